This design comes from an exercise in tuning for small area and few clock cycles on the open sky130 flow, not from production work.
At most, simulation tests tie the RTL to the original design; equivalence was not proved.
The runs stand in the order in which they began. Some may have run side by side, so a run need not build on the results above it, and the first need not be the original design.
Some runs may be left out. An edit can pass the tests and still lose a function that they never use.
No functional check of the RTL was part of run 3.
Power figures rest on the tool's default switching activity, not on a simulated workload.

==> flow/config.mk <==
export PLATFORM = sky130hd
export DESIGN_NAME = source_text_tokenizer_unit
export DESIGN_NICKNAME = source_text_tokenizer_unit
export VERILOG_FILES = /design/flow/design.v
export SDC_FILE = /design/flow/constraint.sdc
export NUM_CORES = 4
export LEC_CHECK = 0
export CAP_MARGIN = 20
export CORE_MARGIN = 2
export CORE_UTILIZATION = 40
export SLEW_MARGIN = 20
==> flow/constraint.sdc <==
create_clock -name core_clock -period 6.0 [get_ports {clock}]
set_input_delay 1.2000 -clock core_clock [delete_from_list [all_inputs] [get_ports {clock}]]
set_output_delay 1.2000 -clock core_clock [all_outputs]
set_load 0.01 [all_outputs]
==> flow/design.v <==
   localparam POS_BITS    = 16;
   localparam LEN_BITS    = 16;
   localparam KIND_BITS   = 5;
   localparam MODE_BITS   = 3;
   localparam QUEUE_DEPTH = 4;
   localparam QPTR_BITS   = 2;
   localparam QCNT_BITS   = 3;
   localparam [7:0] CHAR_QUOTE = 8'h22;
   localparam [7:0] CHAR_SPACE = 8'h20;
   localparam [7:0] CHAR_TAB   = 8'h09;
   localparam [7:0] CHAR_ZERO  = 8'h30;
   localparam [7:0] CHAR_NINE  = 8'h39;
   localparam [7:0] CHAR_X     = 8'h78;
   localparam [7:0] CHAR_B     = 8'h62;
   localparam [KIND_BITS-1:0] KIND_STRING = 5'd21;
   localparam [KIND_BITS-1:0] KIND_SPACES = 5'd22;
   localparam [KIND_BITS-1:0] KIND_TABS   = 5'd23;
   localparam [KIND_BITS-1:0] KIND_WORD   = 5'd24;
   localparam [KIND_BITS-1:0] KIND_NUMBER = 5'd25;
   localparam [MODE_BITS-1:0] MODE_NONE   = 3'd0;
   localparam [MODE_BITS-1:0] MODE_STRING = 3'd1;
   localparam [MODE_BITS-1:0] MODE_SPACES = 3'd2;
   localparam [MODE_BITS-1:0] MODE_TABS   = 3'd3;
   localparam [MODE_BITS-1:0] MODE_WORD   = 3'd4;
   localparam [MODE_BITS-1:0] MODE_NUMBER = 3'd5;
   localparam [MODE_BITS-1:0] MODE_ZERO   = 3'd6;
   localparam ST_BITS = MODE_BITS + POS_BITS + LEN_BITS + POS_BITS;
   localparam RES_BITS = KIND_BITS + POS_BITS + LEN_BITS + 2;
   function automatic [RES_BITS-1:0] make_res(input [KIND_BITS-1:0] kind,
         input [POS_BITS-1:0] start, input [LEN_BITS-1:0] length, input open_string);
      make_res = {kind, start, length, open_string, 1'b0};
   endfunction
   function automatic is_letter(input [7:0] c);
      is_letter = ((c >= 8'h61) && (c <= 8'h7A)) || ((c >= 8'h41) && (c <= 8'h5A));
   endfunction
   function automatic is_digit(input [7:0] c);
      is_digit = (c >= CHAR_ZERO) && (c <= CHAR_NINE);
   endfunction
   function automatic [KIND_BITS:0] single_kind(input [7:0] c);
      case (c)
         8'h2B:   single_kind = {1'b1, 5'd0};
         8'h2D:   single_kind = {1'b1, 5'd1};
         8'h2A:   single_kind = {1'b1, 5'd2};
         8'h3D:   single_kind = {1'b1, 5'd3};
         8'h26:   single_kind = {1'b1, 5'd4};
         8'h2F:   single_kind = {1'b1, 5'd5};
         8'h21:   single_kind = {1'b1, 5'd6};
         8'h25:   single_kind = {1'b1, 5'd7};
         8'h5E:   single_kind = {1'b1, 5'd8};
         8'h28:   single_kind = {1'b1, 5'd9};
         8'h29:   single_kind = {1'b1, 5'd10};
         8'h5B:   single_kind = {1'b1, 5'd11};
         8'h5D:   single_kind = {1'b1, 5'd12};
         8'h7B:   single_kind = {1'b1, 5'd13};
         8'h7D:   single_kind = {1'b1, 5'd14};
         8'h3C:   single_kind = {1'b1, 5'd15};
         8'h3E:   single_kind = {1'b1, 5'd16};
         8'h0A:   single_kind = {1'b1, 5'd17};
         8'h3B:   single_kind = {1'b1, 5'd18};
         8'h2C:   single_kind = {1'b1, 5'd19};
         8'h27:   single_kind = {1'b1, 5'd20};
         default: single_kind = 6'd0;
      endcase
   endfunction
   function automatic extends_run(input [MODE_BITS-1:0] m, input [7:0] c);
      case (m)
         MODE_STRING: extends_run = 1'b1;
         MODE_SPACES: extends_run = (c == CHAR_SPACE);
         MODE_TABS:   extends_run = (c == CHAR_TAB);
         MODE_WORD:   extends_run = is_letter(c);
         MODE_NUMBER: extends_run = is_digit(c);
         MODE_ZERO:   extends_run = is_digit(c) || (c == CHAR_X) || (c == CHAR_B);
         default:     extends_run = 1'b0;
      endcase
   endfunction
   function automatic [KIND_BITS-1:0] mode_kind(input [MODE_BITS-1:0] m);
      case (m)
         MODE_STRING: mode_kind = KIND_STRING;
         MODE_SPACES: mode_kind = KIND_SPACES;
         MODE_TABS:   mode_kind = KIND_TABS;
         MODE_WORD:   mode_kind = KIND_WORD;
         default:     mode_kind = KIND_NUMBER;
      endcase
   endfunction
module stt_step (
   cur, char_byte, source_end, nxt, res0, res1, res_count
);
   localparam POS_BITS    = 16;
   localparam LEN_BITS    = 16;
   localparam KIND_BITS   = 5;
   localparam MODE_BITS   = 3;
   localparam QUEUE_DEPTH = 4;
   localparam QPTR_BITS   = 2;
   localparam QCNT_BITS   = 3;
   localparam [7:0] CHAR_QUOTE = 8'h22;
   localparam [7:0] CHAR_SPACE = 8'h20;
   localparam [7:0] CHAR_TAB   = 8'h09;
   localparam [7:0] CHAR_ZERO  = 8'h30;
   localparam [7:0] CHAR_NINE  = 8'h39;
   localparam [7:0] CHAR_X     = 8'h78;
   localparam [7:0] CHAR_B     = 8'h62;
   localparam [KIND_BITS-1:0] KIND_STRING = 5'd21;
   localparam [KIND_BITS-1:0] KIND_SPACES = 5'd22;
   localparam [KIND_BITS-1:0] KIND_TABS   = 5'd23;
   localparam [KIND_BITS-1:0] KIND_WORD   = 5'd24;
   localparam [KIND_BITS-1:0] KIND_NUMBER = 5'd25;
   localparam [MODE_BITS-1:0] MODE_NONE   = 3'd0;
   localparam [MODE_BITS-1:0] MODE_STRING = 3'd1;
   localparam [MODE_BITS-1:0] MODE_SPACES = 3'd2;
   localparam [MODE_BITS-1:0] MODE_TABS   = 3'd3;
   localparam [MODE_BITS-1:0] MODE_WORD   = 3'd4;
   localparam [MODE_BITS-1:0] MODE_NUMBER = 3'd5;
   localparam [MODE_BITS-1:0] MODE_ZERO   = 3'd6;
   localparam ST_BITS = MODE_BITS + POS_BITS + LEN_BITS + POS_BITS;
   localparam RES_BITS = KIND_BITS + POS_BITS + LEN_BITS + 2;
   function automatic [RES_BITS-1:0] make_res(input [KIND_BITS-1:0] kind,
         input [POS_BITS-1:0] start, input [LEN_BITS-1:0] length, input open_string);
      make_res = {kind, start, length, open_string, 1'b0};
   endfunction
   function automatic is_letter(input [7:0] c);
      is_letter = ((c >= 8'h61) && (c <= 8'h7A)) || ((c >= 8'h41) && (c <= 8'h5A));
   endfunction
   function automatic is_digit(input [7:0] c);
      is_digit = (c >= CHAR_ZERO) && (c <= CHAR_NINE);
   endfunction
   function automatic [KIND_BITS:0] single_kind(input [7:0] c);
      case (c)
         8'h2B:   single_kind = {1'b1, 5'd0};
         8'h2D:   single_kind = {1'b1, 5'd1};
         8'h2A:   single_kind = {1'b1, 5'd2};
         8'h3D:   single_kind = {1'b1, 5'd3};
         8'h26:   single_kind = {1'b1, 5'd4};
         8'h2F:   single_kind = {1'b1, 5'd5};
         8'h21:   single_kind = {1'b1, 5'd6};
         8'h25:   single_kind = {1'b1, 5'd7};
         8'h5E:   single_kind = {1'b1, 5'd8};
         8'h28:   single_kind = {1'b1, 5'd9};
         8'h29:   single_kind = {1'b1, 5'd10};
         8'h5B:   single_kind = {1'b1, 5'd11};
         8'h5D:   single_kind = {1'b1, 5'd12};
         8'h7B:   single_kind = {1'b1, 5'd13};
         8'h7D:   single_kind = {1'b1, 5'd14};
         8'h3C:   single_kind = {1'b1, 5'd15};
         8'h3E:   single_kind = {1'b1, 5'd16};
         8'h0A:   single_kind = {1'b1, 5'd17};
         8'h3B:   single_kind = {1'b1, 5'd18};
         8'h2C:   single_kind = {1'b1, 5'd19};
         8'h27:   single_kind = {1'b1, 5'd20};
         default: single_kind = 6'd0;
      endcase
   endfunction
   function automatic extends_run(input [MODE_BITS-1:0] m, input [7:0] c);
      case (m)
         MODE_STRING: extends_run = 1'b1;
         MODE_SPACES: extends_run = (c == CHAR_SPACE);
         MODE_TABS:   extends_run = (c == CHAR_TAB);
         MODE_WORD:   extends_run = is_letter(c);
         MODE_NUMBER: extends_run = is_digit(c);
         MODE_ZERO:   extends_run = is_digit(c) || (c == CHAR_X) || (c == CHAR_B);
         default:     extends_run = 1'b0;
      endcase
   endfunction
   function automatic [KIND_BITS-1:0] mode_kind(input [MODE_BITS-1:0] m);
      case (m)
         MODE_STRING: mode_kind = KIND_STRING;
         MODE_SPACES: mode_kind = KIND_SPACES;
         MODE_TABS:   mode_kind = KIND_TABS;
         MODE_WORD:   mode_kind = KIND_WORD;
         default:     mode_kind = KIND_NUMBER;
      endcase
   endfunction
   input  wire [ST_BITS-1:0]  cur;
   input  wire [7:0]          char_byte;
   input  wire                source_end;
   output reg  [ST_BITS-1:0]  nxt;
   output reg  [RES_BITS-1:0] res0;
   output reg  [RES_BITS-1:0] res1;
   output reg  [1:0]          res_count;
   wire [MODE_BITS-1:0] cur_mode   = cur[ST_BITS-1 -: MODE_BITS];
   wire [POS_BITS-1:0]  cur_start  = cur[POS_BITS+LEN_BITS+POS_BITS-1 -: POS_BITS];
   wire [LEN_BITS-1:0]  cur_length = cur[LEN_BITS+POS_BITS-1 -: LEN_BITS];
   wire [POS_BITS-1:0]  cur_pos    = cur[POS_BITS-1:0];
   reg                  ext;
   reg [KIND_BITS:0]    sk;
   reg [LEN_BITS-1:0]   len_inc;
   reg [MODE_BITS-1:0]  m;
   reg [MODE_BITS-1:0]  nxt_mode;
   reg [POS_BITS-1:0]   nxt_start;
   reg [LEN_BITS-1:0]   nxt_length;
   reg [POS_BITS-1:0]   nxt_pos;
   reg [RES_BITS-1:0]   tok;
   always @* begin
      ext     = (cur_mode != MODE_NONE) && extends_run(cur_mode, char_byte);
      sk      = single_kind(char_byte);
      len_inc = (cur_length == {LEN_BITS{1'b1}}) ? cur_length : cur_length + 1'b1;
      m       = MODE_NONE;
      tok     = {RES_BITS{1'b0}};
      nxt_mode   = cur_mode;
      nxt_start  = cur_start;
      nxt_length = cur_length;
      nxt_pos    = cur_pos + 1'b1;
      res0       = {RES_BITS{1'b0}};
      res1       = {RES_BITS{1'b0}};
      res_count  = 2'd0;
      if (ext) begin
         nxt_length = len_inc;
         if (cur_mode == MODE_ZERO) begin
            nxt_mode = MODE_NUMBER;
         end
         if (cur_mode == MODE_STRING && char_byte == CHAR_QUOTE) begin
            res0      = make_res(KIND_STRING, cur_start, len_inc, 1'b0);
            res_count = 2'd1;
            nxt_mode  = MODE_NONE;
         end
      end else begin
         if (cur_mode != MODE_NONE) begin
            res0      = make_res(mode_kind(cur_mode), cur_start, cur_length, 1'b0);
            res_count = 2'd1;
            nxt_mode  = MODE_NONE;
         end
         if (sk[KIND_BITS]) begin
            tok = make_res(sk[KIND_BITS-1:0], cur_pos, 1, 1'b0);
            if (res_count[0]) res1 = tok;
            else              res0 = tok;
            res_count = res_count + 2'd1;
         end else begin
            if (char_byte == CHAR_QUOTE) m = MODE_STRING;
            else if (char_byte == CHAR_SPACE) m = MODE_SPACES;
            else if (char_byte == CHAR_TAB) m = MODE_TABS;
            else if (is_letter(char_byte)) m = MODE_WORD;
            else if (char_byte == CHAR_ZERO) m = MODE_ZERO;
            else if (is_digit(char_byte)) m = MODE_NUMBER;
            if (m != MODE_NONE) begin
               nxt_mode   = m;
               nxt_start  = cur_pos;
               nxt_length = 1;
            end
         end
      end
      if (source_end) begin
         if (nxt_mode != MODE_NONE && res_count != 2'd2) begin
            tok = make_res(mode_kind(nxt_mode), nxt_start, nxt_length,
                           nxt_mode == MODE_STRING);
            if (res_count[0]) res1 = tok;
            else              res0 = tok;
            res_count = res_count + 2'd1;
         end
         if (res_count == 2'd1) res0[0] = 1'b1;
         if (res_count == 2'd2) res1[0] = 1'b1;
         nxt_mode   = MODE_NONE;
         nxt_start  = {POS_BITS{1'b0}};
         nxt_length = {LEN_BITS{1'b0}};
         nxt_pos    = {POS_BITS{1'b0}};
      end
      nxt = {nxt_mode, nxt_start, nxt_length, nxt_pos};
   end
endmodule
module stt_queue (
   clock, reset, push_count, push_data0, push_data1, space_two, out_valid, out_ready, out_data
);
   localparam POS_BITS    = 16;
   localparam LEN_BITS    = 16;
   localparam KIND_BITS   = 5;
   localparam MODE_BITS   = 3;
   localparam QUEUE_DEPTH = 4;
   localparam QPTR_BITS   = 2;
   localparam QCNT_BITS   = 3;
   localparam [7:0] CHAR_QUOTE = 8'h22;
   localparam [7:0] CHAR_SPACE = 8'h20;
   localparam [7:0] CHAR_TAB   = 8'h09;
   localparam [7:0] CHAR_ZERO  = 8'h30;
   localparam [7:0] CHAR_NINE  = 8'h39;
   localparam [7:0] CHAR_X     = 8'h78;
   localparam [7:0] CHAR_B     = 8'h62;
   localparam [KIND_BITS-1:0] KIND_STRING = 5'd21;
   localparam [KIND_BITS-1:0] KIND_SPACES = 5'd22;
   localparam [KIND_BITS-1:0] KIND_TABS   = 5'd23;
   localparam [KIND_BITS-1:0] KIND_WORD   = 5'd24;
   localparam [KIND_BITS-1:0] KIND_NUMBER = 5'd25;
   localparam [MODE_BITS-1:0] MODE_NONE   = 3'd0;
   localparam [MODE_BITS-1:0] MODE_STRING = 3'd1;
   localparam [MODE_BITS-1:0] MODE_SPACES = 3'd2;
   localparam [MODE_BITS-1:0] MODE_TABS   = 3'd3;
   localparam [MODE_BITS-1:0] MODE_WORD   = 3'd4;
   localparam [MODE_BITS-1:0] MODE_NUMBER = 3'd5;
   localparam [MODE_BITS-1:0] MODE_ZERO   = 3'd6;
   localparam ST_BITS = MODE_BITS + POS_BITS + LEN_BITS + POS_BITS;
   localparam RES_BITS = KIND_BITS + POS_BITS + LEN_BITS + 2;
   function automatic [RES_BITS-1:0] make_res(input [KIND_BITS-1:0] kind,
         input [POS_BITS-1:0] start, input [LEN_BITS-1:0] length, input open_string);
      make_res = {kind, start, length, open_string, 1'b0};
   endfunction
   function automatic is_letter(input [7:0] c);
      is_letter = ((c >= 8'h61) && (c <= 8'h7A)) || ((c >= 8'h41) && (c <= 8'h5A));
   endfunction
   function automatic is_digit(input [7:0] c);
      is_digit = (c >= CHAR_ZERO) && (c <= CHAR_NINE);
   endfunction
   function automatic [KIND_BITS:0] single_kind(input [7:0] c);
      case (c)
         8'h2B:   single_kind = {1'b1, 5'd0};
         8'h2D:   single_kind = {1'b1, 5'd1};
         8'h2A:   single_kind = {1'b1, 5'd2};
         8'h3D:   single_kind = {1'b1, 5'd3};
         8'h26:   single_kind = {1'b1, 5'd4};
         8'h2F:   single_kind = {1'b1, 5'd5};
         8'h21:   single_kind = {1'b1, 5'd6};
         8'h25:   single_kind = {1'b1, 5'd7};
         8'h5E:   single_kind = {1'b1, 5'd8};
         8'h28:   single_kind = {1'b1, 5'd9};
         8'h29:   single_kind = {1'b1, 5'd10};
         8'h5B:   single_kind = {1'b1, 5'd11};
         8'h5D:   single_kind = {1'b1, 5'd12};
         8'h7B:   single_kind = {1'b1, 5'd13};
         8'h7D:   single_kind = {1'b1, 5'd14};
         8'h3C:   single_kind = {1'b1, 5'd15};
         8'h3E:   single_kind = {1'b1, 5'd16};
         8'h0A:   single_kind = {1'b1, 5'd17};
         8'h3B:   single_kind = {1'b1, 5'd18};
         8'h2C:   single_kind = {1'b1, 5'd19};
         8'h27:   single_kind = {1'b1, 5'd20};
         default: single_kind = 6'd0;
      endcase
   endfunction
   function automatic extends_run(input [MODE_BITS-1:0] m, input [7:0] c);
      case (m)
         MODE_STRING: extends_run = 1'b1;
         MODE_SPACES: extends_run = (c == CHAR_SPACE);
         MODE_TABS:   extends_run = (c == CHAR_TAB);
         MODE_WORD:   extends_run = is_letter(c);
         MODE_NUMBER: extends_run = is_digit(c);
         MODE_ZERO:   extends_run = is_digit(c) || (c == CHAR_X) || (c == CHAR_B);
         default:     extends_run = 1'b0;
      endcase
   endfunction
   function automatic [KIND_BITS-1:0] mode_kind(input [MODE_BITS-1:0] m);
      case (m)
         MODE_STRING: mode_kind = KIND_STRING;
         MODE_SPACES: mode_kind = KIND_SPACES;
         MODE_TABS:   mode_kind = KIND_TABS;
         MODE_WORD:   mode_kind = KIND_WORD;
         default:     mode_kind = KIND_NUMBER;
      endcase
   endfunction
   input  wire                clock;
   input  wire                reset;
   input  wire [1:0]          push_count;
   input  wire [RES_BITS-1:0] push_data0;
   input  wire [RES_BITS-1:0] push_data1;
   output wire                space_two;
   output wire                out_valid;
   input  wire                out_ready;
   output wire [RES_BITS-1:0] out_data;
   reg  [RES_BITS-1:0]   mem_ff [0:QUEUE_DEPTH-1];
   reg  [QPTR_BITS-1:0]  wr_ptr_ff;
   reg  [QPTR_BITS-1:0]  rd_ptr_ff;
   reg  [QCNT_BITS-1:0]  count_ff;
   wire                  pop;
   wire [QPTR_BITS-1:0]  wr_next;
   assign pop       = out_valid && out_ready;
   assign out_valid = (count_ff != {QCNT_BITS{1'b0}});
   assign out_data  = mem_ff[rd_ptr_ff];
   assign space_two = (count_ff <= QUEUE_DEPTH - 2);
   assign wr_next   = wr_ptr_ff + 1'b1;
   always @(posedge clock) begin
      if (reset) begin
         wr_ptr_ff <= {QPTR_BITS{1'b0}};
         rd_ptr_ff <= {QPTR_BITS{1'b0}};
         count_ff  <= {QCNT_BITS{1'b0}};
      end else begin
         wr_ptr_ff <= wr_ptr_ff + push_count;
         rd_ptr_ff <= pop ? rd_ptr_ff + 1'b1 : rd_ptr_ff;
         count_ff  <= count_ff + push_count - pop;
      end
   end
   always @(posedge clock) begin
      if (push_count != 2'd0) begin
         mem_ff[wr_ptr_ff] <= push_data0;
      end
      if (push_count == 2'd2) begin
         mem_ff[wr_next] <= push_data1;
      end
   end
endmodule
module source_text_tokenizer_unit (
   input  wire          clock,
   input  wire          reset,
   input  wire          req_tvalid,
   output wire          req_tready,
   input  wire [7:0]    req_tdata,    
   input  wire          req_tlast,    
   output wire          rsp_tvalid,
   input  wire          rsp_tready,
   output wire [71:0]   rsp_tdata,    
   output wire          rsp_tuser,    
   output wire          rsp_tlast     
);
   localparam POS_BITS    = 16;
   localparam LEN_BITS    = 16;
   localparam KIND_BITS   = 5;
   localparam MODE_BITS   = 3;
   localparam QUEUE_DEPTH = 4;
   localparam QPTR_BITS   = 2;
   localparam QCNT_BITS   = 3;
   localparam [7:0] CHAR_QUOTE = 8'h22;
   localparam [7:0] CHAR_SPACE = 8'h20;
   localparam [7:0] CHAR_TAB   = 8'h09;
   localparam [7:0] CHAR_ZERO  = 8'h30;
   localparam [7:0] CHAR_NINE  = 8'h39;
   localparam [7:0] CHAR_X     = 8'h78;
   localparam [7:0] CHAR_B     = 8'h62;
   localparam [KIND_BITS-1:0] KIND_STRING = 5'd21;
   localparam [KIND_BITS-1:0] KIND_SPACES = 5'd22;
   localparam [KIND_BITS-1:0] KIND_TABS   = 5'd23;
   localparam [KIND_BITS-1:0] KIND_WORD   = 5'd24;
   localparam [KIND_BITS-1:0] KIND_NUMBER = 5'd25;
   localparam [MODE_BITS-1:0] MODE_NONE   = 3'd0;
   localparam [MODE_BITS-1:0] MODE_STRING = 3'd1;
   localparam [MODE_BITS-1:0] MODE_SPACES = 3'd2;
   localparam [MODE_BITS-1:0] MODE_TABS   = 3'd3;
   localparam [MODE_BITS-1:0] MODE_WORD   = 3'd4;
   localparam [MODE_BITS-1:0] MODE_NUMBER = 3'd5;
   localparam [MODE_BITS-1:0] MODE_ZERO   = 3'd6;
   localparam ST_BITS = MODE_BITS + POS_BITS + LEN_BITS + POS_BITS;
   localparam RES_BITS = KIND_BITS + POS_BITS + LEN_BITS + 2;
   function automatic [RES_BITS-1:0] make_res(input [KIND_BITS-1:0] kind,
         input [POS_BITS-1:0] start, input [LEN_BITS-1:0] length, input open_string);
      make_res = {kind, start, length, open_string, 1'b0};
   endfunction
   function automatic is_letter(input [7:0] c);
      is_letter = ((c >= 8'h61) && (c <= 8'h7A)) || ((c >= 8'h41) && (c <= 8'h5A));
   endfunction
   function automatic is_digit(input [7:0] c);
      is_digit = (c >= CHAR_ZERO) && (c <= CHAR_NINE);
   endfunction
   function automatic [KIND_BITS:0] single_kind(input [7:0] c);
      case (c)
         8'h2B:   single_kind = {1'b1, 5'd0};
         8'h2D:   single_kind = {1'b1, 5'd1};
         8'h2A:   single_kind = {1'b1, 5'd2};
         8'h3D:   single_kind = {1'b1, 5'd3};
         8'h26:   single_kind = {1'b1, 5'd4};
         8'h2F:   single_kind = {1'b1, 5'd5};
         8'h21:   single_kind = {1'b1, 5'd6};
         8'h25:   single_kind = {1'b1, 5'd7};
         8'h5E:   single_kind = {1'b1, 5'd8};
         8'h28:   single_kind = {1'b1, 5'd9};
         8'h29:   single_kind = {1'b1, 5'd10};
         8'h5B:   single_kind = {1'b1, 5'd11};
         8'h5D:   single_kind = {1'b1, 5'd12};
         8'h7B:   single_kind = {1'b1, 5'd13};
         8'h7D:   single_kind = {1'b1, 5'd14};
         8'h3C:   single_kind = {1'b1, 5'd15};
         8'h3E:   single_kind = {1'b1, 5'd16};
         8'h0A:   single_kind = {1'b1, 5'd17};
         8'h3B:   single_kind = {1'b1, 5'd18};
         8'h2C:   single_kind = {1'b1, 5'd19};
         8'h27:   single_kind = {1'b1, 5'd20};
         default: single_kind = 6'd0;
      endcase
   endfunction
   function automatic extends_run(input [MODE_BITS-1:0] m, input [7:0] c);
      case (m)
         MODE_STRING: extends_run = 1'b1;
         MODE_SPACES: extends_run = (c == CHAR_SPACE);
         MODE_TABS:   extends_run = (c == CHAR_TAB);
         MODE_WORD:   extends_run = is_letter(c);
         MODE_NUMBER: extends_run = is_digit(c);
         MODE_ZERO:   extends_run = is_digit(c) || (c == CHAR_X) || (c == CHAR_B);
         default:     extends_run = 1'b0;
      endcase
   endfunction
   function automatic [KIND_BITS-1:0] mode_kind(input [MODE_BITS-1:0] m);
      case (m)
         MODE_STRING: mode_kind = KIND_STRING;
         MODE_SPACES: mode_kind = KIND_SPACES;
         MODE_TABS:   mode_kind = KIND_TABS;
         MODE_WORD:   mode_kind = KIND_WORD;
         default:     mode_kind = KIND_NUMBER;
      endcase
   endfunction
   reg  [ST_BITS-1:0]   state_ff;
   wire [ST_BITS-1:0]   state_in;
   wire [ST_BITS-1:0]   step_nxt;
   wire [RES_BITS-1:0]  step_res0;
   wire [RES_BITS-1:0]  step_res1;
   wire [1:0]           step_count;
   wire [1:0]           push_count;
   wire                 accept;
   wire [RES_BITS-1:0]  head;
   assign accept     = req_tvalid && req_tready;
   assign push_count = accept ? step_count : 2'd0;
   assign state_in   = accept ? step_nxt : state_ff;
   stt_step u_step (
      .cur        (state_ff),
      .char_byte  (req_tdata),
      .source_end (req_tlast),
      .nxt        (step_nxt),
      .res0       (step_res0),
      .res1       (step_res1),
      .res_count  (step_count)
   );
   stt_queue u_queue (
      .clock      (clock),
      .reset      (reset),
      .push_count (push_count),
      .push_data0 (step_res0),
      .push_data1 (step_res1),
      .space_two  (req_tready),
      .out_valid  (rsp_tvalid),
      .out_ready  (rsp_tready),
      .out_data   (head)
   );
   always @(posedge clock) begin
      if (reset) begin
         state_ff <= {ST_BITS{1'b0}};
      end else begin
         state_ff <= state_in;
      end
   end
   assign rsp_tdata = {3'b000, {(32 - LEN_BITS){1'b0}}, head[LEN_BITS+1:2],
                       {(32 - POS_BITS){1'b0}}, head[POS_BITS+LEN_BITS+1 -: POS_BITS],
                       head[RES_BITS-1 -: KIND_BITS]};
   assign rsp_tuser = head[1];
   assign rsp_tlast = head[0];
endmodule
==> flow/run.sh <==
#!/bin/bash
# synth_recipe.tcl (not shown) runs the flow's synth.tcl, then flattens the netlist and writes it again
# the make line also repeats each setting of config.mk as NAME=value (left out here)
make -C /OpenROAD-flow-scripts/flow DESIGN_CONFIG=/design/flow/config.mk WORK_HOME=/design/flow/orfs CLKGATE_MAP_FILE= SYNTH_SCRIPT=/design/flow/synth_recipe.tcl finish
==> results by group, run 1 <==
Status
  – Status: finished clean

Layout
  – Area growth syn-to-layout: 13.50%
  – Final instance count without filler cells: 1534
  – Net count, final: 1150
  – Antenna cell count: 0
  – Finished Cell Area: roughly 0.014 sq mm
  – Fraction of layout cells with a size suffix above 1: 15.56%

Placed design
  – Dpl cells: 1494
  – Placement Setup Slack: 0.05760 ns
  – HPWL Detailed: 19.89 mm
  – Port buffer count: between 50 and 60
  – GPL Wtd Cong: 0.8665
  – Cell area after placement: 0.01300 sq mm

Synthesis
  – Syn avg cell area: 11.06 sq um
  – Share of synthesized cell area in full adder, half adder and majority cells: less than 1%
  – Library cells used by synthesis: 88
  – Count of state elements after synthesis: 216
  – Synth Cell Area: 0.01210 sq mm
  – Complex-gate fraction of the synthesized area: 17.40%
  – Simple-Gate Fraction of Synth Area: 14.73%
  – Asr flop ratio synth: 0%
  – Post-synthesis xor/xnor area fraction: 1.520%
  – YS warnings: 3
  – Sequential share of the synthesized area: 48.63%
  – EDFF count, synth: roughly 160
  – Area contributors post-synth: edfxtp_1 (39%), dfxtp_1 (9.9%), mux4_2 (7.3%), a22o_1 (4.8%), nor2_1 (4.7%)
  – Most instantiated library cell after synthesis: edfxtp_1
  – Top FF cell, synth: edfxtp_1
  – Post-synthesis cell count: 1094
  – Largest family of logic cells by synthesized area: compound AO/OA/AOI/OAI gates
  – Largest area contributor in the netlist: edfxtp_1
  – Commonest cells post-synth: edfxtp_1 (156), nor2_1 (153), a22o_1 (66), dfxtp_1 (60), clkbuf_1 (54)
  – Yosys top cell area share: roughly two fifths
  – Mux cell area share after synthesis: between 10% and 20%

Routing
  – DRT Pass-1 Iters: 5
  – Via count: between 8000 and 9000
  – Post-Route WL: 30.53 mm
  – DRC Markers: 0
  – Post-route ant nets: 0
  – DR vias/cell: 5.750
  – DR WL/cell: 19.90 microns
  – 1st-iter DRT viols: 692

Timing
  – Worst Skew: 0.02579 ns
  – Fin. max-slew vios: 0
  – RSZ-0062 raised after global routing: false
  – Max Clk Rate: about 180 MHz
  – Setup ws final: 0.5727 ns
  – Fin crit share: 90.45%
  – Slew margin rel.: ~34%
  – Worst-case hold slack: 0.5377 ns
  – Setup violators final: 0
  – Post-layout min period: 5.427 ns
  – Slew @ Worst Pin: 0.9819 ns
  – Final hold viol count: 0

Setup path
  – Worst setup path class: input port to flop
  – R2R cell count: 20
  – Critical path's slowest cell: clkdlybuf4s50_1
  – WP buf/inv: 4
  – CP Cell Sequence: clkdlybuf4s50_1 -> nand3b_1 -> a2111oi_0 -> a2111o_1 -> nand4bb_1 -> ha_1 -> a21oi_1 -> ha_1 -> nor2b_1 -> o31ai_4 -> xnor2_1 -> a21o_1 -> and2_1 -> inv_1 -> ha_1 -> inv_1 -> ha_1 -> inv_1 -> fa_1 -> xnor2_1 -> xnor2_1 -> nor2_1
  – CP endpoint: u_queue.count_ff[2]
  – Worst Path Required: around 6.4 ns
  – Worst R2R Start: state_ff[48]
  – Critical Path Stages: 22
  – Worst R2R Setup Slack: 1.42 ns
  – Worst EP arrival: 5.83 ns
  – Kind of cell adding the most delay to the critical path: compound AO/OA/AOI/OAI gates
  – CP startpoint: req_tdata[2]
  – Cell mode on critical path: ha_1
  – Worst R2R End: u_queue.count_ff[2]
  – Largest stage delay, worst path: 0.61 ns
  – CP endpoint kind: flop
  – Element type at the critical path start: input port
  – Crit path max fanout: 12

Floorplanning
  – Initial Utilization: 40.73%
  – Core area: 0.02972 sq mm
  – Die ar.: 0.03166 sq mm
  – Die width: 177.9 microns
  – Die Span Y: 177.9 microns
  – Io pins: 89
  – Row count: 63

CTS
  – Clock sink total: ~220
  – Total CTS buffers: 22
  – Setup repair bufs after CTS: 0
  – Resized cells post-CTS: 0
  – Clock slew at reported path FFs: 0.07 ns
  – Skew-Pair Late Insertion Delay: roughly 0.52 ns
  – CTS H-tree depth: 1
  – CTS Root Cell: clkbuf_16
  – Hold Buf Count CTS: 0
  – Maximum clock path buffer count: 3
  – TritonCTS clock tree: done

Pwr
  – P_sw: around 1.1 mW
  – Seq pwr share: 43.1%
  – Clock Power Share: 34.7%
  – Power Dens Cells: 292.4 mW/mm^2
  – Cell-internal power: 2.911 mW
  – Combinational power share: around 22%
  – Leak Pwr: just under 5 nW
  – Switching power share of the total: 27.54%
  – Total power: approximately 4.0 mW
  – VDD IR max: 0.1568 mV

Global route
  – Largest net degree at the start of global routing: 40
  – Vias in the first global route: 8530
  – Antenna violations before repair: 0
  – Tot GR Track Use: about a fifth
  – Grt ovf: 0
  – First-pass GRT wire length: 48.54 mm

Min path
  – Tightest Hold Check Type: flop to flop

Run
  – Max-cap violations: 0
==> layout by cell type, fill, tap and decap left out, types with 5 or more instances in the layout <==
cell type          n
edfxtp_1         156
nor2_1           152
a22o_1            66
dfxtp_1           58
nand2_1           53
clkdlybuf4s50_1   52
buf_4             51
a21oi_1           49
mux4_2            39
conb_1            35
o21ai_0           34
a22oi_1           33
mux2i_1           31
clkbuf_16         22
nor3_1            21
nand4_1           17
nand3_1           15
and3_1            13
xor2_1            13
or3_1             12
inv_1             11
o22ai_1           11
a21o_1             9
xnor2_1            8
o31ai_1            8
ha_1               8
and2_1             7
nand2b_1           7
nor2b_1            7
o21ai_4            6
mux2_2             6
a31oi_1            6
nor3b_1            5
nor2_4             5
==> power by group through the flow <==
stage	combinational (mW)	clock, mW	sequential (mW)
after floorplan	0.611	0	1.69
after global placement	0.896	0	1.77
after detailed placement	0.895	0	1.77
after CTS	0.899	1.42	1.74
after global routing	0.956	1.47	1.75
final	0.889	1.40	1.73
==> how the worst min path moves through the flow <==
stage,from,to,slack [ns],depth (start not counted)
3_5_place_dp,u_queue.rd_ptr_ff[1],flop,0.52,2
2_1_floorplan,u_queue.rd_ptr_ff[1],flop,0.48,2
6_report,u_queue.rd_ptr_ff[1],u_queue.rd_ptr_ff[1],0.54,2
3_3_place_gp,u_queue.rd_ptr_ff[1],flop,0.51,2
4_1_cts,u_queue.rd_ptr_ff[1],flop,0.54,2
5_1_grt,u_queue.rd_ptr_ff[0],u_queue.rd_ptr_ff[0],0.56,2
==> worst reg2reg max path, delay by kind of cell (launching register included) <==
family / cells / cell delay (ns)
AND/OR/NAND/NOR: 6 / 1.55
adder cells (fa/ha/maj): 4 / 1.00
AO/OA/AOI/OAI: 4 / 0.80
XOR/XNOR: 3 / 0.48
flip-flops: 1 / 0.47
buffers and inverters: 3 / 0.15
==> per-layer routing <==
metal,track usage [%],vias to the layer above,routed length [microns]
met1,27.46,4325,13750
met4,4.918,0,507
met2,32.07,281,14640
met3,2.228,43,1636
met5,0,-,0
li1,-,4171,-
==> registers in the layout (all words and copies together), names as in the netlist, named ones only <==
name	cells
state_ff	51
u_queue.wr_ptr_ff	2
u_queue.count_ff	3
u_queue.rd_ptr_ff	2
u_queue.mem_ff	156
==> layout make-up <==
type / count / area (sq um)
Multi-Input combinational cell: 771 / 5637
Sequential cell: 216 / 5893
Inverter: 11 / 41.29
Tap cell: 390 / 488.0
Fill cell: 2701 / 15980
Clock buffer: 26 / 565.5
Clock inverter: 14 / 163.9
Timing Repair Buffer: 106 / 948.4
==> stage by stage <==
| stage | setup TNS [ns] | util [%] |
|---|---|---|
| final | 0 | 46.23 |
| after global routing | 0 | 46.23 |
| after CTS | 0 | 46.21 |
| after detailed placement | 0 | 43.75 |
| after global placement | 0 | 43.75 |
| after floorplan | -25.59 | - |
==> kinds of logic (layout without fill, tap and decap cells) <==
family / Yosys count / in the layout
mux: 76 / 76
flops: 216 / 216
other cells: 1 / 35
xor+xnor: 21 / 21
fa+ha+maj: 9 / 9
compound gates: 275 / 275
simple gates: 355 / 355
buf+inv: 141 / 157
Testbench counts, summed over its fixed seeds: cycles 20,442.
==> run 2, diff against run 1 <==
==> flow/design.v (replaced) <==
   localparam POS_BITS    = 16;
   localparam LEN_BITS    = 16;
   localparam KIND_BITS   = 5;
   localparam MODE_BITS   = 3;
   localparam QUEUE_DEPTH = 4;
   localparam QPTR_BITS   = 2;
   localparam QCNT_BITS   = 3;
   localparam [7:0] CHAR_QUOTE = 8'h22;
   localparam [7:0] CHAR_SPACE = 8'h20;
   localparam [7:0] CHAR_TAB   = 8'h09;
   localparam [7:0] CHAR_ZERO  = 8'h30;
   localparam [7:0] CHAR_NINE  = 8'h39;
   localparam [7:0] CHAR_X     = 8'h78;
   localparam [7:0] CHAR_B     = 8'h62;
   localparam [KIND_BITS-1:0] KIND_STRING = 5'd21;
   localparam [KIND_BITS-1:0] KIND_SPACES = 5'd22;
   localparam [KIND_BITS-1:0] KIND_TABS   = 5'd23;
   localparam [KIND_BITS-1:0] KIND_WORD   = 5'd24;
   localparam [KIND_BITS-1:0] KIND_NUMBER = 5'd25;
   localparam [MODE_BITS-1:0] MODE_NONE   = 3'd0;
   localparam [MODE_BITS-1:0] MODE_STRING = 3'd1;
   localparam [MODE_BITS-1:0] MODE_SPACES = 3'd2;
   localparam [MODE_BITS-1:0] MODE_TABS   = 3'd3;
   localparam [MODE_BITS-1:0] MODE_WORD   = 3'd4;
   localparam [MODE_BITS-1:0] MODE_NUMBER = 3'd5;
   localparam [MODE_BITS-1:0] MODE_ZERO   = 3'd6;
   localparam ST_BITS = MODE_BITS + POS_BITS + LEN_BITS + POS_BITS;
   localparam RES_BITS = KIND_BITS + POS_BITS + LEN_BITS + 2;
   function automatic [RES_BITS-1:0] make_res(input [KIND_BITS-1:0] kind,
         input [POS_BITS-1:0] start, input [LEN_BITS-1:0] length, input open_string);
      make_res = {kind, start, length, open_string, 1'b0};
   endfunction
   function automatic is_letter(input [7:0] c);
      is_letter = ((c >= 8'h61) && (c <= 8'h7A)) || ((c >= 8'h41) && (c <= 8'h5A));
   endfunction
   function automatic is_digit(input [7:0] c);
      is_digit = (c >= CHAR_ZERO) && (c <= CHAR_NINE);
   endfunction
   function automatic [KIND_BITS:0] single_kind(input [7:0] c);
      case (c)
         8'h2B:   single_kind = {1'b1, 5'd0};
         8'h2D:   single_kind = {1'b1, 5'd1};
         8'h2A:   single_kind = {1'b1, 5'd2};
         8'h3D:   single_kind = {1'b1, 5'd3};
         8'h26:   single_kind = {1'b1, 5'd4};
         8'h2F:   single_kind = {1'b1, 5'd5};
         8'h21:   single_kind = {1'b1, 5'd6};
         8'h25:   single_kind = {1'b1, 5'd7};
         8'h5E:   single_kind = {1'b1, 5'd8};
         8'h28:   single_kind = {1'b1, 5'd9};
         8'h29:   single_kind = {1'b1, 5'd10};
         8'h5B:   single_kind = {1'b1, 5'd11};
         8'h5D:   single_kind = {1'b1, 5'd12};
         8'h7B:   single_kind = {1'b1, 5'd13};
         8'h7D:   single_kind = {1'b1, 5'd14};
         8'h3C:   single_kind = {1'b1, 5'd15};
         8'h3E:   single_kind = {1'b1, 5'd16};
         8'h0A:   single_kind = {1'b1, 5'd17};
         8'h3B:   single_kind = {1'b1, 5'd18};
         8'h2C:   single_kind = {1'b1, 5'd19};
         8'h27:   single_kind = {1'b1, 5'd20};
         default: single_kind = 6'd0;
      endcase
   endfunction
   function automatic extends_run(input [MODE_BITS-1:0] m, input [7:0] c);
      case (m)
         MODE_STRING: extends_run = 1'b1;
         MODE_SPACES: extends_run = (c == CHAR_SPACE);
         MODE_TABS:   extends_run = (c == CHAR_TAB);
         MODE_WORD:   extends_run = is_letter(c);
         MODE_NUMBER: extends_run = is_digit(c);
         MODE_ZERO:   extends_run = is_digit(c) || (c == CHAR_X) || (c == CHAR_B);
         default:     extends_run = 1'b0;
      endcase
   endfunction
   function automatic [KIND_BITS-1:0] mode_kind(input [MODE_BITS-1:0] m);
      case (m)
         MODE_STRING: mode_kind = KIND_STRING;
         MODE_SPACES: mode_kind = KIND_SPACES;
         MODE_TABS:   mode_kind = KIND_TABS;
         MODE_WORD:   mode_kind = KIND_WORD;
         default:     mode_kind = KIND_NUMBER;
      endcase
   endfunction
module source_text_tokenizer_unit (
   input  wire          clock,
   input  wire          reset,
   input  wire          req_tvalid,
   output wire          req_tready,
   input  wire [7:0]    req_tdata,    
   input  wire          req_tlast,    
   output wire          rsp_tvalid,
   input  wire          rsp_tready,
   output wire [71:0]   rsp_tdata,    
   output wire          rsp_tuser,    
   output wire          rsp_tlast     
);
   localparam POS_BITS    = 16;
   localparam LEN_BITS    = 16;
   localparam KIND_BITS   = 5;
   localparam MODE_BITS   = 3;
   localparam QUEUE_DEPTH = 4;
   localparam QPTR_BITS   = 2;
   localparam QCNT_BITS   = 3;
   localparam [7:0] CHAR_QUOTE = 8'h22;
   localparam [7:0] CHAR_SPACE = 8'h20;
   localparam [7:0] CHAR_TAB   = 8'h09;
   localparam [7:0] CHAR_ZERO  = 8'h30;
   localparam [7:0] CHAR_NINE  = 8'h39;
   localparam [7:0] CHAR_X     = 8'h78;
   localparam [7:0] CHAR_B     = 8'h62;
   localparam [KIND_BITS-1:0] KIND_STRING = 5'd21;
   localparam [KIND_BITS-1:0] KIND_SPACES = 5'd22;
   localparam [KIND_BITS-1:0] KIND_TABS   = 5'd23;
   localparam [KIND_BITS-1:0] KIND_WORD   = 5'd24;
   localparam [KIND_BITS-1:0] KIND_NUMBER = 5'd25;
   localparam [MODE_BITS-1:0] MODE_NONE   = 3'd0;
   localparam [MODE_BITS-1:0] MODE_STRING = 3'd1;
   localparam [MODE_BITS-1:0] MODE_SPACES = 3'd2;
   localparam [MODE_BITS-1:0] MODE_TABS   = 3'd3;
   localparam [MODE_BITS-1:0] MODE_WORD   = 3'd4;
   localparam [MODE_BITS-1:0] MODE_NUMBER = 3'd5;
   localparam [MODE_BITS-1:0] MODE_ZERO   = 3'd6;
   localparam ST_BITS = MODE_BITS + POS_BITS + LEN_BITS + POS_BITS;
   localparam RES_BITS = KIND_BITS + POS_BITS + LEN_BITS + 2;
   function automatic [RES_BITS-1:0] make_res(input [KIND_BITS-1:0] kind,
         input [POS_BITS-1:0] start, input [LEN_BITS-1:0] length, input open_string);
      make_res = {kind, start, length, open_string, 1'b0};
   endfunction
   function automatic is_letter(input [7:0] c);
      is_letter = ((c >= 8'h61) && (c <= 8'h7A)) || ((c >= 8'h41) && (c <= 8'h5A));
   endfunction
   function automatic is_digit(input [7:0] c);
      is_digit = (c >= CHAR_ZERO) && (c <= CHAR_NINE);
   endfunction
   function automatic [KIND_BITS:0] single_kind(input [7:0] c);
      case (c)
         8'h2B:   single_kind = {1'b1, 5'd0};
         8'h2D:   single_kind = {1'b1, 5'd1};
         8'h2A:   single_kind = {1'b1, 5'd2};
         8'h3D:   single_kind = {1'b1, 5'd3};
         8'h26:   single_kind = {1'b1, 5'd4};
         8'h2F:   single_kind = {1'b1, 5'd5};
         8'h21:   single_kind = {1'b1, 5'd6};
         8'h25:   single_kind = {1'b1, 5'd7};
         8'h5E:   single_kind = {1'b1, 5'd8};
         8'h28:   single_kind = {1'b1, 5'd9};
         8'h29:   single_kind = {1'b1, 5'd10};
         8'h5B:   single_kind = {1'b1, 5'd11};
         8'h5D:   single_kind = {1'b1, 5'd12};
         8'h7B:   single_kind = {1'b1, 5'd13};
         8'h7D:   single_kind = {1'b1, 5'd14};
         8'h3C:   single_kind = {1'b1, 5'd15};
         8'h3E:   single_kind = {1'b1, 5'd16};
         8'h0A:   single_kind = {1'b1, 5'd17};
         8'h3B:   single_kind = {1'b1, 5'd18};
         8'h2C:   single_kind = {1'b1, 5'd19};
         8'h27:   single_kind = {1'b1, 5'd20};
         default: single_kind = 6'd0;
      endcase
   endfunction
   function automatic extends_run(input [MODE_BITS-1:0] m, input [7:0] c);
      case (m)
         MODE_STRING: extends_run = 1'b1;
         MODE_SPACES: extends_run = (c == CHAR_SPACE);
         MODE_TABS:   extends_run = (c == CHAR_TAB);
         MODE_WORD:   extends_run = is_letter(c);
         MODE_NUMBER: extends_run = is_digit(c);
         MODE_ZERO:   extends_run = is_digit(c) || (c == CHAR_X) || (c == CHAR_B);
         default:     extends_run = 1'b0;
      endcase
   endfunction
   function automatic [KIND_BITS-1:0] mode_kind(input [MODE_BITS-1:0] m);
      case (m)
         MODE_STRING: mode_kind = KIND_STRING;
         MODE_SPACES: mode_kind = KIND_SPACES;
         MODE_TABS:   mode_kind = KIND_TABS;
         MODE_WORD:   mode_kind = KIND_WORD;
         default:     mode_kind = KIND_NUMBER;
      endcase
   endfunction
   reg  [POS_BITS-1:0]  last_pos_ff;
   reg                  fresh_ff;
   reg  [MODE_BITS-1:0] mode_ff;
   reg  [POS_BITS-1:0]  start_ff;
   reg  [LEN_BITS-1:0]  length_ff;
   reg                  pend_ff;
   reg  [KIND_BITS-1:0] pend_kind_ff;
   wire [7:0]          c    = req_tdata;
   wire                last = req_tlast;
   wire [POS_BITS-1:0] pos  = fresh_ff ? {POS_BITS{1'b0}} : last_pos_ff + 1'b1;
   wire                run     = (mode_ff != MODE_NONE);
   wire                ext     = run && extends_run(mode_ff, c);
   wire                close   = ext && (mode_ff == MODE_STRING) && (c == CHAR_QUOTE);
   wire [KIND_BITS:0]  sk      = single_kind(c);
   wire [LEN_BITS-1:0] len_inc = (length_ff == {LEN_BITS{1'b1}}) ? length_ff
                                                                 : length_ff + 1'b1;
   reg  [MODE_BITS-1:0] new_mode;
   always @* begin
      if (c == CHAR_QUOTE)      new_mode = MODE_STRING;
      else if (c == CHAR_SPACE) new_mode = MODE_SPACES;
      else if (c == CHAR_TAB)   new_mode = MODE_TABS;
      else if (is_letter(c))    new_mode = MODE_WORD;
      else if (c == CHAR_ZERO)  new_mode = MODE_ZERO;
      else if (is_digit(c))     new_mode = MODE_NUMBER;
      else                      new_mode = MODE_NONE;
   end
   wire r_has  = (run && !ext) || close || (ext && last);
   wire r_user = ext && last && !close && (mode_ff == MODE_STRING);
   wire s_has  = !ext && (sk[KIND_BITS] || (last && new_mode != MODE_NONE));
   wire [KIND_BITS-1:0] s_kind = sk[KIND_BITS] ? sk[KIND_BITS-1:0] : mode_kind(new_mode);
   assign rsp_tvalid = pend_ff || (req_tvalid && r_has);
   assign req_tready = rsp_tready || (!pend_ff && !r_has);
   wire   accept     = req_tvalid && req_tready;
   always @(posedge clock) begin
      if (reset) begin
         fresh_ff <= 1'b1;
         mode_ff  <= MODE_NONE;
         pend_ff  <= 1'b0;
      end else begin
         if (accept)          pend_ff <= s_has;
         else if (rsp_tready) pend_ff <= 1'b0;
         if (accept) begin
            fresh_ff <= last;
            if (last || close)      mode_ff <= MODE_NONE;
            else if (ext)           mode_ff <= (mode_ff == MODE_ZERO) ? MODE_NUMBER : mode_ff;
            else if (sk[KIND_BITS]) mode_ff <= MODE_NONE;
            else                    mode_ff <= new_mode;
         end
      end
   end
   always @(posedge clock) begin
      if (accept) begin
         last_pos_ff  <= pos;
         if (!ext) start_ff <= pos;
         length_ff    <= ext ? len_inc : {{(LEN_BITS-1){1'b0}}, 1'b1};
         pend_kind_ff <= s_kind;
      end
   end
   wire [KIND_BITS-1:0] o_kind  = pend_ff ? pend_kind_ff : mode_kind(mode_ff);
   wire [LEN_BITS-1:0]  o_len   = ext ? len_inc : length_ff;
   assign rsp_tdata = {3'b000, {(32 - LEN_BITS){1'b0}}, o_len,
                       {(32 - POS_BITS){1'b0}}, start_ff, o_kind};
   assign rsp_tuser = pend_ff ? (pend_kind_ff == KIND_STRING) : r_user;
   assign rsp_tlast = pend_ff ? fresh_ff : (last && !s_has);
endmodule
==> run 2 against run 1 <==
  * Clock skew fell by 0.020 ns
  * First-iteration DRC count fell by 70%
  * Wire length fell by 71%
  * Hold slack improved by 0.066 ns
  * Utilization rose by 2.9 points
  * Largest cell class is now multi-input gates
==> results by group, run 2 <==
Placed design
  – Cell area after placement: 0.004618 sq mm (was 0.01300 sq mm)
  – HPWL Detailed: 6.520 mm (was 19.89 mm)
  – Placement Setup Slack: 0.4719 ns (was 0.05760 ns)
  – Port buffer count: 53 (unchanged)
  – GPL Wtd Cong: 0.8639 (was 0.8665)

CTS
  – Total CTS buffers: 9 (was 22)
  – TritonCTS clock tree: done (unchanged)
  – Clock sink total: 58 (was 216)
  – Resized cells post-CTS: 0 (unchanged)
  – Skew-Pair Late Insertion Delay: 0.34 ns (was 0.52 ns)
  – CTS H-tree depth: 3 (was 1)
  – Setup repair bufs after CTS: 0 (unchanged)
  – Maximum clock path buffer count: 2 (was 3)
  – CTS Root Cell: clkbuf_8 (was clkbuf_16)
  – Clock slew at reported path FFs: 0.06 ns (was 0.07 ns)
  – Hold Buf Count CTS: 0 (unchanged)

Synthesis
  – Commonest cells post-synth: edfxtp_1 (53), nor2_1 (49), buf_4 (35), nand2_1 (34), xor2_1 (21) (was edfxtp_1 (156), nor2_1 (153), a22o_1 (66), dfxtp_1 (60), clkbuf_1 (54))
  – Largest family of logic cells by synthesized area: simple AND/OR/NAND/NOR gates (was compound AO/OA/AOI/OAI gates)
  – Most instantiated library cell after synthesis: edfxtp_1 (unchanged)
  – Asr flop ratio synth: 0% (unchanged)
  – Simple-Gate Fraction of Synth Area: 23.69% (was 14.73%)
  – Count of state elements after synthesis: 58 (was 216)
  – Post-synthesis cell count: 423 (was 1094)
  – YS warnings: 1 (was 3)
  – Largest area contributor in the netlist: edfxtp_1 (unchanged)
  – Library cells used by synthesis: 70 (was 88)
  – Top FF cell, synth: edfxtp_1 (unchanged)
  – Synth Cell Area: 0.004068 sq mm (was 0.01210 sq mm)
  – EDFF count, synth: 53 (was 156)
  – Yosys top cell area share: 39.13% (was 38.71%)
  – Complex-gate fraction of the synthesized area: 13.75% (was 17.40%)
  – Mux cell area share after synthesis: 2.553% (was 10.38%)
  – Post-synthesis xor/xnor area fraction: 7.321% (was 1.520%)
  – Share of synthesized cell area in full adder, half adder and majority cells: 0.6152% (was 0.9925%)
  – Area contributors post-synth: edfxtp_1 (39%), buf_4 (6.5%), nor2_1 (4.5%), xor2_1 (4.5%), nand2_1 (3.1%) (was edfxtp_1 (39%), dfxtp_1 (9.9%), mux4_2 (7.3%), a22o_1 (4.8%), nor2_1 (4.7%))
  – Syn avg cell area: 9.616 sq um (was 11.06 sq um)
  – Sequential share of the synthesized area: 41.59% (was 48.63%)

Setup path
  – WP buf/inv: 3 (was 4)
  – Worst R2R Start: length_ff[0] (was state_ff[48])
  – CP startpoint: req_tdata[7] (was req_tdata[2])
  – Worst EP arrival: 4.33 ns (was 5.83 ns)
  – Kind of cell adding the most delay to the critical path: buffers and inverters (was compound AO/OA/AOI/OAI gates)
  – CP Cell Sequence: clkdlybuf4s50_1 -> or4_4 -> o311a_1 -> a31oi_4 -> a2bb2oi_4 -> buf_4 -> nor3_2 -> mux2_1 -> clkdlybuf4s50_1 (was clkdlybuf4s50_1 -> nand3b_1 -> a2111oi_0 -> a2111o_1 -> nand4bb_1 -> ha_1 -> a21oi_1 -> ha_1 -> nor2b_1 -> o31ai_4 -> xnor2_1 -> a21o_1 -> and2_1 -> inv_1 -> ha_1 -> inv_1 -> ha_1 -> inv_1 -> fa_1 -> xnor2_1 -> xnor2_1 -> nor2_1)
  – Crit path max fanout: 27 (was 12)
  – Element type at the critical path start: input port (unchanged)
  – Critical path's slowest cell: or4_4 (was clkdlybuf4s50_1)
  – Worst Path Required: 4.80 ns (was 6.40 ns)
  – CP endpoint kind: output port (was flop)
  – Worst setup path class: input port to output port (was input port to flop)
  – Cell mode on critical path: clkdlybuf4s50_1 (was ha_1)
  – Largest stage delay, worst path: 0.59 ns (was 0.61 ns)

Timing
  – Setup violators final: 0 (unchanged)
  – Setup TNS: 0 ns (unchanged)
  – Setup ws final: 0.4695 ns (was 0.5727 ns)
  – Final hold viol count: 0 (unchanged)
  – Slew margin rel.: 54.21% (was 33.71%)
  – Max Clk Rate: 180.8 MHz (was 184.3 MHz)
  – RSZ-0062 raised after global routing: false (unchanged)
  – Fin. max-slew vios: 0 (unchanged)
  – Fin crit share: 92.18% (was 90.45%)
  – Post-layout min period: 5.531 ns (was 5.427 ns)
  – Worst Skew: 0.005685 ns (was 0.02579 ns)
  – Slew @ Worst Pin: 0.6859 ns (was 0.9819 ns)

Status
  – Status: finished clean (unchanged)

Floorplanning
  – Die Span Y: 104.8 microns (was 177.9 microns)
  – Io pins: 89 (unchanged)
  – Die width: 104.8 microns (was 177.9 microns)
  – Initial Utilization: 41.42% (was 40.73%)
  – Core area: 0.009819 sq mm (was 0.02972 sq mm)
  – Row count: 36 (was 63)
  – Die ar.: 0.01099 sq mm (was 0.03166 sq mm)

Global route
  – Largest net degree at the start of global routing: 28 (was 40)
  – Vias in the first global route: 2974 (was 8530)
  – Tot GR Track Use: 16.07% (was 19.50%)
  – Grt ovf: 0 (unchanged)
  – Antenna violations before repair: 0 (unchanged)
  – First-pass GRT wire length: 14.22 mm (was 48.54 mm)

Pwr
  – Seq pwr share: 47.5% (was 43.1%)
  – VDD IR max: 0.1028 mV (was 0.1568 mV)
  – Switching power share of the total: 25.48% (was 27.54%)
  – P_sw: 0.2672 mW (was 1.106 mW)
  – Combinational power share: 16.2% (was 22.1%)
  – Leak Pwr: 1.731 nW (was 4.814 nW)
  – Cell-internal power: 0.7817 mW (was 2.911 mW)
  – Clock Power Share: 36.3% (was 34.7%)
  – Power Dens Cells: 217.4 mW/mm^2 (was 292.4 mW/mm^2)

Layout
  – Fraction of layout cells with a size suffix above 1: 10.04% (was 15.56%)
  – Most frequent cells in the layout: clkdlybuf4s50_1 (53), edfxtp_1 (53), nor2_1 (49) (was edfxtp_1 (156), nor2_1 (152), a22o_1 (66))
  – Area growth syn-to-layout: 18.61% (was 13.50%)
  – Net count, final: 489 (was 1150)
  – Antenna cell count: 0 (unchanged)
  – Sequential cell area: 0.001692 sq mm (was 0.005893 sq mm)
  – Filler Cell Count: 971 (was 2701)
  – Finished Cell Area: 0.004825 sq mm (was 0.01374 sq mm)
  – Multi-input logic area: 0.002087 sq mm (was 0.005637 sq mm)
  – Largest regs: last_pos_ff: 16 flops, length_ff: 16 flops, start_ff: 16 flops (was u_queue.mem_ff: 156 flops, state_ff: 51 flops, u_queue.count_ff: 3 flops)

Routing
  – DRC Markers: 0 (unchanged)
  – DR WL/cell: 14.25 microns (was 19.90 microns)
  – Via count: 3233 (was 8820)
  – DRT Pass-1 Iters: 4 (was 5)
  – Post-route ant nets: 0 (unchanged)
  – Post-Route WL: 8.708 mm (was 30.53 mm)
  – 1st-iter DRT viols: 211 (was 692)
  – DR vias/cell: 5.291 (was 5.750)

Min path
  – Hold_sp: last_pos_ff[0] (was u_queue.rd_ptr_ff[1])
  – Tightest Hold Check Type: flop to flop (unchanged)

Run
  – Max-cap violations: 0 (unchanged)
-- run 2: cell count changes in the layout (fill, tap and decap cells not counted), sizes merged, moves of 32 or more --
cell	delta
edfxtp	-103
a21oi	-42
mux4	-39
dfxtp	-55
nor2	-109
o21ai	-32
buf	-39
a22o	-66
-- run 2: worst paths after layout --
check,slack (ns),endpoint,depth (start not counted)
setup reg to reg,3.52,length_ff[11],8
setup / recovery,0.47,rsp_tdata[51],9
hold / removal,0.60,start_ff[0],1
hold reg to reg,0.60,start_ff[0],1
-- run 2: kinds of logic after synthesis --
logic type,Yosys count
AO/OA/AOI/OAI,70
XOR/XNOR,34
adder cells (fa/ha/maj),2
buffers and inverters,70
flip-flops,58
multiplexers,10
other,1
AND/OR/NAND/NOR,178
-- run 2: routing by layer --
metal  vias to the layer above  routed length [microns]  global-route usage, %
li1                       1571                        -                      -
met1                      1537                     3799                  20.36
met2                       107                     4242                  26.39
met3                        18                      471                  3.244
met4                         0                      195                  7.333
met5                         -                        0                      0
-- run 2: power by group through the flow --
stage,clock network (mW),logic (mW),registers [mW]
after CTS,0.389,0.170,0.498
after floorplan,0,0.117,0.503
after global routing,0.407,0.184,0.503
final,0.381,0.169,0.498
after global placement,0,0.168,0.506
after detailed placement,0,0.169,0.507
-- run 2: layout make-up --
| type | instances | area share, % |
|---|---|---|
| Multi-Input combinational cell | 329 | 43.26 |
| Sequential cell | 58 | 35.06 |
| Timing Repair Buffer | 68 | 13.33 |
| Tap cell | 133 | 3.449 |
| Clock buffer | 9 | 2.567 |
| Clock inverter | 6 | 1.712 |
| Inverter | 8 | 0.6224 |
-- run 2: worst reg2reg max path: stages, from the launching register on --
cell and delay (ns):
edfxtp_1 0.47, ha_1 0.30, nand4_1 0.26, nor4_2 0.09, buf_4 0.19, or3_1 0.41, nor3_1 0.29, xnor2_1 0.17
nor2_1 0.05
-- run 2: stage by stage --
| step | total power [mW] | cells | hold WS, ns | utilization, % |
|---|---|---|---|---|
| global placement | 0.6739 | 596 | 0.5836 | 47.03 |
| global route | 1.094 | 611 | 0.6194 | 49.13 |
| detailed placement | 0.6763 | 596 | 0.5976 | 47.03 |
| floorplan | 0.6202 | 457 | 0.5552 | - |
| CTS | 1.058 | 611 | 0.6067 | 49.13 |
| finish | 1.049 | 611 | 0.6037 | 49.13 |
Testbench counts for the RTL of run 2, summed over its fixed seeds: cycles 20,435.
==> run 3, diff against run 2 <==
--- a/flow/design.v
+++ b/flow/design.v
@@ -179,68 +179,79 @@
          default:     mode_kind = KIND_NUMBER;
       endcase
    endfunction
+   localparam [KIND_BITS-1:0] KIND_ZERO = 5'd26;    
    reg  [POS_BITS-1:0]  last_pos_ff;
    reg                  fresh_ff;
-   reg  [MODE_BITS-1:0] mode_ff;
+   reg  [KIND_BITS-1:0] kind_ff;
    reg  [POS_BITS-1:0]  start_ff;
    reg  [LEN_BITS-1:0]  length_ff;
    reg                  pend_ff;
-   reg  [KIND_BITS-1:0] pend_kind_ff;
    wire [7:0]          c    = req_tdata;
    wire                last = req_tlast;
    wire [POS_BITS-1:0] pos  = fresh_ff ? {POS_BITS{1'b0}} : last_pos_ff + 1'b1;
-   wire                run     = (mode_ff != MODE_NONE);
-   wire                ext     = run && extends_run(mode_ff, c);
-   wire                close   = ext && (mode_ff == MODE_STRING) && (c == CHAR_QUOTE);
+   wire k_zero   = kind_ff[4] && kind_ff[3] && kind_ff[1];
+   wire run      = !fresh_ff && kind_ff[4] && (kind_ff[3] || (kind_ff[2] && (kind_ff[1] || kind_ff[0])));
+   wire k_string = !kind_ff[3] && !kind_ff[1] &&  kind_ff[0];
+   wire k_spaces = !kind_ff[3] &&  kind_ff[1] && !kind_ff[0];
+   wire k_tabs   = !kind_ff[3] &&  kind_ff[1] &&  kind_ff[0];
+   wire k_word   =  kind_ff[3] && !kind_ff[1] && !kind_ff[0];
+   wire k_number =  kind_ff[3] && !kind_ff[1] &&  kind_ff[0];
+   wire [KIND_BITS-1:0] o_kind = {kind_ff[4:2], kind_ff[1] && !k_zero, kind_ff[0] || k_zero};
+   wire c_letter = is_letter(c);
+   wire c_digit  = is_digit(c);
+   wire c_quote  = (c == CHAR_QUOTE);
+   wire ext = run && ((k_string) ||
+                      (k_spaces && c == CHAR_SPACE) ||
+                      (k_tabs   && c == CHAR_TAB) ||
+                      (k_word   && c_letter) ||
+                      (k_number && c_digit) ||
+                      (k_zero   && (c_digit || c == CHAR_X || c == CHAR_B)));
+   wire close = ext && k_string && c_quote;
    wire [KIND_BITS:0]  sk      = single_kind(c);
    wire [LEN_BITS-1:0] len_inc = (length_ff == {LEN_BITS{1'b1}}) ? length_ff
                                                                  : length_ff + 1'b1;
-   reg  [MODE_BITS-1:0] new_mode;
+   reg  [KIND_BITS-1:0] new_kind;
    always @* begin
-      if (c == CHAR_QUOTE)      new_mode = MODE_STRING;
-      else if (c == CHAR_SPACE) new_mode = MODE_SPACES;
-      else if (c == CHAR_TAB)   new_mode = MODE_TABS;
-      else if (is_letter(c))    new_mode = MODE_WORD;
-      else if (c == CHAR_ZERO)  new_mode = MODE_ZERO;
-      else if (is_digit(c))     new_mode = MODE_NUMBER;
-      else                      new_mode = MODE_NONE;
+      if (c_quote)              new_kind = KIND_STRING;
+      else if (c == CHAR_SPACE) new_kind = KIND_SPACES;
+      else if (c == CHAR_TAB)   new_kind = KIND_TABS;
+      else if (c_letter)        new_kind = KIND_WORD;
+      else if (c == CHAR_ZERO)  new_kind = KIND_ZERO;
+      else if (c_digit)         new_kind = KIND_NUMBER;
+      else                      new_kind = 5'd0;
    end
+   wire new_run = c_quote || c == CHAR_SPACE || c == CHAR_TAB || c_letter || c_digit;
    wire r_has  = (run && !ext) || close || (ext && last);
-   wire r_user = ext && last && !close && (mode_ff == MODE_STRING);
-   wire s_has  = !ext && (sk[KIND_BITS] || (last && new_mode != MODE_NONE));
-   wire [KIND_BITS-1:0] s_kind = sk[KIND_BITS] ? sk[KIND_BITS-1:0] : mode_kind(new_mode);
+   wire r_user = ext && last && !close && k_string;
+   wire s_has  = !ext && (sk[KIND_BITS] || (last && new_run));
    assign rsp_tvalid = pend_ff || (req_tvalid && r_has);
    assign req_tready = rsp_tready || (!pend_ff && !r_has);
    wire   accept     = req_tvalid && req_tready;
    always @(posedge clock) begin
       if (reset) begin
          fresh_ff <= 1'b1;
-         mode_ff  <= MODE_NONE;
          pend_ff  <= 1'b0;
       end else begin
          if (accept)          pend_ff <= s_has;
          else if (rsp_tready) pend_ff <= 1'b0;
-         if (accept) begin
-            fresh_ff <= last;
-            if (last || close)      mode_ff <= MODE_NONE;
-            else if (ext)           mode_ff <= (mode_ff == MODE_ZERO) ? MODE_NUMBER : mode_ff;
-            else if (sk[KIND_BITS]) mode_ff <= MODE_NONE;
-            else                    mode_ff <= new_mode;
-         end
+         if (accept)          fresh_ff <= last;
       end
    end
    always @(posedge clock) begin
       if (accept) begin
-         last_pos_ff  <= pos;
-         if (!ext) start_ff <= pos;
-         length_ff    <= ext ? len_inc : {{(LEN_BITS-1){1'b0}}, 1'b1};
-         pend_kind_ff <= s_kind;
+         last_pos_ff <= pos;
+         if (ext) begin
+            kind_ff   <= {o_kind[4] && !close, o_kind[3:0]};
+            length_ff <= len_inc;
+         end else begin
+            kind_ff   <= sk[KIND_BITS] ? sk[KIND_BITS-1:0] : new_kind;
+            start_ff  <= pos;
+            length_ff <= {{(LEN_BITS-1){1'b0}}, 1'b1};
+         end
       end
    end
-   wire [KIND_BITS-1:0] o_kind  = pend_ff ? pend_kind_ff : mode_kind(mode_ff);
-   wire [LEN_BITS-1:0]  o_len   = ext ? len_inc : length_ff;
-   assign rsp_tdata = {3'b000, {(32 - LEN_BITS){1'b0}}, o_len,
+   assign rsp_tdata = {3'b000, {(32 - LEN_BITS){1'b0}}, ext ? len_inc : length_ff,
                        {(32 - POS_BITS){1'b0}}, start_ff, o_kind};
-   assign rsp_tuser = pend_ff ? (pend_kind_ff == KIND_STRING) : r_user;
+   assign rsp_tuser = pend_ff ? (kind_ff == KIND_STRING) : r_user;
    assign rsp_tlast = pend_ff ? fresh_ff : (last && !s_has);
 endmodule
--- a/flow/config.mk
+++ b/flow/config.mk
@@ -5,6 +5,7 @@
 export SDC_FILE = /design/flow/constraint.sdc
 export NUM_CORES = 4
 export LEC_CHECK = 0
+export ABC_AREA = 1
 export CAP_MARGIN = 20
 export CORE_MARGIN = 2
 export CORE_UTILIZATION = 40
==> run 3 against run 2 <==
  * Still clean on timing, DRC and antenna
  * Global-route usage rose by 1.2 points
  * Sequential cell count shrank 3
  * Utilization is 1.4 points lower
  * Clock skew down 0.0010 ns
  * Register-to-register slack worse by 0.35 ns
  * Hold slack got worse by 0.078 ns
  * Sequential power shrank 5.8%
  * Critical endpoint is now rsp_tdata[40]
  * Highest routed layer unchanged
==> results by group, run 3 <==
Synthesis
  – Post-synthesis cell count: 487 (was 423)
  – Top FF cell, synth: edfxtp_1 (unchanged)
  – Sequential share of the synthesized area: 42.78% (was 41.59%)
  – EDFF count, synth: 53 (unchanged)
  – Yosys top cell area share: 41.73% (was 39.13%)
  – Most instantiated library cell after synthesis: nand2_1 (was edfxtp_1)
  – Commonest cells post-synth: nand2_1 (93), inv_1 (72), nor2_1 (62), edfxtp_1 (53), buf_4 (40) (was edfxtp_1 (53), nor2_1 (49), buf_4 (35), nand2_1 (34), xor2_1 (21))
  – Synth Cell Area: 0.003814 sq mm (was 0.004068 sq mm)
  – Largest area contributor in the netlist: edfxtp_1 (unchanged)
  – Count of state elements after synthesis: 55 (was 58)
  – Library cells used by synthesis: 45 (was 70)
  – YS warnings: 1 (unchanged)
  – Area contributors post-synth: edfxtp_1 (42%), nand2_1 (9.2%), buf_4 (7.9%), inv_1 (7.1%), nor2_1 (6.1%) (was edfxtp_1 (39%), buf_4 (6.5%), nor2_1 (4.5%), xor2_1 (4.5%), nand2_1 (3.1%))
  – Asr flop ratio synth: 0% (unchanged)
  – Syn avg cell area: 7.831 sq um (was 9.616 sq um)

Layout
  – Fraction of layout cells with a size suffix above 1: 7.037% (was 10.04%)
  – Area growth syn-to-layout: 15.68% (was 18.61%)
  – Multi-input logic area: 0.001690 sq mm (was 0.002087 sq mm)
  – Sequential cell area: 0.001632 sq mm (was 0.001692 sq mm)
  – Most frequent cells in the layout: nand2_1 (93), inv_1 (72), nor2_1 (62) (was clkdlybuf4s50_1 (53), edfxtp_1 (53), nor2_1 (49))
  – Final instance count without filler cells: 669 (was 611)
  – Most common cell after layout, fill and taps aside: nand2_1
  – Antenna cell count: 0 (unchanged)
  – Largest regs: last_pos_ff: 16 flops, length_ff: 16 flops, start_ff: 16 flops (unchanged)
  – Filler Cell Count: 942 (was 971)
  – Net count, final: 554 (was 489)

Global route
  – Tot GR Track Use: 17.30% (was 16.07%)
  – Grt ovf: 0 (unchanged)
  – Antenna violations before repair: 0 (unchanged)
  – Largest net degree at the start of global routing: 26 (was 28)
  – Vias in the first global route: 2976 (was 2974)
  – First-pass GRT wire length: 14.17 mm (was 14.22 mm)

Pwr
  – Power Dens Cells: 190.1 mW/mm^2 (was 217.4 mW/mm^2)
  – Leak Pwr: 1.978 nW (was 1.731 nW)
  – VDD IR max: 0.1181 mV (was 0.1028 mV)

Floorplanning
  – Core area: 0.009240 sq mm (was 0.009819 sq mm)
  – Die ar.: 0.01033 sq mm (was 0.01099 sq mm)
  – Die width: 101.6 microns (was 104.8 microns)
  – Row count: 35 (was 36)
  – Io pins: 89 (unchanged)
  – Initial Utilization: 41.27% (was 41.42%)
  – Die Span Y: 101.6 microns (was 104.8 microns)

Routing
  – Post-Route WL: 8.509 mm (was 8.708 mm)
  – DRC Markers: 0 (unchanged)
  – DR vias/cell: 4.779 (was 5.291)
  – 1st-iter DRT viols: 148 (was 211)
  – DR WL/cell: 12.72 microns (was 14.25 microns)
  – DRT Pass-1 Iters: 4 (unchanged)
  – Post-route ant nets: 0 (unchanged)
  – Via count: 3197 (was 3233)

CTS
  – Maximum clock path buffer count: 2 (unchanged)
  – Hold Buf Count CTS: 0 (unchanged)
  – Clock slew at reported path FFs: 0.11 ns (was 0.06 ns)
  – CTS Root Cell: clkbuf_8 (unchanged)
  – Skew-Pair Late Insertion Delay: 0.31 ns (was 0.34 ns)
  – TritonCTS clock tree: done (unchanged)
  – Setup repair bufs after CTS: 0 (unchanged)
  – Clock sink total: 55 (was 58)
  – Total CTS buffers: 5 (was 9)
  – Resized cells post-CTS: 0 (unchanged)
  – CTS H-tree depth: 2 (was 3)

Timing
  – Fin crit share: 86.03% (was 92.18%)
  – Setup violators final: 0 (unchanged)
  – Max Clk Rate: 193.7 MHz (was 180.8 MHz)
  – Worst Skew: 0.004649 ns (was 0.005685 ns)
  – Setup TNS: 0 ns (unchanged)
  – RSZ-0062 raised after global routing: false (unchanged)
  – Slew @ Worst Pin: 0.7174 ns (was 0.6859 ns)
  – Fin. max-slew vios: 0 (unchanged)
  – Final hold viol count: 0 (unchanged)
  – Slew margin rel.: 52.12% (was 54.21%)
  – Post-layout min period: 5.162 ns (was 5.531 ns)

Setup path
  – Element type at the critical path start: input port (unchanged)
  – R2R cell count: 12 (was 8)
  – CP endpoint kind: output port (unchanged)
  – Worst EP arrival: 3.96 ns (was 4.33 ns)
  – Worst Path Required: 4.80 ns (about the same)
  – Worst R2R Start: kind_ff[3] (was length_ff[0])
  – Worst R2R Setup Slack: 3.17 ns (was 3.52 ns)
  – Worst R2R End: last_pos_ff[10] (was length_ff[11])
  – Crit path max fanout: 25 (was 27)
  – Worst setup path class: input port to output port (unchanged)

Placed design
  – Port buffer count: 53 (unchanged)
  – Dpl cells: 661 (was 596)
  – GPL Wtd Cong: 0.8858 (was 0.8639)
  – HPWL Detailed: 6.694 mm (was 6.520 mm)

Min path
  – Hold_sp: pend_ff (was last_pos_ff[0])
  – Worst hold path endpoint: pend_ff (was start_ff[0])
  – Hold Path Depth: 2 (was 1)
  – Tightest Hold Check Type: flop to flop (unchanged)

Status
  – Status: finished clean (unchanged)

Run
  – Max-cap violations: 0 (unchanged)
## run 3: changes by cell type after synthesis, sizes merged, moves of 7 or more
cell / change
clkbuf: -15
inv: +67
nand2: +69
nand2b: -10
nand3: +9
nor2: +20
nor2b: -7
o21ai: +21
xnor2: -11
xor2: -16
## run 3: cell families (layout without fill, tap and decap cells)
kind of cell,Yosys count,in the layout,share of synthesized area [%]
AO/OA/AOI/OAI,72,72,11.19
XOR/XNOR,7,7,1.608
adder cells (fa/ha/maj),2,2,0.6561
buffers and inverters,120,139,16.24
flip-flops,55,55,42.78
multiplexers,1,1,0.2625
other,1,35,0.09833
AND/OR/NAND/NOR,229,229,27.17
## run 3: stage by stage
| stage | utilization, % | power [mW] | hold WS, ns | cell area, sq um | worst slack (ns) |
|---|---|---|---|---|---|
| after global routing | 47.75 | 0.8847 | 0.5437 | 4412 | 0.5135 |
| after CTS | 47.75 | 0.8482 | 0.5155 | 4412 | 0.8171 |
| after global placement | 46.70 | 0.6244 | 0.4789 | 4315 | 0.9020 |
| final | 47.75 | 0.8388 | 0.5260 | 4412 | 0.8381 |
| after floorplan | - | 0.5776 | 0.4510 | 3941 | 2.408 |
| after detailed placement | 46.70 | 0.6272 | 0.4995 | 4315 | 0.8155 |
## run 3: critical path: stages
cell and delay (ns):
clkdlybuf4s50_1 0.59, nand2_1 0.12, nor2_2 0.36, nand3_1 0.13, nand3_1 0.10, nor2_1 0.06, nand2_2 0.09, nand2_4 0.17
inv_2 0.37, nand2_1 0.13, o21ai_1 0.10, clkdlybuf4s50_1 0.54
## run 3: layout make-up
cell class                 instances  share of cell area, %
multi-input combinational        346                  38.32
sequential                        55                  36.98
timing repair buffer              55                  12.37
inverter                          76                  6.495
tap                              129                  3.659
clock buffer                       5                  1.560
clock inverter                     3                 0.6239
## run 3: where the power goes
| group | switching (mW) | total, mW | leakage [nW] | internal, mW |
|---|---|---|---|---|
| Clock | 0.134 | 0.220 | 0.0463 | 0.0861 |
| Sequential | 0.0191 | 0.469 | 0.556 | 0.450 |
| Combinational | 0.0891 | 0.150 | 1.38 | 0.0607 |
## run 3: worst max path at each step
| stage | startpoint | to | cells after the start |
|---|---|---|---|
| after CTS | req_tdata[5] | rsp_tdata[40] | 12 |
| after detailed placement | req_tdata[5] | rsp_tdata[40] | 12 |
| final | req_tdata[5] | rsp_tdata[40] | 12 |
| after global routing | req_tdata[4] | rsp_tdata[40] | 13 |
| after floorplan | req_tdata[7] | rsp_tdata[39] | 14 |
| after global placement | req_tdata[5] | rsp_tdata[41] | 12 |
## run 3: metal layers
metal | track usage [%] | part of all wire [%] | vias up | wire length (microns)
met5 | 0 | 0 | - | 0
met2 | 28.59 | 49 | 80 | 4135
met4 | 3.742 | 0.29 | 0 | 25
li1 | - | - | 1632 | -
met1 | 23.94 | 48 | 1481 | 4048
met3 | 2.830 | 3.5 | 4 | 299
==> run 4, diff against run 3 <==
--- a/flow/design.v
+++ b/flow/design.v
@@ -179,24 +179,46 @@
          default:     mode_kind = KIND_NUMBER;
       endcase
    endfunction
-   localparam [KIND_BITS-1:0] KIND_ZERO = 5'd26;    
-   reg  [POS_BITS-1:0]  last_pos_ff;
+   localparam [KIND_BITS-1:0] KIND_ZERO   = 5'd26;    
+   localparam [KIND_BITS-1:0] KIND_CLOSED = 5'd29;    
    reg                  fresh_ff;
+   reg                  pend_ff;
    reg  [KIND_BITS-1:0] kind_ff;
    reg  [POS_BITS-1:0]  start_ff;
    reg  [LEN_BITS-1:0]  length_ff;
-   reg                  pend_ff;
+   reg                  sat_ff;
    wire [7:0]          c    = req_tdata;
    wire                last = req_tlast;
-   wire [POS_BITS-1:0] pos  = fresh_ff ? {POS_BITS{1'b0}} : last_pos_ff + 1'b1;
+   wire [POS_BITS-1:0] pos_sum;
+   wire [POS_BITS:0]   pos_cy;
+   wire [3:0]          pos_g = start_ff[3:0] & length_ff[3:0];
+   wire [3:0]          pos_p = start_ff[3:0] | length_ff[3:0];
+   assign pos_cy[0] = 1'b0;
+   genvar gi;
+   generate
+      for (gi = 0; gi < POS_BITS; gi = gi + 1) begin : g_pos
+         assign pos_sum[gi] = start_ff[gi] ^ length_ff[gi] ^ pos_cy[gi];
+         if (gi == 3) begin : g_look
+            assign pos_cy[gi+1] = pos_g[3] | (pos_p[3] & (pos_g[2] | (pos_p[2] &
+                                  (pos_g[1] | (pos_p[1] & pos_g[0])))));
+         end else begin : g_ripple
+            assign pos_cy[gi+1] = (start_ff[gi] & length_ff[gi]) |
+                                  (pos_cy[gi] & (start_ff[gi] ^ length_ff[gi]));
+         end
+      end
+   endgenerate
+   wire [POS_BITS-1:0] pos  = fresh_ff ? {POS_BITS{1'b0}} : pos_sum;
+   wire k_closed = kind_ff[4] && kind_ff[3] && kind_ff[2];
    wire k_zero   = kind_ff[4] && kind_ff[3] && kind_ff[1];
-   wire run      = !fresh_ff && kind_ff[4] && (kind_ff[3] || (kind_ff[2] && (kind_ff[1] || kind_ff[0])));
+   wire run      = !fresh_ff && kind_ff[4] &&
+                   (kind_ff[3] ? !kind_ff[2] : (kind_ff[2] && (kind_ff[1] || kind_ff[0])));
    wire k_string = !kind_ff[3] && !kind_ff[1] &&  kind_ff[0];
    wire k_spaces = !kind_ff[3] &&  kind_ff[1] && !kind_ff[0];
    wire k_tabs   = !kind_ff[3] &&  kind_ff[1] &&  kind_ff[0];
    wire k_word   =  kind_ff[3] && !kind_ff[1] && !kind_ff[0];
    wire k_number =  kind_ff[3] && !kind_ff[1] &&  kind_ff[0];
-   wire [KIND_BITS-1:0] o_kind = {kind_ff[4:2], kind_ff[1] && !k_zero, kind_ff[0] || k_zero};
+   wire [KIND_BITS-1:0] o_kind = {kind_ff[4], kind_ff[3] && !k_closed, kind_ff[2],
+                                  kind_ff[1] && !k_zero, kind_ff[0] || k_zero};
    wire c_letter = is_letter(c);
    wire c_digit  = is_digit(c);
    wire c_quote  = (c == CHAR_QUOTE);
@@ -208,8 +230,15 @@
                       (k_zero   && (c_digit || c == CHAR_X || c == CHAR_B)));
    wire close = ext && k_string && c_quote;
    wire [KIND_BITS:0]  sk      = single_kind(c);
-   wire [LEN_BITS-1:0] len_inc = (length_ff == {LEN_BITS{1'b1}}) ? length_ff
-                                                                 : length_ff + 1'b1;
+   wire [LEN_BITS-1:0] len_inc;
+   wire [LEN_BITS:0]   len_cy;
+   assign len_cy[0] = 1'b1;
+   generate
+      for (gi = 0; gi < LEN_BITS; gi = gi + 1) begin : g_len
+         assign len_inc[gi]  = length_ff[gi] ^ len_cy[gi];
+         assign len_cy[gi+1] = length_ff[gi] & len_cy[gi];
+      end
+   endgenerate
    reg  [KIND_BITS-1:0] new_kind;
    always @* begin
       if (c_quote)              new_kind = KIND_STRING;
@@ -221,37 +250,37 @@
       else                      new_kind = 5'd0;
    end
    wire new_run = c_quote || c == CHAR_SPACE || c == CHAR_TAB || c_letter || c_digit;
-   wire r_has  = (run && !ext) || close || (ext && last);
-   wire r_user = ext && last && !close && k_string;
-   wire s_has  = !ext && (sk[KIND_BITS] || (last && new_run));
-   assign rsp_tvalid = pend_ff || (req_tvalid && r_has);
-   assign req_tready = rsp_tready || (!pend_ff && !r_has);
+   wire r_now  = run && !ext;
+   wire keep   = ext ? (close || last) : (sk[KIND_BITS] || (last && new_run));
+   assign rsp_tvalid = pend_ff || (req_tvalid && r_now);
+   assign req_tready = rsp_tready || (!pend_ff && !r_now);
    wire   accept     = req_tvalid && req_tready;
    always @(posedge clock) begin
       if (reset) begin
          fresh_ff <= 1'b1;
          pend_ff  <= 1'b0;
       end else begin
-         if (accept)          pend_ff <= s_has;
+         if (accept)          pend_ff <= keep;
          else if (rsp_tready) pend_ff <= 1'b0;
          if (accept)          fresh_ff <= last;
       end
    end
    always @(posedge clock) begin
       if (accept) begin
-         last_pos_ff <= pos;
          if (ext) begin
-            kind_ff   <= {o_kind[4] && !close, o_kind[3:0]};
+            kind_ff   <= close ? KIND_CLOSED : o_kind;
             length_ff <= len_inc;
+            sat_ff    <= sat_ff || (&len_inc);
          end else begin
             kind_ff   <= sk[KIND_BITS] ? sk[KIND_BITS-1:0] : new_kind;
             start_ff  <= pos;
             length_ff <= {{(LEN_BITS-1){1'b0}}, 1'b1};
+            sat_ff    <= 1'b0;
          end
       end
    end
-   assign rsp_tdata = {3'b000, {(32 - LEN_BITS){1'b0}}, ext ? len_inc : length_ff,
+   assign rsp_tdata = {3'b000, {(32 - LEN_BITS){1'b0}}, length_ff | {LEN_BITS{sat_ff}},
                        {(32 - POS_BITS){1'b0}}, start_ff, o_kind};
-   assign rsp_tuser = pend_ff ? (kind_ff == KIND_STRING) : r_user;
-   assign rsp_tlast = pend_ff ? fresh_ff : (last && !s_has);
+   assign rsp_tuser = pend_ff && (kind_ff == KIND_STRING);
+   assign rsp_tlast = pend_ff ? fresh_ff : (last && !keep);
 endmodule
==> flow/flow/run.sh (new file) <==
#!/bin/bash
# The standard layout (standard.sh, unchanged synthesis), with three
# changes made through ORFS's own hooks and variables:
#  - port buffers use the smallest buffer cell (buffer_ports -buffer_cell);
#  - the constant outputs share one tie cell instead of one tie cell each
#    (merge_ties.tcl, run at the end of floorplan);
#  - CTS inserts no dummy loads.
# The full make output goes to standard.log here; ORFS's per-step logs are
# under orfs/logs/.
set -euo pipefail
here="$(cd "$(dirname "$0")" && pwd)"
cd "$here/.."
export BUFFER_PORTS_ARGS="-buffer_cell sky130_fd_sc_hd__buf_1"
export POST_FLOORPLAN_TCL="$here/merge_ties.tcl"
export CTS_ARGS="-sink_clustering_enable -repair_clock_nets -dont_use_dummy_load"
bash standard.sh > standard.log 2>&1
==> flow/flow/merge_ties.tcl (new file) <==
# Let one tie cell drive every net tied to the same constant: move the loads
# (ports and cell pins) of every other tie cell's net onto the first tie
# cell's net, then delete the emptied tie cells and nets.
set block [ord::get_db_block]
foreach {tie_pin} {LO HI} {
  set keep_net ""
  set merged 0
  foreach inst [$block getInsts] {
    if { [[$inst getMaster] getName] ne "sky130_fd_sc_hd__conb_1" } { continue }
    set iterm [$inst findITerm $tie_pin]
    set net [$iterm getNet]
    if { $net eq "NULL" } { continue }
    if { $keep_net eq "" } {
      set keep_net $net
      continue
    }
    foreach bterm [$net getBTerms] {
      $bterm disconnect
      $bterm connect $keep_net
    }
    foreach load [$net getITerms] {
      if { [$load getInst] eq $inst } { continue }
      $load disconnect
      $load connect $keep_net
    }
    # leave the tie cell only if it still drives the other constant
    $iterm disconnect
    odb::dbNet_destroy $net
    set other [$inst findITerm [expr { $tie_pin eq "LO" ? "HI" : "LO" }]]
    if { [$other getNet] eq "NULL" } {
      odb::dbInst_destroy $inst
    }
    incr merged
  }
  puts "merge_ties: $tie_pin: merged $merged tie nets into [expr { $keep_net eq "" ? "none" : [$keep_net getName] }]"
}
==> flow/standard.sh (new file) <==
#!/bin/bash
# synth_recipe.tcl (not shown) runs the flow's synth.tcl, then flattens the netlist and writes it again
# the make line also repeats each setting of config.mk as NAME=value (left out here)
make -C /OpenROAD-flow-scripts/flow DESIGN_CONFIG=/design/flow/config.mk WORK_HOME=/design/flow/orfs CLKGATE_MAP_FILE= SYNTH_SCRIPT=/design/flow/synth_recipe.tcl "${@:-finish}"
--- a/flow/config.mk
+++ b/flow/config.mk
@@ -5,7 +5,6 @@
 export SDC_FILE = /design/flow/constraint.sdc
 export NUM_CORES = 4
 export LEC_CHECK = 0
-export ABC_AREA = 1
 export CAP_MARGIN = 20
 export CORE_MARGIN = 2
 export CORE_UTILIZATION = 40
removed: flow/run.sh
==> run 4 against run 3 <==
  * Still clean on timing, DRC and antenna
  * Count of clock-buffer cells in the layout unchanged
  * Clock skew increased by 0.0094 ns
  * Worst setup slack lost 0.64 ns
  * Wire length fell by 17%
  * Design area fell by 18%
  * Combinational power up 8%
  * Global-route usage fell by 2.0 points
  * Final cell count fell by 29%
  * First-iteration DRC count increased by 9.5%
  * Sequential cell count down 15
  * Critical endpoint is now start_ff[15]
  * Largest power group unchanged
==> results by group, run 4 <==
Routing
  – DR WL/cell: 14.94 microns (was 12.72 microns)
  – Post-Route WL: 7.095 mm (was 8.509 mm)
  – DR vias/cell: 5.278 (was 4.779)
  – DRT Pass-1 Iters: 4 (unchanged)
  – Via count: 2507 (was 3197)
  – 1st-iter DRT viols: 162 (was 148)
  – DRC Markers: 0 (unchanged)
  – Post-route ant nets: 0 (unchanged)

Global route
  – Grt ovf: 0 (unchanged)
  – Gr busiest metal: met2 (unchanged)
  – Largest net degree at the start of global routing: 36 (was 26)
  – Grt met3 use: 2.158% (was 2.830%)
  – Tot GR Track Use: 15.29% (was 17.30%)
  – GR Util met2: 24.51% (was 28.59%)
  – Vias in the first global route: 2425 (was 2976)
  – First-pass GRT wire length: 12.10 mm (was 14.17 mm)
  – GRT met1 Usage: 22.30% (was 23.94%)
  – Antenna violations before repair: 0 (unchanged)

Timing
  – Fin crit share: 96.71% (was 86.03%)
  – Worst Skew: 0.01402 ns (was 0.004649 ns)
  – Setup ws final: 0.1972 ns (was 0.8381 ns)
  – Final hold viol count: 0 (unchanged)
  – Post-layout min period: 5.803 ns (was 5.162 ns)
  – Slew margin rel.: 52.97% (was 52.12%)
  – Worst-case hold slack: 0.6642 ns (was 0.5260 ns)
  – Setup violators final: 0 (unchanged)
  – Fin. max-slew vios: 0 (unchanged)
  – Max Clk Rate: 172.3 MHz (was 193.7 MHz)
  – Slew @ Worst Pin: 0.7054 ns (was 0.7174 ns)

Layout
  – Area growth syn-to-layout: 3.509% (was 15.68%)
  – Fraction of layout cells with a size suffix above 1: 13.90% (was 7.037%)
  – Antenna cell count: 0 (unchanged)
  – Most frequent cells in the layout: buf_1 (53), edfxtp_1 (38), nor2_1 (22), nor2b_1 (22) (was nand2_1 (93), inv_1 (72), nor2_1 (62))
  – Finished Core Util: 42.09% (was 47.75%)
  – Finished Cell Area: 0.003617 sq mm (was 0.004412 sq mm)
  – Most common cell after layout, fill and taps aside: buf_1 (was nand2_1)
  – Final instance count without filler cells: 475 (was 669)
  – Net count, final: 415 (was 554)
  – Largest regs: length_ff: 16 flops, start_ff: 16 flops, kind_ff: 5 flops (was last_pos_ff: 16 flops, length_ff: 16 flops, start_ff: 16 flops)

CTS
  – Hold Buf Count CTS: 0 (unchanged)
  – Total CTS buffers: 5 (unchanged)
  – CTS Root Cell: clkbuf_8 (unchanged)
  – CTS H-tree depth: 2 (unchanged)
  – Clock slew at reported path FFs: 0.08 ns (was 0.11 ns)
  – Skew-Pair Late Insertion Delay: 0.29 ns (was 0.31 ns)
  – Maximum clock path buffer count: 2 (unchanged)
  – Clock sink total: 40 (was 55)
  – TritonCTS clock tree: done (unchanged)

Floorplanning
  – Die ar.: 0.009500 sq mm (was 0.01033 sq mm)
  – Die Span Y: 97.47 microns (was 101.6 microns)
  – Row count: 34 (was 35)
  – Core area: 0.008593 sq mm (was 0.009240 sq mm)
  – Io pins: 89 (unchanged)
  – Initial Utilization: 40.67% (was 41.27%)
  – Die width: 97.47 microns (was 101.6 microns)

Synthesis
  – Yosys top cell area share: 32.65% (was 41.73%)
  – Library cells used by synthesis: 69 (was 45)
  – Area contributors post-synth: edfxtp_1 (33%), buf_4 (8.2%), fa_1 (7.4%), ha_1 (7.2%), nor2b_1 (3.9%) (was edfxtp_1 (42%), nand2_1 (9.2%), buf_4 (7.9%), inv_1 (7.1%), nor2_1 (6.1%))
  – YS warnings: 1 (unchanged)
  – Largest area contributor in the netlist: edfxtp_1 (unchanged)
  – Commonest cells post-synth: buf_4 (38), edfxtp_1 (38), nor2_1 (22), nor2b_1 (22) (was nand2_1 (93), inv_1 (72), nor2_1 (62), edfxtp_1 (53), buf_4 (40))
  – Sequential share of the synthesized area: 33.80% (was 42.78%)
  – EDFF count, synth: 38 (was 53)
  – Top FF cell, synth: edfxtp_1 (unchanged)
  – Synth Cell Area: 0.003495 sq mm (was 0.003814 sq mm)
  – Post-synthesis cell count: 355 (was 487)
  – Count of state elements after synthesis: 40 (was 55)
  – Syn avg cell area: 9.844 sq um (was 7.831 sq um)
  – Asr flop ratio synth: 0% (unchanged)

Placed design
  – Dpl cells: 470 (was 661)
  – Cell area after placement: 0.003521 sq mm (was 0.004315 sq mm)
  – GPL Wtd Cong: 0.8709 (was 0.8858)
  – HPWL Detailed: 5.372 mm (was 6.694 mm)
  – Port buffer count: 53 (unchanged)
  – Placement Setup Slack: -0.03483 ns (was 0.8155 ns)

Setup path
  – Worst EP arrival: 5.83 ns (was 3.96 ns)
  – CP Cell Sequence: ha_1 -> inv_1 -> fa_2 -> nor2_1 -> nor2_1 -> o21bai_1 -> fa_2 -> fa_1 -> fa_2 -> fa_2 -> fa_2 -> fa_1 -> fa_1 -> fa_1 -> fa_2 -> fa_2 -> fa_2 -> xor2_2 -> xnor2_1 -> nor2_1 (was clkdlybuf4s50_1 -> nand2_1 -> nor2_2 -> nand3_1 -> nand3_1 -> nor2_1 -> nand2_2 -> nand2_4 -> inv_2 -> nand2_1 -> o21ai_1 -> clkdlybuf4s50_1)
  – Worst Path Required: 6.03 ns (was 4.80 ns)
  – Crit path max fanout: 2 (was 25)
  – Critical path's slowest cell: fa_2 (was clkdlybuf4s50_1)
  – Cell mode on critical path: fa_2
  – Element type at the critical path start: flop (was input port)
  – Largest stage delay, worst path: 0.41 ns (was 0.59 ns)
  – CP endpoint kind: flop (was output port)
  – Worst setup path class: flop to flop (was input port to output port)

Pwr
  – Leak Pwr: 1.386 nW (was 1.978 nW)
  – VDD IR max: 0.08712 mV (was 0.1181 mV)
  – Power Dens Cells: 187.8 mW/mm^2 (was 190.1 mW/mm^2)

Run
  – Max-cap violations: 0 (unchanged)

Status
  – Status: finished clean (unchanged)

Min path
  – Tightest Hold Check Type: flop to flop (unchanged)
==> run 4: worst max-delay path: cells and delay by family (launching register included) <==
kind	cells	cell delay [ns]
AND/OR/NAND/NOR	3	0.20
buffers and inverters	1	0.07
adder cells (fa/ha/maj)	13	4.48
AO/OA/AOI/OAI	1	0.09
XOR/XNOR	2	0.30
flip-flops	1	0.40
==> run 4: final cells by class <==
| class | count | area [sq um] |
|---|---|---|
| fill | 876 | 4976 |
| multi-input combinational | 246 | 1917 |
| sequential | 40 | 1181 |
| timing repair buffer | 61 | 259.0 |
| tap | 108 | 135.1 |
| clock buffer | 5 | 68.82 |
| inverter | 15 | 56.30 |
==> run 4: metrics by stage <==
step | TNS (ns) | total power [mW]
final | 0 | 0.6795
after global routing | -0.009332 | 0.7255
after CTS | 0 | 0.6830
after detailed placement | -0.03483 | 0.5215
after global placement | 0 | 0.5191
after floorplan | 0 | 0.4889
==> run 4: timing repair <==
action / CTS / global route
pin swaps: 0 / 1
setup buffers: 0 / 0
resized for setup: 2 / 7
setup endpoints to repair: 1 / 1
==> run 4: power by group <==
group,switching (mW),internal [mW],leakage (nW)
Sequential,0.0260,0.330,0.402
Combinational,0.0959,0.0662,0.948
Clock,0.0862,0.0750,0.0359
Total,0.208,0.471,1.39
==> run 4: logic make-up after synthesis <==
kind of cell             synth area share (%)
AND/OR/NAND/NOR                         24.81
buffers and inverters                   12.14
AO/OA/AOI/OAI                           12.32
flip-flops                              33.80
adder cells (fa/ha/maj)                 14.61
XOR/XNOR                                1.003
multiplexers                            1.217
other                                  0.1073
==> run 4: metal layers <==
layer | up-vias | part of all wire (%)
met5 | - | 0
li1 | 1253 | -
met3 | 5 | 6.5
met2 | 73 | 46
met4 | 0 | 0.94
met1 | 1176 | 47
==> run 4: worst paths after layout <==
check | start | to | slack [ns] | depth (start not counted)
worst max-delay path | start_ff[0] | start_ff[15] | 0.20 | 20
worst min-delay path | start_ff[15] | start_ff[15] | 0.66 | 2
worst max register to register | start_ff[0] | start_ff[15] | 0.20 | 20
worst min register to register | start_ff[15] | start_ff[15] | 0.66 | 2
Testbench counts for the RTL of run 4, summed over its fixed seeds: cycles 20,441.

==> re-timing with driven ports <==
The results above use ideal ports. As a check the final layouts listed here were re-extracted and re-timed, cells and wires unchanged. Step 1 sets driving cells, clkbuf_16 on the clock port and buf_2 on the other inputs (assumed; they add their load-dependent delay and slew). Step 2 times the ports against the registers' clock, not the clock port: input delays grow and output delays shrink by t, the midpoint of the rising clock arrivals with the driver on. a / b / c = ideal ports / drivers / drivers and shift; a / b = the first two.
run | t, ns | slack for setup (ns) | latest minus earliest clock arrival (ns) | worst slew at a driven data input, ns | cell pins on the clock port's net
run 1 | 0.554 | 0.573 / 0.599 / 0.045 | 0.026 / 0.026 | 0.04 | 1
run 2 | 0.366 | 0.469 / 0.445 / 0.445 | 0.006 / 0.006 | 0.03 | 1
run 3 | 0.337 | 0.838 / 0.813 / 0.813 | 0.006 / 0.006 | 0.04 | 1
run 4 | 0.311 | 0.197 / 0.197 / 0.197 | 0.014 / 0.014 | 0.03 | 1
After both steps setup and hold are still met in every run listed. The setup slack of run 1, which loses most, moves by +0.026 ns with the drivers and by -0.528 ns with both steps.
